What follows belongs to an exercise in optimizing a design on an open flow for small area and a short achievable clock period; a production flow would make more cautious choices. Where RTL was checked, it was by simulation tests only, not by an equivalence proof against the original. Order is by start time. A run may have started before the one above it ended, and the first run may already hold edits. Some runs may be left out. An edit can pass the tests and still lose a function that they never use. Only the layout flow was run in run 14; the RTL was not checked for function there. Power figures rest on the tool's default switching activity, not on a simulated workload.

<file path="design/flow/config.mk">
export PLATFORM = sky130hd
export DESIGN_NAME = pool_ctrl
export DESIGN_NICKNAME = pool_ctrl
export VERILOG_FILES = /design/flow/design.v
export SDC_FILE = /design/flow/constraint.sdc
export NUM_CORES = 4
export LEC_CHECK = 0
export CAP_MARGIN = 20
export CORE_MARGIN = 2
export CORE_UTILIZATION = 40
export SLEW_MARGIN = 20
</file>
<file path="design/flow/constraint.sdc">
create_clock -name core_clock -period 5.5 [get_ports {clk}]
set_input_delay 1.1000 -clock core_clock [delete_from_list [all_inputs] [get_ports {clk}]]
set_output_delay 1.1000 -clock core_clock [all_outputs]
set_load 0.01 [all_outputs]
</file>
<file path="design/flow/design.v">
package pool_pkg;
    localparam int unsigned POOL_DATA_W = 32;
    localparam int unsigned POOL_MAX_W  = 64;
    localparam int unsigned POOL_DIM_W  = 7;
    typedef enum logic [1:0] {
        ST_IDLE  = 2'd0,
        ST_RUN   = 2'd1,
        ST_DRAIN = 2'd2,
        ST_DONE  = 2'd3
    } pool_state_e;
endpackage
module pool_line_buf #(
    parameter int unsigned DATA_W = 32,
    parameter int unsigned DEPTH  = 64,
    parameter int unsigned AW     = (DEPTH > 1) ? $clog2(DEPTH) : 1
) (
    input  logic              clk,
    input  logic              shift_i,
    input  logic [AW-2:0]     len_sel_i,    
    input  logic [DATA_W-1:0] din_i,
    output logic [DATA_W-1:0] dout_o
);
    localparam int unsigned NSEG = AW - 1;
    logic [DATA_W-1:0] seg_in [NSEG+1];
    assign seg_in[0] = din_i;
    for (genvar k = 0; k < NSEG; k++) begin : g_seg
        localparam int unsigned LEN = 2 << k;
        logic [DATA_W-1:0] sr [LEN];
        always_ff @(posedge clk) begin
            if (shift_i) begin
                sr[0] <= seg_in[k];
                for (int i = 1; i < LEN; i++) sr[i] <= sr[i-1];
            end
        end
        assign seg_in[k+1] = len_sel_i[k] ? sr[LEN-1] : seg_in[k];
    end
    logic [DATA_W-1:0] tail0_q, tail1_q;
    always_ff @(posedge clk) begin
        if (shift_i) begin
            tail0_q <= seg_in[NSEG];
            tail1_q <= tail0_q;
        end
    end
    assign dout_o = tail1_q;
endmodule
module pool_ctrl #(
    parameter int unsigned DATA_W = pool_pkg::POOL_DATA_W,
    parameter int unsigned MAX_W  = pool_pkg::POOL_MAX_W,
    parameter int unsigned DIM_W  = pool_pkg::POOL_DIM_W
) (
    input  logic              clk,
    input  logic              rst_n,
    input  logic              start,
    input  logic [DIM_W-1:0]  cfg_width,
    input  logic [DIM_W-1:0]  cfg_height,
    output logic              busy,
    output logic              done,
    output logic              cfg_err,
    input  logic [DATA_W-1:0] s_data,
    input  logic              s_valid,
    output logic              s_ready,
    output logic [DATA_W-1:0] k_d_in1,
    output logic [DATA_W-1:0] k_d_in2,
    output logic              k_in_valid,
    input  logic [DATA_W-1:0] k_d_out,
    input  logic              k_out_valid,
    output logic [DATA_W-1:0] m_data,
    output logic              m_valid
);
    localparam int unsigned AW = (MAX_W > 1) ? $clog2(MAX_W) : 1;
    logic run_q, drain_q, done_q, busy_q;
    logic run_d, drain_d, done_d;
    logic idle;
    logic [AW-2:0]      hw_m1_q;     
    logic [AW-1:0]      col_q;       
    logic [DIM_W-1:0]   row_q;       
    logic [AW-2:0]      rcol_q;      
    logic [DIM_W-2:0]   rrow_q;      
    logic               rdone_q;     
    logic              cfg_err_q;
    logic              kv_q;
    logic              mv_q;
    logic              shift_q;      
    logic [DATA_W-1:0] sd_q;         
    logic [DATA_W-1:0] md_q;
    logic cfg_ok;
    logic accept;
    logic odd_row;
    logic last_col;
    logic last_px;
    logic fwd;
    assign cfg_ok = !cfg_width[0] && !cfg_height[0]
                  && (cfg_width[DIM_W-1:1]  != '0)
                  && (cfg_height[DIM_W-1:1] != '0)
                  && (32'(cfg_width) <= MAX_W);
    assign idle     = !(run_q || drain_q || done_q);
    assign accept   = s_valid && run_q;
    assign odd_row  = !row_q[0];
    assign last_col = (col_q == '0);
    assign last_px  = last_col && (row_q == '0);
    assign fwd      = k_out_valid && busy_q && !rdone_q;
    assign run_d   = (idle && start && cfg_ok) || (run_q && !(accept && last_px));
    assign drain_d = (run_q && accept && last_px) || (drain_q && !rdone_q);
    assign done_d  = drain_q && rdone_q;
    always_ff @(posedge clk or negedge rst_n) begin
        if (!rst_n) begin
            run_q     <= 1'b0;
            drain_q   <= 1'b0;
            done_q    <= 1'b0;
            busy_q    <= 1'b0;
            cfg_err_q <= 1'b0;
            kv_q      <= 1'b0;
            mv_q      <= 1'b0;
        end else begin
            run_q     <= run_d;
            drain_q   <= drain_d;
            done_q    <= done_d;
            busy_q    <= run_d || drain_d;
            cfg_err_q <= idle && start && !cfg_ok;
            kv_q      <= accept && odd_row;
            mv_q      <= fwd;
        end
    end
    always_ff @(posedge clk) begin
        if (idle) begin
            hw_m1_q <= (AW-1)'(cfg_width[DIM_W-1:1] - 1'b1);
            col_q   <= AW'(cfg_width - 1'b1);
            row_q   <= cfg_height - 1'b1;
            rcol_q  <= (AW-1)'(cfg_width[DIM_W-1:1] - 1'b1);
            rrow_q  <= cfg_height[DIM_W-1:1] - 1'b1;
            rdone_q <= 1'b0;
        end else begin
            if (accept) begin
                if (last_col) begin
                    col_q <= {hw_m1_q, 1'b1};
                    row_q <= row_q - 1'b1;
                end else begin
                    col_q <= col_q - 1'b1;
                end
            end
            if (fwd) begin
                if (rcol_q == '0) begin
                    rcol_q <= hw_m1_q;
                    if (rrow_q == '0) rdone_q <= 1'b1;
                    else              rrow_q  <= rrow_q - 1'b1;
                end else begin
                    rcol_q <= rcol_q - 1'b1;
                end
            end
        end
    end
    always_ff @(posedge clk) begin
        shift_q <= accept;
        sd_q    <= s_data;
        md_q    <= k_d_out;
    end
    pool_line_buf #(
        .DATA_W (DATA_W),
        .DEPTH  (MAX_W),
        .AW     (AW)
    ) u_line_buf (
        .clk       (clk),
        .shift_i   (shift_q),
        .len_sel_i (hw_m1_q),
        .din_i     (sd_q),
        .dout_o    (k_d_in1)
    );
    assign s_ready    = run_q;
    assign busy       = busy_q;
    assign done       = done_q;
    assign cfg_err    = cfg_err_q;
    assign k_in_valid = kv_q;
    assign k_d_in2    = sd_q;
    assign m_valid    = mv_q;
    assign m_data     = md_q;
endmodule
</file>
<file path="design/flow/run.sh">
#!/bin/bash
# synth_recipe.tcl (not shown) runs the flow's synth.tcl, then flattens the netlist and writes it again
# the make line also repeats each setting of config.mk as NAME=value (left out here)
make -C /OpenROAD-flow-scripts/flow DESIGN_CONFIG=/design/flow/config.mk WORK_HOME=/design/flow/orfs CLKGATE_MAP_FILE= SYNTH_SCRIPT=/design/flow/synth_recipe.tcl finish
</file>
==> results of run 1 <==
-- kinds of logic after synthesis --
logic type | count (synthesis)
AO/OA/AOI/OAI | 140
XOR/XNOR | 26
adder cells (fa/ha/maj) | 9
buffers and inverters | 61
flip-flops | 2150
multiplexers | 69
AND/OR/NAND/NOR | 229
-- report_power, final --
part / leakage [nW] / internal, mW / switching (mW)
clock network: 3.19 / 7.78 / 5.83
registers: 20.0 / 22.7 / 1.03
logic: 2.23 / 1.01 / 2.58
-- worst max-delay path, delay by kind of cell (launching register included) --
family	cells	cell delay [ns]
simple gates	4	1.53
buf+inv	1	0.66
flops	1	0.41
fa+ha+maj	1	0.28
compound gates	2	0.25
xor+xnor	1	0.11
-- worst max-delay path by stage --
stage	startpoint	endpoint	slack, ns	cells past startpoint
after CTS	run_q	row_q[4]	1.96	9
after global placement	run_q	row_q[4]	2.10	9
after global routing	run_q	row_q[4]	1.59	9
after detailed placement	run_q	row_q[4]	1.97	9
final	run_q	row_q[4]	1.96	9
after floorplan	shift_q	u_line_buf.g_seg[0].sr[0][0]	-9.30	0
-- layout make-up --
cell class	instances	area, um^2
multi-input combinational	473	3250
fill	13500	88300
tap	2204	2760
timing repair buffer	228	2360
antenna	1	2.50
clock inverter	114	1000
inverter	16	60.1
sequential	2150	63900
clock buffer	264	5580
-- through the flow --
stage                     total power [mW]  setup WS, ns  cell area [um^2]  utilization
after detailed placement              27.7          1.97             72300        0.432
after floorplan                       26.1         -9.30             67400            -
final                                 40.9          1.96             78900        0.472
after global placement                27.5          2.10             72300        0.432
after global routing                  42.8          1.59             78900        0.472
after CTS                             41.6          1.96             78900        0.472
-- flip-flops by register name, indices dropped and copies added, names as in the netlist --
signal and flops:
sd_q 32, hw_m1_q 5, u_line_buf.tail0_q 32, u_line_buf.g_seg.sr 1984, md_q 32, col_q 6
done_q 1, u_line_buf.tail1_q 32, rdone_q 1, rrow_q 6, busy_q 1, cfg_err_q 1
shift_q 1, mv_q 1, run_q 1, drain_q 1, rcol_q 5, kv_q 1
row_q 7
-- cell usage after synthesis (7+ instances only) --
cell / number / area share
dfrtp_1: 7 / 0.0026
nor2_1: 80 / 0.0045
xnor2_1: 11 / 0.0014
o21a_1: 31 / 0.0035
edfxtp_1: 2077 / 0.93
o31ai_1: 33 / 0.0037
nand2_1: 52 / 0.0029
a21oi_1: 8 / 0.00059
mux2_2: 64 / 0.011
nor2b_1: 32 / 0.0030
ha_1: 9 / 0.0017
o31a_1: 33 / 0.0043
xor2_1: 15 / 0.0020
nand2b_1: 31 / 0.0029
dfxtp_1: 66 / 0.020
o21ai_0: 19 / 0.0014
nor3_1: 9 / 0.00067
inv_1: 16 / 0.00089
clkbuf_1: 38 / 0.0021
-- routing by layer --
layer | up-vias | track usage | wire, um
met5 | - | 0 | 0
met2 | 474 | 0.144 | 39400
met3 | 176 | 0.0293 | 4890
met1 | 13000 | 0.170 | 48500
met4 | 0 | 0.0401 | 2240
li1 | 11500 | - | -
==> results.toml, run 1 <==
[outcome]
status = "timing/DRC/antenna clean"

[synthesis]
synth_adder_area_share = 0.00167
ys_ff_latch = 2150
synth-compound-area-share = 0.0153
postSynthCellCount = 2684
synth.avg_cell_area_um2 = 25.1
yosys_warnings = 8
synth_edf_count = 2077
synth-simple-area-share = 0.0165
yosys.cell_types.count = 45
syn_area_um2 = 67400
synthArstFlopShare = 0.00326
synth_comb_area_leader = "simple AND/OR/NAND/NOR gates"
synthMuxAreaShare = 0.0114
synthFlopType = "edfxtp_1"
synth_xor_area_frac = 0.00338
synth_fp_nets = 2776
seq_area_frac_synth = 0.948

[critical_path]
ff2ff_setup_slack_ns = 1.96
regToRegEndpoint = "row_q[4]"
rr_startpoint = "run_q"
worst_setup_path_end_kind = "register"
worst-path-max-fanout = 31
critPathSlowestCell = "or3_1"
cp_cell_sequence = "or3_1, inv_1, and2_1, a21oi_1, ha_1, nor3b_1, xor2_1, nand2_1, o21ai_0"
critPathKind = "register to register"
critical-path-max-stage-delay_ns = 0.79
worst_r2r_path_depth = 9
cp.required_ns = 6.01
crit_arrival_ns = 4.05
start_kind = "register"

[sta]
hold_slack_ns = 0.407
fmax_ghz = 0.283
final_hold_viol_count = 0
finalClockSkew_ns = 0.0208
slew_headroom = 0.220
rsz0062_at_grt = "no"
worstMarginPinSlew_ns = 1.16
timing.setup.tns_ns = 0
fin_crit_ns = 3.54
maxSlewViolCount = 0
finalSetupViolations = 0
min_period_over_period = 0.643

[cts]
cts_resized = 0
cts_root_buf = "clkbuf_16"
cts_tree = "done"
cts_setup_buffers = 0
worstSkewPairLatency_ns = 0.81
clock-sinks = 2150
cts_made_buffers = 207
clkTransAtPathRegs_ns = 0.06
cts_buffer_depth = 3
cts-hold-fix-buffers = 0
h-tree-depth = 4

[placement]
gp_congestion = 0.736
dp_hpwl_mm = 47.6
portBuffers = 184
place_inst = 5071

[min_path]
hp-start = "u_line_buf.g_seg[4].sr[6][19]"
hold_path_depth = 0
hold_path_class = "register to register"
whs_endpoint = "u_line_buf.g_seg[4].sr[7][19]"

[route]
wl_per_cell_um = 17.4
wirelength_mm = 95.1
drtPass1Iterations = 5
vias_per_cell = 4.60
num_vias = 25100
drt_iter0_markers = 2408
drtAntennaViolNets = 0
drc_errors = 0

[cells_and_area]
drive_gt1_frac = 0.125
final_cell_mix = "edfxtp_1, clkbuf_16, clkdlybuf4s50_1"
area_delta_synth_final_pct = 17.1
finalNonFillerCells = 5450
final_common_cell = "edfxtp_1"
layout.nets = 3168

[flow_run]
drv_cap = 0

[grt]
grt_max_degree = 183
grt_pass1_wl_mm = 146
grt_usage = 0.109
first_global_vias = 24600
antenna_found_initial = 4
gr-total-overflow = 0

[floorplanning]
die-area_um2 = 172000
floorplan.initialDensity = 0.403
rows = 150
die_x_um = 414
coreArea_um2 = 167000
pin_count = 185
die_y_um = 414

[pwr]
ir_drop_mv = 0.306
powerDensity_nw_per_um2 = 518
leakage_nw = 25.4
==> run 2, diff against run 1 <==
--- a/design/flow/design.v
+++ b/design/flow/design.v
@@ -68,7 +68,7 @@
     output logic              m_valid
 );
     localparam int unsigned AW = (MAX_W > 1) ? $clog2(MAX_W) : 1;
-    logic run_q, drain_q, done_q, busy_q;
+    logic idle_q, run_q, drain_q, done_q, busy_q;
     logic run_d, drain_d, done_d;
     logic idle;
     logic [AW-2:0]      hw_m1_q;     
@@ -93,7 +93,7 @@
                   && (cfg_width[DIM_W-1:1]  != '0)
                   && (cfg_height[DIM_W-1:1] != '0)
                   && (32'(cfg_width) <= MAX_W);
-    assign idle     = !(run_q || drain_q || done_q);
+    assign idle     = idle_q;
     assign accept   = s_valid && run_q;
     assign odd_row  = !row_q[0];
     assign last_col = (col_q == '0);
@@ -104,6 +104,7 @@
     assign done_d  = drain_q && rdone_q;
     always_ff @(posedge clk or negedge rst_n) begin
         if (!rst_n) begin
+            idle_q    <= 1'b1;
             run_q     <= 1'b0;
             drain_q   <= 1'b0;
             done_q    <= 1'b0;
@@ -112,6 +113,7 @@
             kv_q      <= 1'b0;
             mv_q      <= 1'b0;
         end else begin
+            idle_q    <= !(run_d || drain_d || done_d);
             run_q     <= run_d;
             drain_q   <= drain_d;
             done_q    <= done_d;
--- a/design/flow/config.mk
+++ b/design/flow/config.mk
@@ -8,4 +8,5 @@
 export CAP_MARGIN = 20
 export CORE_MARGIN = 2
 export CORE_UTILIZATION = 40
+export SETUP_SLACK_MARGIN = 3.0
 export SLEW_MARGIN = 20
==> results.toml, run 2 <==
[outcome]
status = "timing/DRC/antenna clean"

[synthesis]
yosysMostFrequentCell = "edfxtp_1"
synth-compound-area-share = 0.0170
synth_adder_area_share = 0.00166
seq_area_frac_synth = 0.942
synth_edf_count = 2077
postSynthCellCount = 2676
ys_top_cells_by_area = "edfxtp_1, dfxtp_1, mux2_4"
synthMuxAreaShare = 0.0148
synth_comb_area_leader = "simple AND/OR/NAND/NOR gates"
synth.avg_cell_area_um2 = 25.4
synthFlopType = "edfxtp_1"
synthTopCellsByCount = "edfxtp_1, dfxtp_1, nor2_1"
yosysTopAreaCellShare = 0.919
synth_xor_area_frac = 0.00297
synth.largest_area_cell = "edfxtp_1"
yosys.cell_types.count = 50
synth_fp_nets = 2768
yosys_warnings = 8
synth-simple-area-share = 0.0174
ys_ff_latch = 2151
syn_area_um2 = 67900
synthArstFlopShare = 0.00372

[sta]
timing.setup.tns_ns = 0
slew_headroom = 0.339
finalSetupViolations = 0
final_hold_viol_count = 0
fin_crit_ns = 2.57
fmax_ghz = 0.389
worst_slack_ns = 2.93
rsz0062_at_grt = "yes"
min_period_over_period = 0.468
maxSlewViolCount = 0
finalClockSkew_ns = 0.0471
worstMarginPinSlew_ns = 0.991

[route]
drt_iter0_markers = 2358
wirelength_mm = 95.9
num_vias = 25200
wl_per_cell_um = 17.5
drc_errors = 0
drtPass1Iterations = 7
drtAntennaViolNets = 0
vias_per_cell = 4.60

[floorplanning]
rows = 151
floorplan.initialDensity = 0.402
die_x_um = 416
coreArea_um2 = 169000
die-area_um2 = 173000
die_y_um = 416
pin_count = 185

[cts]
clkTransAtPathRegs_ns = 0.06
cts_buffer_depth = 3
cts_root_buf = "clkbuf_16"
clock-sinks = 2151
cts_made_buffers = 210
worstSkewPairLatency_ns = 0.83
h-tree-depth = 4
cts_tree = "done"

[pwr]
p_sw_mw = 8.79
ir_drop_mv = 0.407
p_int_mw = 30.4
powerDensity_nw_per_um2 = 494
p_seq_frac = 0.565
leakage_nw = 25.6
switching_share = 0.224
clkPwrFrac = 0.362
p_comb_frac = 0.072
finalPower_mw = 39.2

[cells_and_area]
drive_gt1_frac = 0.190
finalNonFillerCells = 5482
area_delta_synth_final_pct = 16.9
layout.nets = 3184
largest-register = "u_line_buf.g_seg.sr"
final_cell_mix = "edfxtp_1, clkbuf_16, buf_2"
final_common_cell = "edfxtp_1"
largest_reg_flops = 1984

[grt]
grt_usage = 0.109
antenna_found_initial = 3
grt_pass1_wl_mm = 147
first_global_vias = 24600
grt_max_degree = 177
grt.busiest_layer = "met1"
met1_usage = 0.170
grt.met3_usage = 0.0284
use_met2 = 0.146
gr-total-overflow = 0

[critical_path]
path_delay_family = "flip-flops"
worst-path-max-fanout = 2
start_kind = "register"
cp.required_ns = 4.40
cp_num_buf_inv = 1
critPathKind = "register to output port"
cp_cell_sequence = "buf_6"
crit_arrival_ns = 1.47
critical-path-max-stage-delay_ns = 0.49
worst_r2r_path_depth = 1
crit_cells = 1
ff2ff_setup_slack_ns = 3.20
worst_setup_path_end_kind = "output port"
critPathSlowestCell = "dfrtp_2"

[placement]
gp_congestion = 0.715
place_inst = 5074
portBuffers = 184
dp_hpwl_mm = 48.0
pre_cts_slack_ns = 2.52

[min_path]
hold_path_depth = 0
hold_path_class = "register to register"

[flow_run]
drv_cap = 0
run 2: changes by cell type after synthesis, moves of 23 or more:
cell	change
o31ai_2	+25
mux2_2	-27
nor2_2	+23
o31ai_1	-28
nor2_1	-27
mux2_4	+28
run 2: logic make-up after synthesis:
kind of cell / after synthesis
compound gates: 132
xor+xnor: 23
buf+inv: 56
simple gates: 223
flops: 2151
fa+ha+maj: 9
mux: 82
run 2: worst paths after layout:
kind | endpoint | from
hold reg to reg | u_line_buf.g_seg[4].sr[2][18] | u_line_buf.g_seg[4].sr[1][18]
max in group asynchronous | mv_q | rst_n
setup / recovery | busy | busy_q
min in group asynchronous | run_q | rst_n
hold / removal | u_line_buf.g_seg[4].sr[2][18] | u_line_buf.g_seg[4].sr[1][18]
setup reg to reg | u_line_buf.g_seg[4].sr[13][0] | shift_q
run 2: what timing repair did:
item / in CTS / in global routing
setup buffers: 24 / 0
hold buffers: 0 / 0
endpoints found under the setup margin: 103 / 29
pin swaps: 0 / 0
gates resized for setup: 455 / 4
run 2: stage by stage:
stage	util	hold slack, ns	instance area [um^2]
6_report	0.470	0.381	79300
5_1_grt	0.470	0.404	79300
3_5_place_dp	0.430	0.405	72700
4_1_cts	0.470	0.386	79300
2_1_floorplan	-	0.400	67900
3_3_place_gp	0.430	0.400	72700
run 2: routing by layer:
layer,share of wire,wire length [um]
met1,0.51,48700
met2,0.42,40200
met3,0.049,4740
met4,0.024,2300
met5,0,0
run 2: area by class of cell:
type	instances	area, um^2
sequential	2151	64000
clock inverter	119	1360
inverter	14	52.6
multi-input combinational	469	3650
antenna	1	2.50
clock buffer	264	5510
tap	2218	2780
fill	13900	89600
timing repair buffer	246	2040
run 2: power groups by stage:
stage | logic [mW] | clock network, mW | registers (mW)
finish | 2.84 | 14.2 | 22.2
global route | 3.16 | 15.4 | 22.4
CTS | 2.92 | 14.7 | 22.2
detailed placement | 2.94 | 0 | 22.5
global placement | 2.86 | 0 | 22.4
floorplan | 1.05 | 0 | 24.5
==> run 3, diff against run 2 <==
--- a/design/flow/config.mk
+++ b/design/flow/config.mk
@@ -8,5 +8,7 @@
 export CAP_MARGIN = 20
 export CORE_MARGIN = 2
 export CORE_UTILIZATION = 40
+export CTS_BUF_LIST = sky130_fd_sc_hd__clkbuf_4 sky130_fd_sc_hd__clkbuf_8
+export CTS_CLUSTER_SIZE = 30
 export SETUP_SLACK_MARGIN = 3.0
 export SLEW_MARGIN = 20
==> results.toml, run 3 <==
[pwr]
p_sw_mw = 8.77
clkPwrFrac = 0.346
p_seq_frac = 0.579
finalPower_mw = 38.3
leakage_nw = 25.9
switching_share = 0.229
p_comb_frac = 0.075
ir_drop_mv = 0.268
powerDensity_nw_per_um2 = 482
p_int_mw = 29.5

[synthesis]
synth_fp_nets = 2768
seq_area_frac_synth = 0.942
ys_ff_latch = 2151
synth.largest_area_cell = "edfxtp_1"
yosysMostFrequentCell = "edfxtp_1"
postSynthCellCount = 2676
synth-simple-area-share = 0.0174
synth_comb_area_leader = "simple AND/OR/NAND/NOR gates"
synth_adder_area_share = 0.00166
synth_edf_count = 2077
synth.avg_cell_area_um2 = 25.4
synthArstFlopShare = 0.00372
ys_top_cells_by_area = "edfxtp_1, dfxtp_1, mux2_4"
yosysTopAreaCellShare = 0.919
synthFlopType = "edfxtp_1"
syn_area_um2 = 67900
synth-compound-area-share = 0.0170
synth_xor_area_frac = 0.00297
synthTopCellsByCount = "edfxtp_1, dfxtp_1, nor2_1"
yosys.cell_types.count = 50
yosys_warnings = 8
synthMuxAreaShare = 0.0148

[cells_and_area]
final_common_cell = "edfxtp_1"
multiInputGateArea_um2 = 3650
largest_reg_flops = 1984
final_area_um2 = 79500
fillers = 13900
area_delta_synth_final_pct = 17.2
postLayoutCoreUtil = 0.471
layout.nets = 3343
largest-register = "u_line_buf.g_seg.sr"
final-seq-area_um2 = 64000
final_cell_mix = "edfxtp_1, clkbuf_8, clkbuf_4"
drive_gt1_frac = 0.250

[critical_path]
path_delay_family = "flip-flops"
crit_start = "busy_q"
cp_cell_sequence = "buf_6"
critPathKind = "register to output port"
critical-path-max-stage-delay_ns = 0.48
worst-path-max-fanout = 2
start_kind = "register"
critPathSlowestCell = "dfrtp_2"
cp.required_ns = 4.40
crit_arrival_ns = 1.63
cp_num_buf_inv = 1
worst_setup_path_end_kind = "output port"
rr_startpoint = "hw_m1_q[1]"

[placement]
gp_congestion = 0.715
portBuffers = 184
dpl-instance-area_um2 = 72700
dp_hpwl_mm = 48.0

[sta]
finalSetupViolations = 0
hold_slack_ns = 0.386
worstMarginPinSlew_ns = 0.996
fmax_ghz = 0.366
rsz0062_at_grt = "yes"
min_period_over_period = 0.497
slew_headroom = 0.336
timing.setup.tns_ns = 0
final_hold_viol_count = 0
finalClockSkew_ns = 0.0572
fin_crit_ns = 2.73
maxSlewViolCount = 0

[route]
wl_per_cell_um = 17.2
drt_iter0_markers = 2195
drtAntennaViolNets = 0
wirelength_mm = 98.5
vias_per_cell = 4.55
drtPass1Iterations = 5
drc_errors = 0
num_vias = 26000

[cts]
cts_root_buf = "clkbuf_8"
clkTransAtPathRegs_ns = 0.06
cts_made_buffers = 361
h-tree-depth = 5
clock-sinks = 2151
worstSkewPairLatency_ns = 1.00
cts_buffer_depth = 4
cts_tree = "done"

[floorplanning]
rows = 151
die_x_um = 416
die_y_um = 416
coreArea_um2 = 169000
die-area_um2 = 173000
pin_count = 185
floorplan.initialDensity = 0.402

[grt]
first_global_vias = 26100
gr-total-overflow = 0
grt_usage = 0.112
grt_max_degree = 177
grt_pass1_wl_mm = 150
antenna_found_initial = 5

[min_path]
hold_path_class = "register to register"
hp-start = "u_line_buf.g_seg[3].sr[8][21]"

[flow_run]
drv_cap = 0

[outcome]
status = "timing/DRC/antenna clean"
-- run 3: cell counts after synthesis --
Identical to the previous run, type by type.
-- run 3: path summary, 6_finish.rpt --
check                      cells past startpoint  slack (ns)                       endpoint
setup / recovery                               1        2.77                           busy
hold / removal                                 0        0.39  u_line_buf.g_seg[3].sr[9][21]
setup reg to reg                               4        3.20   u_line_buf.g_seg[4].sr[0][4]
hold reg to reg                                0        0.39  u_line_buf.g_seg[3].sr[9][21]
max in group asynchronous                      1        4.73                      cfg_err_q
min in group asynchronous                      1        0.43                        drain_q
-- run 3: routing by layer --
layer,share of wire,wire length [um],vias to the layer above,track usage
met5,0,0,-,0
li1,-,-,11900,-
met2,0.42,41100,615,0.148
met3,0.057,5580,221,0.0370
met1,0.50,49400,13300,0.168
met4,0.025,2430,0,0.0443
-- run 3: power by group through the flow --
stage                     registers, mW  clock network [mW]  logic (mW)
after global routing               22.4                14.6        3.19
after CTS                          22.2                13.9        2.94
after global placement             22.4                   0        2.86
after floorplan                    24.5                   0        1.05
final                              22.2                13.3        2.86
after detailed placement           22.5                   0        2.94
-- run 3: what timing repair did --
action                     4_1_cts  5_1_grt
setup buffers                   32        0
gates resized for setup        493       21
hold buffers                     0        0
setup endpoints to repair      104      102
hold endpoints to repair         0        0
-- run 3: kinds of logic after synthesis --
family | count (synthesis)
AND/OR/NAND/NOR | 223
AO/OA/AOI/OAI | 132
flip-flops | 2151
adder cells (fa/ha/maj) | 9
multiplexers | 82
XOR/XNOR | 23
buffers and inverters | 56
-- run 3: cell type report --
class | instances | share of cell area
sequential | 2151 | 0.804
clock buffer | 482 | 0.0751
multi-input combinational | 469 | 0.0459
tap | 2218 | 0.0349
timing repair buffer | 254 | 0.0294
clock inverter | 132 | 0.00958
inverter | 14 | 0.000661
antenna | 4 | 0.000126
-- run 3: metrics by stage --
| step | setup WS [ns] | cells |
|---|---|---|
| floorplan | -9.30 | 2676 |
| global placement | 2.54 | 5074 |
| detailed placement | 2.52 | 5074 |
| CTS | 2.57 | 5720 |
| global route | 2.60 | 5722 |
| finish | 2.77 | 5724 |
==> run 4, diff against run 3 <==
==> design/flow/config.mk (replaced) <==
export PLATFORM = sky130hd
export DESIGN_NAME = pool_ctrl
export DESIGN_NICKNAME = pool_ctrl
export VERILOG_FILES = /design/flow/design.v
export SDC_FILE = /design/flow/constraint.sdc
export NUM_CORES = 4
export LEC_CHECK = 0
export CAP_MARGIN = 20
export CORE_MARGIN = 2
export CORE_UTILIZATION = 65
export SETUP_SLACK_MARGIN = 3.2
export SLEW_MARGIN = 20
==> results.toml, run 4 <==
[outcome]
status = "timing/DRC/antenna clean"

[floorplanning]
die-area_um2 = 107000
rows = 118
die_x_um = 327
floorplan.initialDensity = 0.656
pin_count = 185
die_y_um = 327
coreArea_um2 = 103000

[synthesis]
ys_ff_latch = 2151
syn_area_um2 = 67900
ys_top_cells_by_area = "edfxtp_1, dfxtp_1, mux2_4"
yosysMostFrequentCell = "edfxtp_1"
synthArstFlopShare = 0.00372
synth.largest_area_cell = "edfxtp_1"
synthFlopType = "edfxtp_1"
synthTopCellsByCount = "edfxtp_1, dfxtp_1, nor2_1"
yosys_warnings = 8
synth.avg_cell_area_um2 = 25.4
synth_fp_nets = 2768
synth_edf_count = 2077
postSynthCellCount = 2676
seq_area_frac_synth = 0.942
yosysTopAreaCellShare = 0.919
yosys.cell_types.count = 50

[cts]
cts_tree = "done"
worstSkewPairLatency_ns = 0.76
cts-hold-fix-buffers = 0
cts_root_buf = "clkbuf_16"
h-tree-depth = 4
cts_buffer_depth = 3
clkTransAtPathRegs_ns = 0.06
cts_made_buffers = 195
clock-sinks = 2151

[route]
drc_errors = 0
vias_per_cell = 5.45
drt_iter0_markers = 2648
wirelength_mm = 93.0
num_vias = 25200
wl_per_cell_um = 20.1
drtAntennaViolNets = 0
drtPass1Iterations = 5

[sta]
finalClockSkew_ns = 0.0223
rsz0062_at_grt = "yes"
fmax_ghz = 0.403
min_period_over_period = 0.451
slew_headroom = 0.318
finalSetupViolations = 0
worstMarginPinSlew_ns = 1.02
timing.setup.tns_ns = 0
final_hold_viol_count = 0
fin_crit_ns = 2.48
maxSlewViolCount = 0

[cells_and_area]
largest_reg_flops = 1984
layout.nets = 3179
drive_gt1_frac = 0.184
final_common_cell = "edfxtp_1"
finalNonFillerCells = 4618
diodes = 0
largest-register = "u_line_buf.g_seg.sr"
area_delta_synth_final_pct = 14.7
fillers = 5634
final_cell_mix = "edfxtp_1, clkbuf_16, clkdlybuf4s50_1"

[grt]
first_global_vias = 24800
grt_pass1_wl_mm = 143
grt_usage = 0.175
antenna_found_initial = 0
grt_max_degree = 189
gr-total-overflow = 0

[min_path]
hp-start = "u_line_buf.g_seg[2].sr[6][2]"
hold_path_class = "register to register"
whs_endpoint = "u_line_buf.g_seg[2].sr[7][2]"
hold_path_depth = 0

[placement]
dp_hpwl_mm = 45.9
place_inst = 4234
gp_congestion = 0.783
portBuffers = 184

[pwr]
powerDensity_nw_per_um2 = 484
leakage_nw = 25.3
finalPower_mw = 37.7
ir_drop_mv = 0.461

[critical_path]
ff2ff_setup_slack_ns = 3.32
crit_arrival_ns = 1.38
regToRegEndpoint = "rrow_q[5]"
path_delay_family = "flip-flops"
critPathKind = "register to output port"
cp_num_buf_inv = 1
worst_r2r_path_depth = 5
start_kind = "register"
rr_startpoint = "rcol_q[0]"
cp_cell_sequence = "buf_2"
critical-path-max-stage-delay_ns = 0.45
cp.required_ns = 4.40
worst-path-max-fanout = 1
worst_setup_path_end_kind = "output port"
critPathSlowestCell = "edfxtp_1"

[flow_run]
drv_cap = 0
[run 4: kinds of logic after synthesis]
logic type,share of synthesized area
flops,0.942
fa+ha+maj,0.00166
compound gates,0.0170
mux,0.0148
simple gates,0.0174
xor+xnor,0.00297
buf+inv,0.00454
[run 4: cell type report]
cell class | instances | area (um^2) | area share
clock inverter | 93 | 619 | 0.00795
sequential | 2151 | 64000 | 0.822
clock buffer | 255 | 5380 | 0.0691
timing repair buffer | 256 | 2420 | 0.0311
multi-input combinational | 469 | 3660 | 0.0471
tap | 1380 | 1730 | 0.0222
inverter | 14 | 52.6 | 0.000675
[run 4: power breakdown]
part | leakage, nW | internal [mW] | switching (mW) | total (mW)
Combinational | 2.65 | 0.828 | 2.12 | 2.95
Sequential | 19.7 | 21.4 | 0.744 | 22.1
Clock | 2.94 | 7.21 | 5.41 | 12.6
Total | 25.3 | 29.4 | 8.28 | 37.7
[run 4: worst max-delay path by stage]
| stage | from | to | slack (ns) | depth (start not counted) |
|---|---|---|---|---|
| after floorplan | shift_q | u_line_buf.g_seg[0].sr[0][0] | -9.30 | 0 |
| after global placement | cfg_width[2] | col_q[5] | 2.59 | 7 |
| after detailed placement | cfg_width[2] | col_q[5] | 2.59 | 7 |
| after CTS | u_line_buf.tail1_q[0] | k_d_in1[0] | 2.91 | 1 |
| after global routing | u_line_buf.tail1_q[0] | k_d_in1[0] | 2.95 | 1 |
| final | u_line_buf.tail1_q[0] | k_d_in1[0] | 3.02 | 1 |
[run 4: per-stage QoR]
step | utilization | hold slack, ns | worst slack (ns) | instance area, um^2
after floorplan | - | 0.400 | -9.30 | 67900
after global placement | 0.692 | 0.400 | 2.59 | 71600
after detailed placement | 0.692 | 0.405 | 2.59 | 71600
after CTS | 0.751 | 0.409 | 2.91 | 77700
after global routing | 0.752 | 0.412 | 2.95 | 77900
final | 0.752 | 0.406 | 3.02 | 77900
[run 4: repair_timing]
item,4_1_cts,5_1_grt
setup endpoints to repair,396,115
gates resized for setup,502,22
setup buffers,32,4
[run 4: layer usage]
| layer | track usage | vias up | routed length, um |
|---|---|---|---|
| li1 | - | 11500 | - |
| met1 | 0.289 | 12900 | 46600 |
| met2 | 0.238 | 600 | 39900 |
| met3 | 0.0343 | 178 | 4330 |
| met4 | 0.0617 | 0 | 2140 |
| met5 | 0 | - | 0 |
==> run 5, diff against run 4 <==
--- a/design/flow/config.mk
+++ b/design/flow/config.mk
@@ -8,5 +8,7 @@
 export CAP_MARGIN = 20
 export CORE_MARGIN = 2
 export CORE_UTILIZATION = 65
+export CTS_CLUSTER_DIAMETER = 80
+export CTS_CLUSTER_SIZE = 24
 export SETUP_SLACK_MARGIN = 3.2
 export SLEW_MARGIN = 20
==> results.toml, run 5 <==
[synthesis]
yosysMostFrequentCell = "edfxtp_1"
synth_fp_nets = 2768
yosys.cell_types.count = 50
seq_area_frac_synth = 0.942
ys_ff_latch = 2151
postSynthCellCount = 2676
synthArstFlopShare = 0.00372
yosys_warnings = 8
synthFlopType = "edfxtp_1"
synthTopCellsByCount = "edfxtp_1, dfxtp_1, nor2_1"
syn_area_um2 = 67900
yosysTopAreaCellShare = 0.919
ys_top_cells_by_area = "edfxtp_1, dfxtp_1, mux2_4"
synth.largest_area_cell = "edfxtp_1"
synth.avg_cell_area_um2 = 25.4
synth_edf_count = 2077

[critical_path]
critPathSlowestCell = "edfxtp_1"
rr_startpoint = "rcol_q[0]"
worst-path-max-fanout = 1
ff2ff_setup_slack_ns = 3.29
worst_setup_path_end_kind = "output port"
cp_cell_sequence = "buf_2"
worst_r2r_path_depth = 5
cp-endpoint = "k_d_in1[0]"
crit_arrival_ns = 1.31
cp.required_ns = 4.40
critPathKind = "register to output port"
regToRegEndpoint = "rrow_q[3]"
crit_cells = 1
cp_num_buf_inv = 1
critical-path-max-stage-delay_ns = 0.46
path_delay_family = "flip-flops"
crit_start = "u_line_buf.tail1_q[0]"
start_kind = "register"

[route]
drtPass1Iterations = 7
wirelength_mm = 89.4
vias_per_cell = 5.54
wl_per_cell_um = 20.3
drtAntennaViolNets = 0
drt_iter0_markers = 2581
num_vias = 24400
drc_errors = 0

[grt]
antenna_found_initial = 1
use_met2 = 0.229
grt.met3_usage = 0.0260
first_global_vias = 23500
grt_usage = 0.166
grt_pass1_wl_mm = 138
gr-total-overflow = 0
grt.busiest_layer = "met1"
met1_usage = 0.284
grt_max_degree = 189

[pwr]
ir_drop_mv = 0.506
p_comb_frac = 0.090
p_sw_mw = 7.28
finalPower_mw = 32.8
p_int_mw = 25.5
clkPwrFrac = 0.238
leakage_nw = 23.7
p_seq_frac = 0.672
switching_share = 0.222
powerDensity_nw_per_um2 = 441

[cts]
h-tree-depth = 3
cts_root_buf = "clkbuf_16"
worstSkewPairLatency_ns = 0.69
clock-sinks = 2151
cts_made_buffers = 99
cts_tree = "done"
cts_buffer_depth = 3
clkTransAtPathRegs_ns = 0.09

[floorplanning]
die_y_um = 327
rows = 118
floorplan.initialDensity = 0.656
coreArea_um2 = 103000
die_x_um = 327
pin_count = 185
die-area_um2 = 107000

[sta]
fin_crit_ns = 2.41
final_hold_viol_count = 0
maxSlewViolCount = 0
rsz0062_at_grt = "yes"
worstMarginPinSlew_ns = 1.01
finalSetupViolations = 0
timing.setup.tns_ns = 0
min_period_over_period = 0.439
fmax_ghz = 0.414
slew_headroom = 0.325
finalClockSkew_ns = 0.0230

[placement]
dp_hpwl_mm = 45.9
gp_congestion = 0.783
portBuffers = 184

[cells_and_area]
drive_gt1_frac = 0.148
diodes = 0
final_cell_mix = "edfxtp_1, clkbuf_16, clkdlybuf4s50_1"
largest-register = "u_line_buf.g_seg.sr"
final_common_cell = "edfxtp_1"
area_delta_synth_final_pct = 9.78
layout.nets = 3083
postLayoutCoreUtil = 0.720
largest_reg_flops = 1984
final-seq-area_um2 = 64000
fillers = 5992
multiInputGateArea_um2 = 3660

[min_path]
hold_path_class = "register to register"
hold_path_depth = 0

[outcome]
status = "timing/DRC/antenna clean"

[flow_run]
drv_cap = 0
[run 5: routing by layer]
layer  part of all wire  routed length, um
met1               0.51              45300
met2               0.43              38500
met3              0.041               3690
met4              0.021               1850
met5                  0                  0
[run 5: area by class of cell]
class,count,area share
sequential,2151,0.859
clock buffer,138,0.0358
multi-input combinational,469,0.0492
clock inverter,4,0.000386
tap,1380,0.0232
inverter,14,0.000705
timing repair buffer,256,0.0318
[run 5: kinds of logic (layout without fill, tap and decap cells)]
logic type / Yosys count / after routing / share of synthesized area
adder cells (fa/ha/maj): 9 / 9 / 0.00166
AO/OA/AOI/OAI: 132 / 132 / 0.0170
XOR/XNOR: 23 / 23 / 0.00297
AND/OR/NAND/NOR: 223 / 223 / 0.0174
multiplexers: 82 / 82 / 0.0148
flip-flops: 2151 / 2151 / 0.942
buffers and inverters: 56 / 412 / 0.00454
[run 5: power groups by stage]
stage | Sequential, mW | Combinational (mW) | Clock (mW)
5_1_grt | 22.3 | 3.25 | 8.68
2_1_floorplan | 24.5 | 1.05 | 0
4_1_cts | 22.1 | 2.95 | 8.15
6_report | 22.1 | 2.94 | 7.82
3_3_place_gp | 22.4 | 2.80 | 0
3_5_place_dp | 22.4 | 2.94 | 0
[run 5: how the worst min path moves through the flow]
stage,slack (ns),start,end
6_report,0.42,u_line_buf.g_seg[2].sr[3][25],u_line_buf.g_seg[2].sr[4][25]
5_1_grt,0.42,u_line_buf.g_seg[4].sr[7][2],u_line_buf.g_seg[4].sr[8][2]
4_1_cts,0.41,u_line_buf.g_seg[4].sr[7][2],u_line_buf.g_seg[4].sr[8][2]
3_5_place_dp,0.40,u_line_buf.g_seg[0].sr[0][9],u_line_buf.g_seg[0].sr[1][9]
3_3_place_gp,0.40,u_line_buf.g_seg[4].sr[17][24],u_line_buf.g_seg[4].sr[18][24]
2_1_floorplan,0.40,u_line_buf.g_seg[0].sr[0][0],u_line_buf.g_seg[0].sr[1][0]
[run 5: what timing repair did]
item                                    in CTS  in global routing
endpoints found under the setup margin     454                100
resized for setup                          497                 13
gates cloned                                 0                  0
hold buffers                                 0                  0
setup buffers                               32                  4
[run 5: metrics by stage]
step                      hold WS (ns)  std cells  area, um^2  setup WS [ns]
final                            0.416       4412       74500           3.09
after global placement           0.400       4234       71600           2.59
after floorplan                  0.400       2676       67900          -9.30
after CTS                        0.412       4408       74400           2.96
after detailed placement         0.405       4234       71600           2.59
after global routing             0.422       4412       74500           3.01
==> run 6, diff against run 5 <==
--- a/design/flow/config.mk
+++ b/design/flow/config.mk
@@ -8,7 +8,7 @@
 export CAP_MARGIN = 20
 export CORE_MARGIN = 2
 export CORE_UTILIZATION = 65
-export CTS_CLUSTER_DIAMETER = 80
-export CTS_CLUSTER_SIZE = 24
+export CTS_CLUSTER_DIAMETER = 100
+export CTS_CLUSTER_SIZE = 30
 export SETUP_SLACK_MARGIN = 3.2
 export SLEW_MARGIN = 20
==> results.toml, run 6 <==
[critical_path]
cp_cell_sequence = "buf_2"
worst_setup_path_end_kind = "output port"
regToRegEndpoint = "rrow_q[5]"
cp_num_buf_inv = 1
critical-path-max-stage-delay_ns = 0.47
critPathSlowestCell = "edfxtp_1"
cp.required_ns = 4.40
rr_startpoint = "rcol_q[0]"
ff2ff_setup_slack_ns = 3.30
start_kind = "register"
crit_arrival_ns = 1.33
path_delay_family = "flip-flops"
worst-path-max-fanout = 1
critPathKind = "register to output port"
worst_r2r_path_depth = 5

[synthesis]
synthArstFlopShare = 0.00372
synth-simple-area-share = 0.0174
synth_comb_area_leader = "simple AND/OR/NAND/NOR gates"
synth-compound-area-share = 0.0170
synth.largest_area_cell = "edfxtp_1"
seq_area_frac_synth = 0.942
yosysTopAreaCellShare = 0.919
synth_xor_area_frac = 0.00297
synth_fp_nets = 2768
synth.avg_cell_area_um2 = 25.4
yosys_warnings = 8
ys_top_cells_by_area = "edfxtp_1, dfxtp_1, mux2_4"
syn_area_um2 = 67900
yosysMostFrequentCell = "edfxtp_1"
ys_ff_latch = 2151
yosys.cell_types.count = 50
postSynthCellCount = 2676
synthMuxAreaShare = 0.0148
synthTopCellsByCount = "edfxtp_1, dfxtp_1, nor2_1"
synth_edf_count = 2077
synth_adder_area_share = 0.00166
synthFlopType = "edfxtp_1"

[floorplanning]
die_y_um = 327
die-area_um2 = 107000
die_x_um = 327
floorplan.initialDensity = 0.656
pin_count = 185
rows = 118
coreArea_um2 = 103000

[sta]
final_hold_viol_count = 0
maxSlewViolCount = 0
worstMarginPinSlew_ns = 0.991
fmax_ghz = 0.412
finalClockSkew_ns = 0.0220
min_period_over_period = 0.441
rsz0062_at_grt = "yes"
fin_crit_ns = 2.43
finalSetupViolations = 0
timing.setup.tns_ns = 0
slew_headroom = 0.339

[placement]
dp_hpwl_mm = 45.9
portBuffers = 184
gp_congestion = 0.783
place_inst = 4234
dpl-instance-area_um2 = 71600

[cts]
clkTransAtPathRegs_ns = 0.10
cts_root_buf = "clkbuf_16"
cts_tree = "done"
cts-hold-fix-buffers = 0
clock-sinks = 2151
worstSkewPairLatency_ns = 0.68
cts_made_buffers = 81
h-tree-depth = 3
cts_buffer_depth = 3

[cells_and_area]
postLayoutCoreUtil = 0.716
diodes = 0
final_cell_mix = "edfxtp_1, clkbuf_16, clkdlybuf4s50_1"
layout.nets = 3064
area_delta_synth_final_pct = 9.14
final_common_cell = "edfxtp_1"
finalNonFillerCells = 4386
fillers = 6045
final_area_um2 = 74100
largest_reg_flops = 1984
largest-register = "u_line_buf.g_seg.sr"
drive_gt1_frac = 0.143

[route]
drt_iter0_markers = 2443
wirelength_mm = 88.9
wl_per_cell_um = 20.3
vias_per_cell = 5.55
drc_errors = 0
drtPass1Iterations = 5
drtAntennaViolNets = 0
num_vias = 24300

[min_path]
hold_path_class = "register to register"
whs_endpoint = "u_line_buf.g_seg[3].sr[4][16]"
hp-start = "u_line_buf.g_seg[3].sr[3][16]"
hold_path_depth = 0

[pwr]
ir_drop_mv = 0.325
leakage_nw = 23.5
finalPower_mw = 32.2
powerDensity_nw_per_um2 = 435

[grt]
antenna_found_initial = 1
gr-total-overflow = 0
grt_max_degree = 189
grt_usage = 0.165
grt_pass1_wl_mm = 137
first_global_vias = 23300

[flow_run]
drv_cap = 0

[outcome]
status = "timing/DRC/antenna clean"
[run 6: changes by cell type in the layout (fill, tap and decap cells not counted), sizes merged]
cell / previous run / this run
inv: 17 / 15
clkbuf: 140 / 116
dlygate4sd2: 0 / 1
buf: 172 / 171
[run 6: power by group]
| part | internal (mW) | switching [mW] | total, mW |
|---|---|---|---|
| Sequential | 21.3 | 0.737 | 22.1 |
| Clock | 2.91 | 4.30 | 7.20 |
| Combinational | 0.822 | 2.11 | 2.93 |
[run 6: final cells by class]
| class | instances | area (um^2) | area share |
|---|---|---|---|
| Clock buffer | 115 | 2260 | 0.0305 |
| Clock inverter | 2 | 27.5 | 0.000372 |
| Inverter | 14 | 52.6 | 0.000710 |
| Multi-Input combinational cell | 469 | 3660 | 0.0495 |
| Sequential cell | 2151 | 64000 | 0.864 |
| Tap cell | 1380 | 1730 | 0.0233 |
| Timing Repair Buffer | 255 | 2340 | 0.0316 |
[run 6: kinds of logic after synthesis]
family,count (synthesis)
AO/OA/AOI/OAI,132
XOR/XNOR,23
adder cells (fa/ha/maj),9
buffers and inverters,56
flip-flops,2151
multiplexers,82
AND/OR/NAND/NOR,223
[run 6: per-layer routing]
| metal | GRT usage | up-vias | wire length (um) |
|---|---|---|---|
| met4 | 0.0401 | 0 | 1770 |
| met1 | 0.282 | 12700 | 45500 |
| li1 | - | 11100 | - |
| met2 | 0.230 | 444 | 38300 |
| met3 | 0.0249 | 108 | 3360 |
| met5 | 0 | - | 0 |
[run 6: metrics by stage]
step	hold WS (ns)	worst slack (ns)
floorplan	0.400	-9.30
global placement	0.400	2.59
detailed placement	0.405	2.59
CTS	0.419	2.97
global route	0.424	3.00
finish	0.407	3.07
[run 6: worst max-delay path by stage]
| stage | slack (ns) | endpoint | cells after the start | from |
|---|---|---|---|---|
| after global routing | 3.00 | k_d_in1[0] | 1 | u_line_buf.tail1_q[0] |
| after detailed placement | 2.59 | col_q[5] | 7 | cfg_width[2] |
| after CTS | 2.97 | k_d_in2[6] | 1 | sd_q[6] |
| after global placement | 2.59 | col_q[5] | 7 | cfg_width[2] |
| final | 3.07 | k_d_in1[0] | 1 | u_line_buf.tail1_q[0] |
| after floorplan | -9.30 | u_line_buf.g_seg[0].sr[0][0] | 0 | shift_q |
[run 6: repair_timing]
item / CTS / global route
setup endpoints to repair: 447 / 98
setup buffers: 32 / 3
gates resized for setup: 483 / 22
==> run 7, diff against run 6 <==
--- a/design/flow/config.mk
+++ b/design/flow/config.mk
@@ -7,8 +7,8 @@
 export LEC_CHECK = 0
 export CAP_MARGIN = 20
 export CORE_MARGIN = 2
-export CORE_UTILIZATION = 65
+export CORE_UTILIZATION = 80
 export CTS_CLUSTER_DIAMETER = 100
 export CTS_CLUSTER_SIZE = 30
-export SETUP_SLACK_MARGIN = 3.2
+export SETUP_SLACK_MARGIN = 3.1
 export SLEW_MARGIN = 20
==> results.toml, run 7 <==
[synthesis]
postSynthCellCount = 2676
syn_area_um2 = 67900
yosysTopAreaCellShare = 0.919
synth.largest_area_cell = "edfxtp_1"
synth_fp_nets = 2768
synthArstFlopShare = 0.00372
synthFlopType = "edfxtp_1"
ys_top_cells_by_area = "edfxtp_1, dfxtp_1, mux2_4"
synth.avg_cell_area_um2 = 25.4
synth_edf_count = 2077
synthTopCellsByCount = "edfxtp_1, dfxtp_1, nor2_1"
ys_ff_latch = 2151
yosys.cell_types.count = 50
yosysMostFrequentCell = "edfxtp_1"
yosys_warnings = 8
seq_area_frac_synth = 0.942

[placement]
portBuffers = 184
gp_congestion = 0.799
dp_hpwl_mm = 55.0

[outcome]
stop_error = "[ERROR DPL-0033] detailed placement checks failed during check placement."
status = "stopped before the end"
failed_stage = "detailed placement"

[floorplanning]
rows = 106
die_y_um = 295
floorplan.initialDensity = 0.810
die_x_um = 295
pin_count = 185
==> run 7: cell counts after synthesis <==
Identical to the previous run, type by type.
==> run 7: how the worst max path moves through the flow <==
| stage | end | from | depth (start not counted) |
|---|---|---|---|
| 3_3_place_gp | col_q[5] | cfg_width[2] | 7 |
| 2_1_floorplan | u_line_buf.g_seg[0].sr[0][0] | shift_q | 0 |
==> run 7: logic make-up after synthesis <==
family / after synthesis / synth area share
buffers and inverters: 56 / 0.00454
xor gates and xnor gates: 23 / 0.00297
AOI/OAI and AO/OA: 132 / 0.0170
DFF: 2151 / 0.942
adders and majority gates: 9 / 0.00166
muxes: 82 / 0.0148
and+or+nand+nor: 223 / 0.0174
==> run 7: stage by stage <==
stage	cell area [um^2]	setup slack [ns]	total power, mW	hold slack [ns]	instances
3_3_place_gp	71200	2.59	25.1	0.400	3981
2_1_floorplan	67900	-9.30	25.6	0.400	2676
==> run 7: power groups by stage <==
stage / sequential [mW] / clock (mW) / combinational [mW]
2_1_floorplan: 24.5 / 0 / 1.05
3_3_place_gp: 22.3 / 0 / 2.71
==> run 8, diff against run 7 <==
--- a/design/flow/design.v
+++ b/design/flow/design.v
@@ -18,30 +18,30 @@
     input  logic              shift_i,
     input  logic [AW-2:0]     len_sel_i,    
     input  logic [DATA_W-1:0] din_i,
-    output logic [DATA_W-1:0] dout_o
+    output logic [DATA_W-1:0] tap_o
 );
     localparam int unsigned NSEG = AW - 1;
-    logic [DATA_W-1:0] seg_in [NSEG+1];
-    assign seg_in[0] = din_i;
+    logic [DATA_W-1:0] head0_q, head1_q;
+    always_ff @(posedge clk) begin
+        if (shift_i) begin
+            head0_q <= din_i;
+            head1_q <= head0_q;
+        end
+    end
+    logic [DATA_W-1:0] seg_out [NSEG+1];
+    assign seg_out[0] = head1_q;
     for (genvar k = 0; k < NSEG; k++) begin : g_seg
         localparam int unsigned LEN = 2 << k;
         logic [DATA_W-1:0] sr [LEN];
         always_ff @(posedge clk) begin
             if (shift_i) begin
-                sr[0] <= seg_in[k];
+                sr[0] <= seg_out[k];
                 for (int i = 1; i < LEN; i++) sr[i] <= sr[i-1];
             end
         end
-        assign seg_in[k+1] = len_sel_i[k] ? sr[LEN-1] : seg_in[k];
+        assign seg_out[k+1] = len_sel_i[k] ? sr[LEN-1] : seg_out[k];
     end
-    logic [DATA_W-1:0] tail0_q, tail1_q;
-    always_ff @(posedge clk) begin
-        if (shift_i) begin
-            tail0_q <= seg_in[NSEG];
-            tail1_q <= tail0_q;
-        end
-    end
-    assign dout_o = tail1_q;
+    assign tap_o = seg_out[NSEG];
 endmodule
 module pool_ctrl #(
     parameter int unsigned DATA_W = pool_pkg::POOL_DATA_W,
@@ -80,8 +80,9 @@
     logic              cfg_err_q;
     logic              kv_q;
     logic              mv_q;
-    logic              shift_q;      
     logic [DATA_W-1:0] sd_q;         
+    logic [DATA_W-1:0] su_q;         
+    logic [DATA_W-1:0] lb_tap;
     logic [DATA_W-1:0] md_q;
     logic cfg_ok;
     logic accept;
@@ -152,8 +153,8 @@
         end
     end
     always_ff @(posedge clk) begin
-        shift_q <= accept;
         sd_q    <= s_data;
+        su_q    <= lb_tap;
         md_q    <= k_d_out;
     end
     pool_line_buf #(
@@ -162,16 +163,17 @@
         .AW     (AW)
     ) u_line_buf (
         .clk       (clk),
-        .shift_i   (shift_q),
+        .shift_i   (accept),
         .len_sel_i (hw_m1_q),
-        .din_i     (sd_q),
-        .dout_o    (k_d_in1)
+        .din_i     (s_data),
+        .tap_o     (lb_tap)
     );
     assign s_ready    = run_q;
     assign busy       = busy_q;
     assign done       = done_q;
     assign cfg_err    = cfg_err_q;
     assign k_in_valid = kv_q;
+    assign k_d_in1    = su_q;
     assign k_d_in2    = sd_q;
     assign m_valid    = mv_q;
     assign m_data     = md_q;
--- a/design/flow/config.mk
+++ b/design/flow/config.mk
@@ -7,8 +7,8 @@
 export LEC_CHECK = 0
 export CAP_MARGIN = 20
 export CORE_MARGIN = 2
-export CORE_UTILIZATION = 80
+export CORE_UTILIZATION = 65
 export CTS_CLUSTER_DIAMETER = 100
 export CTS_CLUSTER_SIZE = 30
-export SETUP_SLACK_MARGIN = 3.1
+export SETUP_SLACK_MARGIN = 3.2
 export SLEW_MARGIN = 20
==> results.toml, run 8 <==
[outcome]
status = "timing/DRC/antenna clean"

[pwr]
finalPower_mw = 33.4
leakage_nw = 24.0
ir_drop_mv = 0.394
powerDensity_nw_per_um2 = 443

[cts]
cts_tree = "done"
cts_buffer_depth = 3
cts_root_buf = "clkbuf_16"
worstSkewPairLatency_ns = 0.68
h-tree-depth = 3
clock-sinks = 2182
cts-hold-fix-buffers = 0
cts_made_buffers = 82
clkTransAtPathRegs_ns = 0.11

[placement]
place_inst = 4287
dp_hpwl_mm = 46.6
gp_congestion = 0.753
portBuffers = 184

[route]
drtPass1Iterations = 7
num_vias = 24600
vias_per_cell = 5.51
wl_per_cell_um = 20.6
drc_errors = 0
wirelength_mm = 92.2
drtAntennaViolNets = 0
drt_iter0_markers = 2448

[synthesis]
synth_edf_count = 2077
syn_area_um2 = 68500
synthArstFlopShare = 0.00367
synthFlopType = "edfxtp_1"
yosys_warnings = 8
ys_top_cells_by_area = "edfxtp_1, dfxtp_1, mux2_4"
ys_ff_latch = 2182
yosys.cell_types.count = 50
seq_area_frac_synth = 0.942
synth_fp_nets = 2799
postSynthCellCount = 2707
synth.largest_area_cell = "edfxtp_1"
yosysMostFrequentCell = "edfxtp_1"
yosysTopAreaCellShare = 0.911
synthTopCellsByCount = "edfxtp_1, dfxtp_1, nor2_1"
synth.avg_cell_area_um2 = 25.3

[critical_path]
crit_cells = 6
worst_r2r_path_depth = 5
cp.required_ns = 5.87
critPathKind = "primary input to register"
worst-path-max-fanout = 22
regToRegEndpoint = "rrow_q[3]"
start_kind = "primary input"
rr_startpoint = "rcol_q[0]"
cp_num_buf_inv = 5
cp-endpoint = "u_line_buf.g_seg[1].sr[0][6]"
crit_start = "s_valid"
critical-path-max-stage-delay_ns = 0.48
crit_arrival_ns = 2.72
critPathSlowestCell = "clkdlybuf4s50_1"
path_delay_family = "buffers and inverters"
worst_setup_path_end_kind = "register"
cp_cell_sequence = "clkdlybuf4s50_1, nand2_1, clkinvlp_4, buf_12, buf_16, buf_4"
ff2ff_setup_slack_ns = 3.33

[cells_and_area]
postLayoutCoreUtil = 0.720
area_delta_synth_final_pct = 10.2
finalNonFillerCells = 4465
fillers = 6074
drive_gt1_frac = 0.145
largest-register = "u_line_buf.g_seg.sr"
final_cell_mix = "edfxtp_1, clkbuf_16, clkdlybuf4s50_1"
final_common_cell = "edfxtp_1"
layout.nets = 3101
largest_reg_flops = 1984

[sta]
worstMarginPinSlew_ns = 0.842
rsz0062_at_grt = "yes"
min_period_over_period = 0.428
timing.setup.tns_ns = 0
fmax_ghz = 0.425
finalSetupViolations = 0
finalClockSkew_ns = 0.0207
fin_crit_ns = 2.35
maxSlewViolCount = 0
final_hold_viol_count = 0
hold_slack_ns = 0.412
slew_headroom = 0.438

[floorplanning]
rows = 119
pin_count = 185
die_y_um = 329
coreArea_um2 = 105000
die-area_um2 = 108000
floorplan.initialDensity = 0.653
die_x_um = 329

[flow_run]
drv_cap = 0

[min_path]
hold_path_class = "register to register"

[grt]
gr-total-overflow = 0
first_global_vias = 23600
grt_pass1_wl_mm = 139
grt_max_degree = 97
grt_usage = 0.169
antenna_found_initial = 2
[run 8: cell count changes after synthesis]
cell	change
dfxtp_1	+31
[run 8: final cells by class]
type / count / area, um^2 / area share
clock buffer: 144 / 2350 / 0.0311
sequential: 2182 / 64600 / 0.856
multi-input combinational: 469 / 3650 / 0.0484
tap: 1391 / 1740 / 0.0231
antenna: 2 / 5.00 / 0.0000663
inverter: 14 / 56.3 / 0.000746
timing repair buffer: 260 / 3020 / 0.0400
clock inverter: 3 / 26.3 / 0.000348
[run 8: report_power, final]
group	switching [mW]	leakage [nW]	internal (mW)	total (mW)
Sequential	0.806	20.0	21.7	22.5
Combinational	2.31	2.87	1.20	3.51
Clock	4.41	1.13	2.96	7.38
Total	7.53	24.0	25.9	33.4
[run 8: cells by family (layout without fill, tap and decap cells)]
family / Yosys count / count (layout) / share of synthesized area
XOR/XNOR: 23 / 23 / 0.00294
AO/OA/AOI/OAI: 132 / 132 / 0.0168
buffers and inverters: 56 / 421 / 0.00449
adder cells (fa/ha/maj): 9 / 9 / 0.00164
AND/OR/NAND/NOR: 223 / 223 / 0.0172
multiplexers: 82 / 82 / 0.0147
other: 0 / 2 / 0
flip-flops: 2182 / 2182 / 0.942
[run 8: worst min-delay path by stage]
stage	startpoint	endpoint	cells past startpoint
6_report	u_line_buf.g_seg[2].sr[3][4]	u_line_buf.g_seg[2].sr[4][4]	0
4_1_cts	u_line_buf.g_seg[2].sr[3][4]	u_line_buf.g_seg[2].sr[4][4]	0
3_3_place_gp	u_line_buf.g_seg[0].sr[0][21]	u_line_buf.g_seg[0].sr[1][21]	0
2_1_floorplan	u_line_buf.g_seg[0].sr[0][0]	u_line_buf.g_seg[0].sr[1][0]	0
5_1_grt	u_line_buf.g_seg[2].sr[3][4]	u_line_buf.g_seg[2].sr[4][4]	0
3_5_place_dp	u_line_buf.g_seg[0].sr[0][19]	u_line_buf.g_seg[0].sr[1][19]	0
[run 8: repair_timing]
action                     in CTS  in global routing
resized for setup             505                 61
cloned                         12                  8
setup endpoints to repair    2122                926
setup buffers                   8                  1
[run 8: stage by stage]
stage / area (um^2) / worst slack, ns
CTS: 75000 / 3.01
floorplan: 68500 / -26.96
finish: 75400 / 3.15
detailed placement: 72400 / 1.99
global route: 75400 / 3.10
global placement: 72400 / 2.03
[run 8: metal layers]
metal / GRT usage / share of wire / up-vias
met5: 0 / 0 / -
met4: 0.0391 / 0.019 / 0
met3: 0.0275 / 0.043 / 114
met2: 0.234 / 0.43 / 500
met1: 0.287 / 0.51 / 12800
li1: - / - / 11200
==> run 9, diff against run 8 <==
==> design/flow/design.v: back to that of run 2 <==
--- a/design/flow/config.mk
+++ b/design/flow/config.mk
@@ -7,8 +7,8 @@
 export LEC_CHECK = 0
 export CAP_MARGIN = 20
 export CORE_MARGIN = 2
-export CORE_UTILIZATION = 65
+export CORE_UTILIZATION = 72
 export CTS_CLUSTER_DIAMETER = 100
-export CTS_CLUSTER_SIZE = 30
-export SETUP_SLACK_MARGIN = 3.2
+export CTS_CLUSTER_SIZE = 28
+export SETUP_SLACK_MARGIN = 3.1
 export SLEW_MARGIN = 20
==> results.toml, run 9 <==
[cells_and_area]
diodes = 0
fillers = 4620
largest_reg_flops = 1984
largest-register = "u_line_buf.g_seg.sr"
layout.nets = 3061
final_area_um2 = 73800
drive_gt1_frac = 0.139
area_delta_synth_final_pct = 8.73
finalNonFillerCells = 4261
postLayoutCoreUtil = 0.791
final_cell_mix = "edfxtp_1, clkbuf_16, clkdlybuf4s50_1"
final_common_cell = "edfxtp_1"

[floorplanning]
die-area_um2 = 96700
floorplan.initialDensity = 0.727
die_x_um = 311
rows = 112
coreArea_um2 = 93300
pin_count = 185
die_y_um = 311

[sta]
worstMarginPinSlew_ns = 1.09
rsz0062_at_grt = "yes"
final_hold_viol_count = 0
finalClockSkew_ns = 0.0272
finalSetupViolations = 0
timing.setup.tns_ns = 0
min_period_over_period = 0.443
fmax_ghz = 0.411
fin_crit_ns = 2.44
maxSlewViolCount = 0
slew_headroom = 0.273

[synthesis]
synthArstFlopShare = 0.00372
postSynthCellCount = 2676
synth-simple-area-share = 0.0174
synth_xor_area_frac = 0.00297
yosysMostFrequentCell = "edfxtp_1"
synth_edf_count = 2077
synth-compound-area-share = 0.0170
yosys.cell_types.count = 50
synth.avg_cell_area_um2 = 25.4
ys_top_cells_by_area = "edfxtp_1, dfxtp_1, mux2_4"
yosys_warnings = 8
synthMuxAreaShare = 0.0148
synthFlopType = "edfxtp_1"
ys_ff_latch = 2151
syn_area_um2 = 67900
synth_comb_area_leader = "simple AND/OR/NAND/NOR gates"
seq_area_frac_synth = 0.942
synth.largest_area_cell = "edfxtp_1"
synth_adder_area_share = 0.00166
synth_fp_nets = 2768
yosysTopAreaCellShare = 0.919
synthTopCellsByCount = "edfxtp_1, dfxtp_1, nor2_1"

[flow_run]
drv_cap = 0

[route]
vias_per_cell = 5.75
drtAntennaViolNets = 0
num_vias = 24500
wl_per_cell_um = 21.7
drc_errors = 0
wirelength_mm = 92.3
drt_iter0_markers = 2525
drtPass1Iterations = 5

[critical_path]
cp_num_buf_inv = 1
cp.required_ns = 4.40
worst_setup_path_end_kind = "output port"
start_kind = "register"
critPathKind = "register to output port"
critPathSlowestCell = "edfxtp_1"
critical-path-max-stage-delay_ns = 0.49
path_delay_family = "flip-flops"
crit_arrival_ns = 1.34
worst-path-max-fanout = 1
cp_cell_sequence = "buf_6"

[pwr]
p_seq_frac = 0.683
finalPower_mw = 32.4
powerDensity_nw_per_um2 = 439
leakage_nw = 23.4
p_comb_frac = 0.089
p_int_mw = 25.1
p_sw_mw = 7.28
ir_drop_mv = 0.333
clkPwrFrac = 0.228
switching_share = 0.224

[cts]
clkTransAtPathRegs_ns = 0.12
cts_root_buf = "clkbuf_16"
cts_made_buffers = 86
h-tree-depth = 3
worstSkewPairLatency_ns = 0.70
clock-sinks = 2151
cts_buffer_depth = 3
cts_tree = "done"

[grt]
first_global_vias = 23800
grt_pass1_wl_mm = 140
grt_usage = 0.190
gr-total-overflow = 0
antenna_found_initial = 3
grt_max_degree = 189

[placement]
gp_congestion = 0.779
place_inst = 4102
dp_hpwl_mm = 45.9
dpl-instance-area_um2 = 71400
portBuffers = 184

[outcome]
status = "timing/DRC/antenna clean"

[min_path]
hold_path_class = "register to register"
==> run 9: cell types whose count changed after synthesis, sizes merged <==
| cell | change |
|---|---|
| dfxtp | -31 |
==> run 9: final cells by class <==
| class | instances | area [um^2] | area share |
|---|---|---|---|
| inverters | 14 | 52.6 | 0.000712 |
| well taps | 1254 | 1570 | 0.0213 |
| multi-input cells | 469 | 3650 | 0.0495 |
| clock buffers | 120 | 2340 | 0.0318 |
| flip-flops and latches | 2151 | 64000 | 0.867 |
| clock inverters | 6 | 43.8 | 0.000594 |
| repair buffers | 247 | 2140 | 0.0291 |
==> run 9: what timing repair did <==
item,in CTS,in global routing
hold buffers,0,0
hold endpoints to repair,0,0
gates cloned,0,0
gates resized for setup,396,36
setup endpoints to repair,330,78
setup buffers,31,2
==> run 9: power by group through the flow <==
stage	Sequential (mW)	Clock (mW)	Combinational [mW]
floorplan	24.5	0	1.05
global placement	22.4	0	2.72
detailed placement	22.5	0	2.88
CTS	22.2	7.66	2.90
global route	22.3	8.13	3.20
finish	22.1	7.39	2.89
==> run 9: per-layer routing <==
metal | vias up | track usage | part of all wire
li1 | 11100 | - | -
met1 | 12700 | 0.312 | 0.48
met2 | 544 | 0.280 | 0.45
met3 | 129 | 0.0271 | 0.045
met4 | 0 | 0.0449 | 0.020
met5 | - | 0 | 0
==> run 9: per-stage QoR <==
| stage | hold WS, ns | setup slack (ns) |
|---|---|---|
| after floorplan | 0.400 | -9.30 |
| after global placement | 0.401 | 2.60 |
| after detailed placement | 0.405 | 2.55 |
| after CTS | 0.406 | 2.97 |
| after global routing | 0.419 | 3.01 |
| final | 0.410 | 3.06 |
==> run 9: kinds of logic (layout without fill, tap and decap cells) <==
group,count (synthesis),count (layout)
buffers and inverters,56,387
AOI/OAI and AO/OA,132,132
xor gates and xnor gates,23,23
muxes,82,82
DFF,2151,2151
and+or+nand+nor,223,223
adders and majority gates,9,9
==> run 9: worst paths after layout <==
kind / depth (start not counted) / slack (ns) / start / end
hold reg to reg: 0 / 0.41 / u_line_buf.g_seg[4].sr[11][2] / u_line_buf.g_seg[4].sr[12][2]
min in group asynchronous: 1 / 0.68 / rst_n / mv_q
setup / recovery: 1 / 3.06 / u_line_buf.tail1_q[7] / k_d_in1[7]
setup reg to reg: 5 / 3.24 / hw_m1_q[0] / u_line_buf.tail0_q[15]
hold / removal: 0 / 0.41 / u_line_buf.g_seg[4].sr[11][2] / u_line_buf.g_seg[4].sr[12][2]
max in group asynchronous: 1 / 4.52 / rst_n / idle_q
==> run 10, diff against run 9 <==
==> design/flow/config.mk (replaced) <==
export PLATFORM = sky130hd
export DESIGN_NAME = pool_ctrl
export DESIGN_NICKNAME = pool_ctrl
export VERILOG_FILES = /design/flow/design.v
export SDC_FILE = /design/flow/constraint.sdc
export NUM_CORES = 4
export LEC_CHECK = 0
export ABC_AREA = 1
export CAP_MARGIN = 20
export CORE_MARGIN = 2
export CORE_UTILIZATION = 65
export CTS_CLUSTER_DIAMETER = 100
export CTS_CLUSTER_SIZE = 30
export SETUP_SLACK_MARGIN = 3.05
export SLEW_MARGIN = 20
==> results.toml, run 10 <==
[cells_and_area]
final_cell_mix = "edfxtp_1, nand2_1, nand3_1"
diodes = 0
area_delta_synth_final_pct = 8.89
largest-register = "u_line_buf.g_seg.sr"
final_common_cell = "edfxtp_1"
fillers = 6129
final_area_um2 = 73700
layout.nets = 3252
postLayoutCoreUtil = 0.713
largest_reg_flops = 1984
drive_gt1_frac = 0.0952

[sta]
worstMarginPinSlew_ns = 1.00
worst_slack_ns = 3.07
min_period_over_period = 0.443
fmax_ghz = 0.411
rsz0062_at_grt = "yes"
final_hold_viol_count = 0
slew_headroom = 0.333
fin_crit_ns = 2.43
timing.setup.tns_ns = 0
maxSlewViolCount = 0
finalClockSkew_ns = 0.0167
finalSetupViolations = 0

[synthesis]
ys_ff_latch = 2151
synth_fp_nets = 2981
synth_edf_count = 2077
synthFlopType = "edfxtp_1"
yosysMostFrequentCell = "edfxtp_1"
yosys_warnings = 8
yosys.cell_types.count = 32
synthTopCellsByCount = "edfxtp_1, nand2_1, nand3_1"
seq_area_frac_synth = 0.944
syn_area_um2 = 67700
postSynthCellCount = 2889
yosysTopAreaCellShare = 0.922
synth.largest_area_cell = "edfxtp_1"
synth.avg_cell_area_um2 = 23.4
ys_top_cells_by_area = "edfxtp_1, dfxtp_1, nand2_1"
synthArstFlopShare = 0.00372

[pwr]
ir_drop_mv = 0.332
leakage_nw = 24.6
powerDensity_nw_per_um2 = 417

[placement]
pre_cts_slack_ns = 2.52
portBuffers = 184
dp_hpwl_mm = 47.9
gp_congestion = 0.766
dpl-instance-area_um2 = 71400

[route]
drtPass1Iterations = 6
wl_per_cell_um = 20.1
drtAntennaViolNets = 0
drt_iter0_markers = 2799
wirelength_mm = 91.8
vias_per_cell = 5.52
num_vias = 25300
drc_errors = 0

[cts]
clock-sinks = 2151
cts_buffer_depth = 3
worstSkewPairLatency_ns = 0.67
cts_root_buf = "clkbuf_16"
h-tree-depth = 3
cts_made_buffers = 81
cts_tree = "done"
clkTransAtPathRegs_ns = 0.11

[critical_path]
critical-path-max-stage-delay_ns = 0.48
critPathKind = "register to output port"
crit_arrival_ns = 1.33
ff2ff_setup_slack_ns = 3.18
worst-path-max-fanout = 1
crit_start = "u_line_buf.tail1_q[9]"
worst_setup_path_end_kind = "output port"
start_kind = "register"
cp_num_buf_inv = 1
critPathSlowestCell = "edfxtp_1"
path_delay_family = "flip-flops"
cp_cell_sequence = "buf_2"
rr_startpoint = "hw_m1_q[4]"
cp.required_ns = 4.40

[grt]
antenna_found_initial = 2
grt_max_degree = 191
first_global_vias = 24100
gr-total-overflow = 0
grt_pass1_wl_mm = 140
grt_usage = 0.170

[floorplanning]
pin_count = 185
floorplan.initialDensity = 0.655
rows = 118
die_x_um = 327
die_y_um = 327
coreArea_um2 = 103000
die-area_um2 = 107000

[min_path]
hp-start = "u_line_buf.g_seg[4].sr[20][22]"
hold_path_class = "register to register"

[flow_run]
drv_cap = 0

[outcome]
status = "timing/DRC/antenna clean"
==> run 10: cell types whose count changed after synthesis, moves of 31 or more <==
cell	change
nand3_1	+106
inv_1	+61
or2_2	+33
o31a_1	-34
mux2_2	-37
o21a_1	-31
nor2b_1	-32
o21ai_0	+40
nand2b_1	-32
o211ai_2	+32
nand2_1	+233
==> run 10: worst paths after layout <==
check                                                       to  cells past startpoint
min in group asynchronous                              drain_q                      1
max in group asynchronous                               idle_q                      1
worst min register to register  u_line_buf.g_seg[4].sr[21][22]                      0
worst min-delay path            u_line_buf.g_seg[4].sr[21][22]                      0
worst max-delay path                                k_d_in1[9]                      1
worst max register to register                        col_q[5]                      6
==> run 10: metrics by stage <==
stage	total power, mW	std cells	hold WS, ns
after floorplan	24.0	2889	0.400
after global placement	23.8	4440	0.401
after detailed placement	23.9	4440	0.405
after CTS	31.1	4568	0.416
after global routing	32.0	4574	0.420
final	30.7	4574	0.416
==> run 10: what timing repair did <==
action,4_1_cts,5_1_grt
setup buffers,11,6
cloned,0,0
endpoints found under the setup margin,134,474
endpoints found under the hold margin,0,0
resized for setup,302,29
hold buffers,0,0
==> run 10: cells by family (layout without fill, tap and decap cells) <==
group | after synthesis | in the layout | share of synthesized area
AO/OA/AOI/OAI | 100 | 100 | 0.0112
XOR/XNOR | 18 | 18 | 0.00233
adder cells (fa/ha/maj) | 9 | 9 | 0.00166
buffers and inverters | 122 | 427 | 0.00856
flip-flops | 2151 | 2151 | 0.944
AND/OR/NAND/NOR | 489 | 489 | 0.0318
==> run 10: cell type report <==
cell class / count / area (um^2) / share of cell area
sequential: 2151 / 64000 / 0.868
clock buffer: 114 / 2240 / 0.0303
timing repair buffer: 230 / 2210 / 0.0299
clock inverter: 3 / 28.8 / 0.000391
inverter: 80 / 310 / 0.00421
multi-input combinational: 616 / 3180 / 0.0432
tap: 1380 / 1730 / 0.0234
==> run 10: layer usage <==
layer	vias up	wire length, um	share of wire	global-route usage
li1	11500	-	-	-
met1	13100	46100	0.50	0.291
met2	544	40100	0.44	0.238
met3	104	4040	0.044	0.0263
met4	0	1530	0.017	0.0352
met5	-	0	0	0
==> run 10: power breakdown <==
part           leakage, nW  internal (mW)  switching, mW
clock network         1.10           2.88           4.33
logic                 3.10          0.504           1.57
registers             20.4           20.8          0.662
total                 24.6           24.2           6.56
==> run 11, diff against run 10 <==
==> design/flow/config.mk (replaced) <==
export PLATFORM = sky130hd
export DESIGN_NAME = pool_ctrl
export DESIGN_NICKNAME = pool_ctrl
export VERILOG_FILES = /design/flow/design.v
export SDC_FILE = /design/flow/constraint.sdc
export NUM_CORES = 4
export LEC_CHECK = 0
export CAP_MARGIN = 20
export CORE_MARGIN = 2
export CORE_UTILIZATION = 65
export CTS_CLUSTER_DIAMETER = 100
export CTS_CLUSTER_SIZE = 30
export SETUP_SLACK_MARGIN = 3.0
export SLEW_MARGIN = 20
==> results.toml, run 11 <==
[grt]
gr-total-overflow = 0
grt_usage = 0.165
grt_max_degree = 189
antenna_found_initial = 1
grt_pass1_wl_mm = 136
first_global_vias = 23200

[synthesis]
yosysTopAreaCellShare = 0.919
synth.largest_area_cell = "edfxtp_1"
synthTopCellsByCount = "edfxtp_1, dfxtp_1, nor2_1"
ys_top_cells_by_area = "edfxtp_1, dfxtp_1, mux2_4"
ys_ff_latch = 2151
synth_edf_count = 2077
synth.avg_cell_area_um2 = 25.4
yosys_warnings = 8
postSynthCellCount = 2676
syn_area_um2 = 67900
yosysMostFrequentCell = "edfxtp_1"
synthFlopType = "edfxtp_1"
synth_fp_nets = 2768
seq_area_frac_synth = 0.942
synthArstFlopShare = 0.00372
yosys.cell_types.count = 50

[min_path]
hold_path_class = "register to register"
hold_path_depth = 0
whs_endpoint = "u_line_buf.g_seg[2].sr[3][7]"
hp-start = "u_line_buf.g_seg[2].sr[2][7]"

[sta]
slew_headroom = 0.339
hold_slack_ns = 0.411
final_hold_viol_count = 0
worstMarginPinSlew_ns = 0.992
fmax_ghz = 0.411
fin_crit_ns = 2.43
timing.setup.tns_ns = 0
maxSlewViolCount = 0
rsz0062_at_grt = "no"
min_period_over_period = 0.442
worst_slack_ns = 3.07
finalSetupViolations = 0
finalClockSkew_ns = 0.0235

[route]
vias_per_cell = 5.56
wirelength_mm = 88.4
drtPass1Iterations = 5
drtAntennaViolNets = 0
drt_iter0_markers = 2522
wl_per_cell_um = 20.3
drc_errors = 0
num_vias = 24200

[floorplanning]
rows = 118
pin_count = 185
floorplan.initialDensity = 0.656
die-area_um2 = 107000
die_x_um = 327
coreArea_um2 = 103000
die_y_um = 327

[cells_and_area]
finalNonFillerCells = 4356
final_common_cell = "edfxtp_1"
final_area_um2 = 73900
largest-register = "u_line_buf.g_seg.sr"
layout.nets = 3034
largest_reg_flops = 1984
drive_gt1_frac = 0.103
final_cell_mix = "edfxtp_1, clkbuf_16, clkdlybuf4s50_1"
area_delta_synth_final_pct = 8.90
postLayoutCoreUtil = 0.714
diodes = 0
fillers = 6071

[cts]
worstSkewPairLatency_ns = 0.69
cts_root_buf = "clkbuf_16"
cts_buffer_depth = 3
h-tree-depth = 3
clkTransAtPathRegs_ns = 0.11
clock-sinks = 2151
cts_made_buffers = 81
cts_tree = "done"

[critical_path]
cp.required_ns = 4.40
crit_cells = 1
start_kind = "register"
worst-path-max-fanout = 3
critPathKind = "register to output port"
crit_arrival_ns = 1.33
worst_setup_path_end_kind = "output port"
path_delay_family = "flip-flops"
ff2ff_setup_slack_ns = 3.20
worst_r2r_path_depth = 5
cp_cell_sequence = "dlygate4sd2_1"
critical-path-max-stage-delay_ns = 0.38
critPathSlowestCell = "dfxtp_4"
regToRegEndpoint = "rrow_q[4]"
cp_num_buf_inv = 1
rr_startpoint = "idle_q"

[pwr]
finalPower_mw = 32.2
ir_drop_mv = 0.325
leakage_nw = 23.3
powerDensity_nw_per_um2 = 435

[flow_run]
drv_cap = 0

[placement]
dpl-instance-area_um2 = 71600
pre_cts_slack_ns = 2.59
place_inst = 4234
gp_congestion = 0.783
dp_hpwl_mm = 45.9
portBuffers = 184

[outcome]
status = "timing/DRC/antenna clean"
run 11: how the worst max path moves through the flow:
| stage | startpoint | to | slack, ns |
|---|---|---|---|
| final | sd_q[7] | k_d_in2[7] | 3.07 |
| after global routing | sd_q[29] | k_d_in2[29] | 3.00 |
| after CTS | sd_q[6] | k_d_in2[6] | 2.97 |
| after detailed placement | cfg_width[2] | col_q[5] | 2.59 |
| after global placement | cfg_width[2] | col_q[5] | 2.59 |
| after floorplan | shift_q | u_line_buf.g_seg[0].sr[0][0] | -9.30 |
run 11: layout make-up:
cell class	count	area (um^2)	area share
clock buffers	115	2260	0.0306
clock inverters	2	27.5	0.000373
inverters	14	52.6	0.000711
multi-input cells	469	3660	0.0495
flip-flops and latches	2151	64000	0.866
well taps	1380	1730	0.0234
repair buffers	225	2200	0.0298
run 11: logic make-up (layout without fill, tap and decap cells):
family          count (synthesis)  in the layout  synth area share
simple gates                  223            223            0.0174
xor+xnor                       23             23           0.00297
mux                            82             82            0.0148
compound gates                132            132            0.0170
flops                        2151           2151             0.942
fa+ha+maj                       9              9           0.00166
buf+inv                        56            356           0.00454
run 11: what timing repair did:
action | 4_1_cts | 5_1_grt
setup buffers | 2 | 3
hold buffers | 0 | 0
gates resized for setup | 206 | 30
setup endpoints to repair | 106 | 33
run 11: routing by layer:
metal	global-route usage	vias to the layer above	wire length, um
li1	-	11000	-
met1	0.282	12700	45300
met2	0.228	435	38000
met3	0.0248	107	3310
met4	0.0408	0	1790
met5	0	-	0
run 11: power by group:
part	total, mW	internal [mW]	switching [mW]
registers	22.1	21.3	0.769
clock network	7.20	2.91	4.30
logic	2.85	0.789	2.06
total	32.2	25.0	7.13
==> run 12, diff against run 11 <==
--- a/design/flow/config.mk
+++ b/design/flow/config.mk
@@ -5,10 +5,11 @@
 export SDC_FILE = /design/flow/constraint.sdc
 export NUM_CORES = 4
 export LEC_CHECK = 0
+export ABC_AREA = 1
 export CAP_MARGIN = 20
 export CORE_MARGIN = 2
 export CORE_UTILIZATION = 65
 export CTS_CLUSTER_DIAMETER = 100
 export CTS_CLUSTER_SIZE = 30
-export SETUP_SLACK_MARGIN = 3.0
+export SETUP_SLACK_MARGIN = 3.4
 export SLEW_MARGIN = 20
==> results.toml, run 12 <==
[outcome]
status = "timing/DRC/antenna clean"

[critical_path]
cp_num_buf_inv = 1
crit_cells = 1
ff2ff_setup_slack_ns = 3.50
path_delay_family = "flip-flops"
worst-path-max-fanout = 1
critical-path-max-stage-delay_ns = 0.48
start_kind = "register"
crit_arrival_ns = 1.33
cp.required_ns = 4.40
crit_start = "u_line_buf.tail1_q[29]"
cp_cell_sequence = "buf_2"
rr_startpoint = "col_q[0]"
cp-endpoint = "k_d_in1[29]"
worst_r2r_path_depth = 6
worst_setup_path_end_kind = "output port"
regToRegEndpoint = "row_q[3]"
critPathKind = "register to output port"
critPathSlowestCell = "edfxtp_1"

[cells_and_area]
largest_reg_flops = 1984
diodes = 0
drive_gt1_frac = 0.121
final_area_um2 = 74000
largest-register = "u_line_buf.g_seg.sr"
layout.nets = 3284
area_delta_synth_final_pct = 9.42
final_cell_mix = "edfxtp_1, nand2_1, nand3_1"
final-seq-area_um2 = 64000
multiInputGateArea_um2 = 3210
final_common_cell = "edfxtp_1"
fillers = 6063

[route]
num_vias = 25400
wirelength_mm = 93.1
drt_iter0_markers = 2866
wl_per_cell_um = 20.2
drc_errors = 0
drtPass1Iterations = 5
drtAntennaViolNets = 0
vias_per_cell = 5.51

[synthesis]
synth_fp_nets = 2981
seq_area_frac_synth = 0.944
synth.largest_area_cell = "edfxtp_1"
ys_top_cells_by_area = "edfxtp_1, dfxtp_1, nand2_1"
synthFlopType = "edfxtp_1"
ys_ff_latch = 2151
synthTopCellsByCount = "edfxtp_1, nand2_1, nand3_1"
syn_area_um2 = 67700
yosys.cell_types.count = 32
synthArstFlopShare = 0.00372
postSynthCellCount = 2889
yosys_warnings = 8
yosysMostFrequentCell = "edfxtp_1"
synth_edf_count = 2077
synth.avg_cell_area_um2 = 23.4
yosysTopAreaCellShare = 0.922

[placement]
dp_hpwl_mm = 47.9
dpl-instance-area_um2 = 71400
gp_congestion = 0.766
pre_cts_slack_ns = 2.52
portBuffers = 184

[sta]
rsz0062_at_grt = "yes"
min_period_over_period = 0.441
fin_crit_ns = 2.43
finalClockSkew_ns = 0.0181
final_hold_viol_count = 0
worstMarginPinSlew_ns = 1.02
fmax_ghz = 0.412
finalSetupViolations = 0
timing.setup.tns_ns = 0
worst_slack_ns = 3.07
maxSlewViolCount = 0
hold_slack_ns = 0.417
slew_headroom = 0.317

[cts]
h-tree-depth = 3
cts-hold-fix-buffers = 0
cts_buffer_depth = 3
worstSkewPairLatency_ns = 0.68
clkTransAtPathRegs_ns = 0.11
cts_made_buffers = 81
cts_root_buf = "clkbuf_16"
clock-sinks = 2151
cts_tree = "done"

[grt]
grt.met3_usage = 0.0261
use_met2 = 0.242
met1_usage = 0.293
gr-total-overflow = 0
antenna_found_initial = 2
grt_usage = 0.172
grt.busiest_layer = "met1"
grt_max_degree = 191
first_global_vias = 24200
grt_pass1_wl_mm = 141

[floorplanning]
die-area_um2 = 107000
die_x_um = 327
rows = 118
die_y_um = 327
floorplan.initialDensity = 0.655
coreArea_um2 = 103000
pin_count = 185

[pwr]
powerDensity_nw_per_um2 = 417
ir_drop_mv = 0.332
leakage_nw = 24.8

[flow_run]
drv_cap = 0

[min_path]
hold_path_class = "register to register"
hp-start = "u_line_buf.g_seg[4].sr[20][22]"
hold_path_depth = 0
run 12: cell types whose count changed in the layout (fill, tap and decap cells not counted), moves of 45 or more:
cell | before | now
nand2_1 | 48 | 280
dlygate4sd2_1 | 45 | 0
buf_6 | 2 | 53
nand3_1 | 3 | 109
inv_1 | 14 | 73
buf_2 | 10 | 56
run 12: how the worst min path moves through the flow:
stage / end
floorplan: u_line_buf.g_seg[0].sr[1][0]
finish: u_line_buf.g_seg[4].sr[21][22]
global route: u_line_buf.g_seg[4].sr[29][9]
CTS: u_line_buf.g_seg[2].sr[5][2]
detailed placement: u_line_buf.g_seg[0].sr[1][5]
global placement: u_line_buf.g_seg[2].sr[1][8]
run 12: metrics by stage:
step	total power [mW]	util	instances
floorplan	24.0	-	2889
global placement	23.8	0.691	4440
detailed placement	23.9	0.691	4440
CTS	31.1	0.714	4591
global route	32.1	0.716	4606
finish	30.8	0.716	4606
run 12: cell type report:
type	instances	area share
sequential	2151	0.864
multi-input combinational	616	0.0434
timing repair buffer	261	0.0336
clock buffer	114	0.0302
tap	1380	0.0233
inverter	80	0.00451
clock inverter	3	0.000389
timing repair inverter	1	0.000118
run 12: cells by family (layout without fill, tap and decap cells):
kind of cell	Yosys count	count (layout)	synth area share
flip-flops	2151	2151	0.944
adder cells (fa/ha/maj)	9	9	0.00166
AND/OR/NAND/NOR	489	489	0.0318
XOR/XNOR	18	18	0.00233
buffers and inverters	122	459	0.00856
AO/OA/AOI/OAI	100	100	0.0112
run 12: power breakdown:
| part | internal, mW | switching, mW | total, mW |
|---|---|---|---|
| combinational | 0.571 | 1.63 | 2.20 |
| clock | 2.88 | 4.33 | 7.21 |
| sequential | 20.8 | 0.634 | 21.4 |
| total | 24.2 | 6.60 | 30.8 |
run 12: routing by layer:
layer / vias up / wire length (um)
li1: 11600 / -
met1: 13200 / 46600
met2: 528 / 41000
met3: 101 / 3930
met4: 0 / 1550
met5: - / 0
run 12: repair_timing:
action                                   CTS  global route
pin swaps                                  0             0
cloned                                     0             1
resized for setup                        515            28
endpoints found under the setup margin  1825           597
setup buffers                             34            14
==> run 13, diff against run 12 <==
--- a/design/flow/config.mk
+++ b/design/flow/config.mk
@@ -11,5 +11,5 @@
 export CORE_UTILIZATION = 65
 export CTS_CLUSTER_DIAMETER = 100
 export CTS_CLUSTER_SIZE = 30
-export SETUP_SLACK_MARGIN = 3.4
+export SETUP_SLACK_MARGIN = 3.7
 export SLEW_MARGIN = 20
==> results.toml, run 13 <==
[outcome]
status = "timing/DRC/antenna clean"

[sta]
fmax_ghz = 0.411
fin_crit_ns = 2.43
finalClockSkew_ns = 0.0188
final_hold_viol_count = 0
timing.setup.tns_ns = 0
rsz0062_at_grt = "yes"
slew_headroom = 0.436
worst_slack_ns = 3.07
maxSlewViolCount = 0
worstMarginPinSlew_ns = 0.847
finalSetupViolations = 0
min_period_over_period = 0.442

[cells_and_area]
largest-register = "u_line_buf.g_seg.sr"
drive_gt1_frac = 0.146
area_delta_synth_final_pct = 10.5
largest_reg_flops = 1984
final_common_cell = "edfxtp_1"
final_cell_mix = "edfxtp_1, nand2_1, clkbuf_16"
layout.nets = 3305

[critical_path]
critPathSlowestCell = "edfxtp_1"
critical-path-max-stage-delay_ns = 0.48
start_kind = "register"
crit_arrival_ns = 1.33
worst_setup_path_end_kind = "output port"
path_delay_family = "flip-flops"
cp.required_ns = 4.40
rr_startpoint = "hw_m1_q[4]"
critPathKind = "register to output port"
crit_start = "u_line_buf.tail1_q[9]"
cp_num_buf_inv = 1
worst_r2r_path_depth = 6
regToRegEndpoint = "col_q[5]"
cp_cell_sequence = "buf_2"
ff2ff_setup_slack_ns = 3.74
worst-path-max-fanout = 1

[synthesis]
ys_ff_latch = 2151
ys_top_cells_by_area = "edfxtp_1, dfxtp_1, nand2_1"
postSynthCellCount = 2889
seq_area_frac_synth = 0.944
yosysMostFrequentCell = "edfxtp_1"
syn_area_um2 = 67700
synth.avg_cell_area_um2 = 23.4
synth_edf_count = 2077
synthTopCellsByCount = "edfxtp_1, nand2_1, nand3_1"
yosys_warnings = 8
synthArstFlopShare = 0.00372
yosys.cell_types.count = 32
yosysTopAreaCellShare = 0.922
synth.largest_area_cell = "edfxtp_1"
synthFlopType = "edfxtp_1"
synth_fp_nets = 2981

[route]
drc_errors = 0
vias_per_cell = 5.55
wirelength_mm = 96.5
drt_iter0_markers = 2889
drtAntennaViolNets = 0
drtPass1Iterations = 5
wl_per_cell_um = 20.9
num_vias = 25700

[grt]
antenna_found_initial = 2
first_global_vias = 24400
grt_max_degree = 191
grt_usage = 0.177
grt_pass1_wl_mm = 144
gr-total-overflow = 0

[floorplanning]
die_x_um = 327
rows = 118
coreArea_um2 = 103000
die-area_um2 = 107000
pin_count = 185
floorplan.initialDensity = 0.655
die_y_um = 327

[min_path]
hold_path_depth = 0
whs_endpoint = "u_line_buf.g_seg[4].sr[25][23]"
hp-start = "u_line_buf.g_seg[4].sr[24][23]"
hold_path_class = "register to register"

[cts]
cts-hold-fix-buffers = 0
cts_made_buffers = 81
worstSkewPairLatency_ns = 0.67
cts_tree = "done"
clkTransAtPathRegs_ns = 0.11
cts_root_buf = "clkbuf_16"
cts_buffer_depth = 3
h-tree-depth = 3
clock-sinks = 2151

[pwr]
powerDensity_nw_per_um2 = 416
leakage_nw = 25.1
ir_drop_mv = 0.332

[placement]
portBuffers = 184
pre_cts_slack_ns = 2.52
gp_congestion = 0.766
dp_hpwl_mm = 47.9

[flow_run]
drv_cap = 0
run 13: cell types whose count changed in the layout (fill, tap and decap cells not counted), sizes merged, moves of 3 or more:
cell	delta
clkdlybuf4s50	-6
dlymetal6s2s	+3
clkbuf	+4
buf	+16
run 13: metal layers:
layer | wire [um] | global-route usage | vias up
li1 | - | - | 11600
met1 | 47600 | 0.297 | 13400
met2 | 43100 | 0.254 | 555
met3 | 4110 | 0.0267 | 113
met4 | 1770 | 0.0390 | 0
met5 | 0 | 0 | -
run 13: worst max-delay path by stage:
stage | end | slack [ns] | depth (start not counted)
after floorplan | u_line_buf.g_seg[0].sr[0][0] | -9.30 | 0
after global placement | rrow_q[2] | 2.66 | 5
after detailed placement | rrow_q[5] | 2.52 | 5
after CTS | k_d_in1[9] | 3.00 | 1
after global routing | k_d_in1[9] | 3.00 | 1
final | k_d_in1[9] | 3.07 | 1
run 13: power by group:
| group | switching (mW) | leakage (nW) | internal, mW |
|---|---|---|---|
| Sequential | 0.642 | 20.4 | 20.8 |
| Clock | 4.34 | 1.10 | 2.88 |
| Combinational | 1.74 | 3.64 | 0.700 |
run 13: final cells by class:
type                            count  area [um^2]
Antenna cell                        1         2.50
Clock buffer                      114         2240
Clock inverter                      3         28.8
Fill cell                        5980        28600
Inverter                           80          380
Multi-Input combinational cell    616         3510
Sequential cell                  2151        64000
Tap cell                         1380         1730
Timing Repair Buffer              281         2880
Timing Repair inverter              2         17.5
run 13: cell families after synthesis:
kind of cell | Yosys count | share of synthesized area
compound gates | 100 | 0.0112
xor+xnor | 18 | 0.00233
fa+ha+maj | 9 | 0.00166
buf+inv | 122 | 0.00856
flops | 2151 | 0.944
simple gates | 489 | 0.0318
run 13: what timing repair did:
action	CTS	global route
setup endpoints to repair	2212	440
setup buffers	49	14
endpoints found under the hold margin	0	0
gates cloned	4	3
gates resized for setup	563	97
pin swaps	2	18
run 13: metrics by stage:
stage	hold WS (ns)	util	total power, mW	area [um^2]	instances
2_1_floorplan	0.400	-	24.0	67700	2889
3_3_place_gp	0.401	0.691	23.8	71400	4440
3_5_place_dp	0.405	0.691	23.9	71400	4440
4_1_cts	0.416	0.718	31.3	74200	4610
5_1_grt	0.419	0.723	32.3	74800	4627
6_report	0.416	0.723	31.1	74800	4628
==> run 14, diff against run 13 <==
--- a/design/flow/design.v
+++ b/design/flow/design.v
@@ -18,7 +18,8 @@
     input  logic              shift_i,
     input  logic [AW-2:0]     len_sel_i,    
     input  logic [DATA_W-1:0] din_i,
-    output logic [DATA_W-1:0] dout_o
+    output logic [DATA_W-1:0] dout_o,       
+    output logic [DATA_W-1:0] dout_next_o   
 );
     localparam int unsigned NSEG = AW - 1;
     logic [DATA_W-1:0] seg_in [NSEG+1];
@@ -41,7 +42,8 @@
             tail1_q <= tail0_q;
         end
     end
-    assign dout_o = tail1_q;
+    assign dout_o      = tail1_q;
+    assign dout_next_o = shift_i ? tail0_q : tail1_q;
 endmodule
 module pool_ctrl #(
     parameter int unsigned DATA_W = pool_pkg::POOL_DATA_W,
@@ -83,6 +85,8 @@
     logic              shift_q;      
     logic [DATA_W-1:0] sd_q;         
     logic [DATA_W-1:0] md_q;
+    logic [DATA_W-1:0] su_q;         
+    logic [DATA_W-1:0] lb_next;
     logic cfg_ok;
     logic accept;
     logic odd_row;
@@ -154,6 +158,7 @@
     always_ff @(posedge clk) begin
         shift_q <= accept;
         sd_q    <= s_data;
+        su_q    <= lb_next;
         md_q    <= k_d_out;
     end
     pool_line_buf #(
@@ -165,13 +170,15 @@
         .shift_i   (shift_q),
         .len_sel_i (hw_m1_q),
         .din_i     (sd_q),
-        .dout_o    (k_d_in1)
+        .dout_o      (),
+        .dout_next_o (lb_next)
     );
     assign s_ready    = run_q;
     assign busy       = busy_q;
     assign done       = done_q;
     assign cfg_err    = cfg_err_q;
     assign k_in_valid = kv_q;
+    assign k_d_in1    = su_q;
     assign k_d_in2    = sd_q;
     assign m_valid    = mv_q;
     assign m_data     = md_q;
--- a/design/flow/config.mk
+++ b/design/flow/config.mk
@@ -11,5 +11,5 @@
 export CORE_UTILIZATION = 65
 export CTS_CLUSTER_DIAMETER = 100
 export CTS_CLUSTER_SIZE = 30
-export SETUP_SLACK_MARGIN = 3.7
+export SETUP_SLACK_MARGIN = 3.4
 export SLEW_MARGIN = 20
==> results.toml, run 14 <==
[cts]
clkTransAtPathRegs_ns = 0.11
worstSkewPairLatency_ns = 0.68
clock-sinks = 2151
cts_tree = "done"
cts_buffer_depth = 3
cts-hold-fix-buffers = 0
cts_made_buffers = 81
cts_root_buf = "clkbuf_16"
h-tree-depth = 3

[critical_path]
path_delay_family = "flip-flops"
critPathKind = "register to output port"
cp.required_ns = 4.40
critical-path-max-stage-delay_ns = 0.51
cp_cell_sequence = "buf_2"
start_kind = "register"
critPathSlowestCell = "edfxtp_1"
crit_arrival_ns = 1.38
worst_setup_path_end_kind = "output port"
cp_num_buf_inv = 1
worst-path-max-fanout = 1

[route]
wirelength_mm = 91.7
vias_per_cell = 5.48
drtAntennaViolNets = 0
num_vias = 25200
drt_iter0_markers = 2740
drtPass1Iterations = 5
wl_per_cell_um = 19.9
drc_errors = 0

[synthesis]
yosysMostFrequentCell = "edfxtp_1"
postSynthCellCount = 2886
seq_area_frac_synth = 0.945
ys_top_cells_by_area = "edfxtp_1, dfxtp_1, nand2_1"
synth.avg_cell_area_um2 = 23.4
yosys_warnings = 8
ys_ff_latch = 2151
synthTopCellsByCount = "edfxtp_1, nand2_1, nand3_1"
synth.largest_area_cell = "edfxtp_1"
synth_fp_nets = 2978
yosysTopAreaCellShare = 0.922
yosys.cell_types.count = 31
syn_area_um2 = 67600
synthArstFlopShare = 0.00372
synth_edf_count = 2077
synthFlopType = "edfxtp_1"

[outcome]
status = "timing/DRC/antenna clean"

[grt]
gr-total-overflow = 0
use_met2 = 0.239
met1_usage = 0.291
first_global_vias = 24400
grt_max_degree = 196
grt.met3_usage = 0.0248
grt.busiest_layer = "met1"
grt_usage = 0.171
grt_pass1_wl_mm = 141
antenna_found_initial = 1

[sta]
fmax_ghz = 0.404
maxSlewViolCount = 0
fin_crit_ns = 2.48
timing.setup.tns_ns = 0
slew_headroom = 0.328
finalSetupViolations = 0
worstMarginPinSlew_ns = 1.01
min_period_over_period = 0.451
rsz0062_at_grt = "yes"
final_hold_viol_count = 0
finalClockSkew_ns = 0.0189

[pwr]
finalPower_mw = 30.9
powerDensity_nw_per_um2 = 417
ir_drop_mv = 0.336
leakage_nw = 24.8

[cells_and_area]
diodes = 0
largest_reg_flops = 1984
final_common_cell = "edfxtp_1"
fillers = 6111
drive_gt1_frac = 0.123
final_cell_mix = "edfxtp_1, nand2_1, nand3_1"
area_delta_synth_final_pct = 9.38
largest-register = "u_line_buf.g_seg.sr"
layout.nets = 3282

[placement]
gp_congestion = 0.763
portBuffers = 184
dp_hpwl_mm = 47.9

[flow_run]
drv_cap = 0

[floorplanning]
rows = 118
pin_count = 185
floorplan.initialDensity = 0.654
die_x_um = 327
die_y_um = 327
die-area_um2 = 107000
coreArea_um2 = 103000

[min_path]
hold_path_class = "register to register"
==> run 14: cell count changes after synthesis, sizes merged, moves of 2 or more <==
cell | before | now
xnor2 | 7 | 9
o21ai | 53 | 55
nand3 | 109 | 107
o211ai | 36 | 38
inv | 80 | 73
buf | 29 | 27
clkbuf | 13 | 16
nand2 | 281 | 283
xor2 | 11 | 9
==> run 14: final timing paths <==
kind                                                  end  cells after the start  slack (ns)                     startpoint
max                                           k_d_in1[10]                      1        3.02         u_line_buf.tail1_q[10]
min                        u_line_buf.g_seg[3].sr[10][25]                      0        0.42  u_line_buf.g_seg[3].sr[9][25]
max reg2reg                                     rrow_q[4]                      5        3.50                         idle_q
min reg2reg                u_line_buf.g_seg[3].sr[10][25]                      0        0.42  u_line_buf.g_seg[3].sr[9][25]
max in group asynchronous                          idle_q                      1        4.51                          rst_n
min in group asynchronous                            mv_q                      1        0.68                          rst_n
==> run 14: per-stage QoR <==
stage	utilization	worst slack (ns)	cell area [um^2]	hold slack [ns]	instances
floorplan	-	-9.30	67600	0.400	2886
global placement	0.691	2.66	71400	0.401	4444
detailed placement	0.691	2.55	71400	0.405	4444
CTS	0.715	2.96	73900	0.415	4593
global route	0.716	2.96	74000	0.426	4598
finish	0.716	3.02	74000	0.418	4598
==> run 14: per-layer routing <==
metal,up-vias,routed length [um],share of wire
met5,-,0,0
met4,0,1660,0.018
met3,110,3560,0.039
met2,476,40000,0.44
met1,13000,46400,0.51
li1,11600,-,-
==> run 14: kinds of logic (layout without fill, tap and decap cells) <==
group,count (synthesis),count (layout),synth area share
XOR/XNOR,18,18,0.00233
AO/OA/AOI/OAI,102,102,0.0114
buffers and inverters,117,449,0.00820
flip-flops,2151,2151,0.945
AND/OR/NAND/NOR,489,489,0.0318
adder cells (fa/ha/maj),9,9,0.00166
==> run 14: timing repair <==
| action | CTS | global route |
|---|---|---|
| resized for setup | 521 | 21 |
| hold endpoints to repair | 0 | 0 |
| gates cloned | 1 | 0 |
| setup buffers | 37 | 5 |
| endpoints found under the setup margin | 1667 | 133 |
==> run 14: worst register-to-register path, stage by stage (launching register included) <==
cell and delay [ns]:
dfstp_4 0.74, clkinvlp_4 0.22, a21boi_1 0.35, ha_1 0.25, nand2_1 0.08, xnor2_1 0.13
==> run 14: report_power, final <==
group	switching [mW]	internal [mW]	total, mW
clock	4.33	2.92	7.25
sequential	0.642	20.8	21.5
combinational	1.60	0.559	2.16
==> run 14: area by class of cell <==
| cell class | count | area (um^2) | share of cell area |
|---|---|---|---|
| repair buffers | 263 | 2470 | 0.0334 |
| inverters | 74 | 295 | 0.00399 |
| flip-flops and latches | 2151 | 64000 | 0.865 |
| multi-input cells | 618 | 3210 | 0.0434 |
| clock inverters | 2 | 20.0 | 0.000271 |
| well taps | 1380 | 1730 | 0.0233 |
| clock buffers | 109 | 2260 | 0.0305 |
| repair inverters | 1 | 5.00 | 0.0000676 |
==> run 15, diff against run 14 <==
==> design/flow/design.v: back to that of run 8 <==
==> results.toml, run 15 <==
[outcome]
status = "timing/DRC/antenna clean"

[sta]
min_period_over_period = 0.426
final_hold_viol_count = 0
fin_crit_ns = 2.34
hold_slack_ns = 0.420
worstMarginPinSlew_ns = 0.819
slew_headroom = 0.454
fmax_ghz = 0.427
finalSetupViolations = 0
finalClockSkew_ns = 0.0192
worst_slack_ns = 3.16
timing.setup.tns_ns = 0
rsz0062_at_grt = "yes"
maxSlewViolCount = 0

[grt]
first_global_vias = 24300
antenna_found_initial = 2
grt_max_degree = 152
grt_pass1_wl_mm = 141
gr-total-overflow = 0
grt_usage = 0.172

[synthesis]
synth_fp_nets = 3012
yosysTopAreaCellShare = 0.913
synth_edf_count = 2077
yosys.cell_types.count = 32
yosys_warnings = 8
synthArstFlopShare = 0.00367
synthFlopType = "edfxtp_1"
synth.avg_cell_area_um2 = 23.4
ys_top_cells_by_area = "edfxtp_1, dfxtp_1, nand2_1"
syn_area_um2 = 68300
yosysMostFrequentCell = "edfxtp_1"
ys_ff_latch = 2182
seq_area_frac_synth = 0.945
postSynthCellCount = 2920
synthTopCellsByCount = "edfxtp_1, nand2_1, nand3_1"
synth.largest_area_cell = "edfxtp_1"

[pwr]
leakage_nw = 25.3
clkPwrFrac = 0.236
switching_share = 0.213
finalPower_mw = 31.6
powerDensity_nw_per_um2 = 420
p_sw_mw = 6.74
p_seq_frac = 0.687
ir_drop_mv = 0.302
p_comb_frac = 0.077
p_int_mw = 24.8

[cells_and_area]
final_cell_mix = "edfxtp_1, nand2_1, nand3_1"
diodes = 0
area_delta_synth_final_pct = 10.2
final_area_um2 = 75200
final_common_cell = "edfxtp_1"
drive_gt1_frac = 0.118
layout.nets = 3302
postLayoutCoreUtil = 0.725
largest_reg_flops = 1984
largest-register = "u_line_buf.g_seg.sr"
finalNonFillerCells = 4657

[cts]
cts_root_buf = "clkbuf_16"
h-tree-depth = 3
cts_buffer_depth = 3
cts_made_buffers = 82
clkTransAtPathRegs_ns = 0.11
cts-hold-fix-buffers = 0
cts_tree = "done"
clock-sinks = 2182
worstSkewPairLatency_ns = 0.70

[route]
vias_per_cell = 5.43
drt_iter0_markers = 2774
num_vias = 25300
wl_per_cell_um = 20.1
drtAntennaViolNets = 0
wirelength_mm = 93.5
drtPass1Iterations = 5
drc_errors = 0

[critical_path]
path_delay_family = "flip-flops"
critPathSlowestCell = "dfrtp_1"
worst_r2r_path_depth = 9
rr_startpoint = "run_q"
critical-path-max-stage-delay_ns = 0.40
worst-path-max-fanout = 1
regToRegEndpoint = "u_line_buf.g_seg[4].sr[21][23]"
cp.required_ns = 4.40
crit_arrival_ns = 1.24
critPathKind = "register to output port"
cp_cell_sequence = "buf_2"
ff2ff_setup_slack_ns = 3.49
worst_setup_path_end_kind = "output port"
start_kind = "register"
cp_num_buf_inv = 1

[placement]
dp_hpwl_mm = 47.7
portBuffers = 184
dpl-instance-area_um2 = 72000
pre_cts_slack_ns = 1.88
place_inst = 4473
gp_congestion = 0.805

[floorplanning]
coreArea_um2 = 104000
rows = 118
floorplan.initialDensity = 0.658
die-area_um2 = 108000
die_x_um = 328
die_y_um = 328
pin_count = 185

[min_path]
hold_path_depth = 0
hold_path_class = "register to register"
whs_endpoint = "u_line_buf.g_seg[0].sr[1][30]"
hp-start = "u_line_buf.g_seg[0].sr[0][30]"

[flow_run]
drv_cap = 0
## run 15: kinds of logic after synthesis
family,count (synthesis),synth area share
flops,2182,0.945
compound gates,100,0.0111
buf+inv,122,0.00848
fa+ha+maj,9,0.00165
simple gates,489,0.0315
xor+xnor,18,0.00231
## run 15: worst max path at each step
stage	depth (start not counted)	end	start	slack, ns
global route	1	k_in_valid	kv_q	3.09
detailed placement	6	u_line_buf.g_seg[4].sr[15][23]	s_valid	1.88
CTS	1	k_in_valid	kv_q	3.10
finish	1	k_in_valid	kv_q	3.16
floorplan	2	u_line_buf.g_seg[0].sr[0][0]	s_valid	-26.95
global placement	6	u_line_buf.g_seg[4].sr[19][23]	s_valid	1.95
## run 15: routing by layer
layer | vias to the layer above | GRT usage | part of all wire
met5 | - | 0 | 0
met4 | 0 | 0.0365 | 0.016
met3 | 95 | 0.0268 | 0.039
met2 | 496 | 0.249 | 0.45
met1 | 13000 | 0.285 | 0.49
li1 | 11700 | - | -
## run 15: what timing repair did
item,CTS,global route
cloned,16,2
resized for setup,526,55
setup buffers,12,3
pin swaps,1,0
setup endpoints to repair,2316,440
## run 15: area by class of cell
class | count | area (um^2)
clock buffers | 148 | 2410
clock inverters | 3 | 21.3
fillers | 5962 | 28600
inverters | 80 | 343
multi-input cells | 616 | 3220
flip-flops and latches | 2182 | 64600
well taps | 1380 | 1730
repair buffers | 247 | 2900
repair inverters | 1 | 8.76
## run 15: power by group through the flow
stage | clock [mW] | combinational [mW] | sequential (mW)
2_1_floorplan | 0 | 1.12 | 22.5
4_1_cts | 7.74 | 2.42 | 21.7
3_3_place_gp | 0 | 2.12 | 22.0
3_5_place_dp | 0 | 2.22 | 22.1
5_1_grt | 8.28 | 2.70 | 21.9
6_report | 7.44 | 2.43 | 21.7
==> run 16, diff against run 15 <==
==> design/flow/flow/run.sh (new file) <==
#!/bin/bash
set -o pipefail
cp standard.sh standard_sh.log
export BUFFER_PORTS_ARGS="-buffer_cell sky130_fd_sc_hd__buf_1"
bash standard.sh > standard.log 2>&1
==> design/flow/standard.sh (new file) <==
#!/bin/bash
# synth_recipe.tcl (not shown) runs the flow's synth.tcl, then flattens the netlist and writes it again
# the make line also repeats each setting of config.mk as NAME=value (left out here)
make -C /OpenROAD-flow-scripts/flow DESIGN_CONFIG=/design/flow/config.mk WORK_HOME=/design/flow/orfs CLKGATE_MAP_FILE= SYNTH_SCRIPT=/design/flow/synth_recipe.tcl "${@:-finish}"
removed: design/flow/run.sh
==> results.toml, run 16 <==
[critical_path]
rr_startpoint = "run_q"
worst_r2r_path_depth = 7
critical-path-max-stage-delay_ns = 0.41
cp.required_ns = 4.40
regToRegEndpoint = "u_line_buf.g_seg[4].sr[29][11]"
critPathKind = "register to output port"
cp_cell_sequence = "buf_2"
cp_num_buf_inv = 1
path_delay_family = "flip-flops"
worst-path-max-fanout = 2
crit_start = "run_q"
worst_setup_path_end_kind = "output port"
start_kind = "register"
ff2ff_setup_slack_ns = 3.47
crit_arrival_ns = 1.24
critPathSlowestCell = "dfrtp_1"

[outcome]
status = "timing/DRC/antenna clean"

[grt]
first_global_vias = 24400
grt_max_degree = 181
gr-total-overflow = 0
grt_pass1_wl_mm = 142
grt_usage = 0.172
antenna_found_initial = 2

[pwr]
leakage_nw = 25.1
finalPower_mw = 31.6
ir_drop_mv = 0.382
powerDensity_nw_per_um2 = 422

[cts]
cts_buffer_depth = 3
worstSkewPairLatency_ns = 0.69
cts-hold-fix-buffers = 0
clock-sinks = 2182
cts_tree = "done"
cts_made_buffers = 82
cts_root_buf = "clkbuf_16"
h-tree-depth = 3
clkTransAtPathRegs_ns = 0.11

[min_path]
hold_path_class = "primary input to async pin"

[floorplanning]
die_x_um = 328
coreArea_um2 = 104000
die_y_um = 328
floorplan.initialDensity = 0.658
die-area_um2 = 108000
pin_count = 185
rows = 118

[sta]
finalSetupViolations = 0
maxSlewViolCount = 0
worstMarginPinSlew_ns = 0.700
slew_headroom = 0.534
fin_crit_ns = 2.34
finalClockSkew_ns = 0.0222
min_period_over_period = 0.425
fmax_ghz = 0.428
rsz0062_at_grt = "yes"
timing.setup.tns_ns = 0
final_hold_viol_count = 0

[synthesis]
postSynthCellCount = 2920
yosysTopAreaCellShare = 0.913
yosys.cell_types.count = 32
synth_fp_nets = 3012
synthFlopType = "edfxtp_1"
ys_ff_latch = 2182
synthTopCellsByCount = "edfxtp_1, nand2_1, nand3_1"
seq_area_frac_synth = 0.945
synth_edf_count = 2077
syn_area_um2 = 68300
synthArstFlopShare = 0.00367
yosys_warnings = 8
synth.avg_cell_area_um2 = 23.4
ys_top_cells_by_area = "edfxtp_1, dfxtp_1, nand2_1"
yosysMostFrequentCell = "edfxtp_1"
synth.largest_area_cell = "edfxtp_1"

[flow_run]
drv_cap = 0

[route]
wl_per_cell_um = 20.3
num_vias = 25600
wirelength_mm = 94.9
drc_errors = 0
vias_per_cell = 5.48
drtAntennaViolNets = 0
drt_iter0_markers = 2956
drtPass1Iterations = 5

[placement]
dp_hpwl_mm = 48.7
portBuffers = 184
gp_congestion = 0.789

[cells_and_area]
postLayoutCoreUtil = 0.720
area_delta_synth_final_pct = 9.45
final_cell_mix = "edfxtp_1, nand2_1, nand3_1"
largest-register = "u_line_buf.g_seg.sr"
largest_reg_flops = 1984
final_common_cell = "edfxtp_1"
layout.nets = 3313
drive_gt1_frac = 0.121
==> run 16: cell counts after synthesis <==
No cell type changed its count.
==> run 16: logic make-up (layout without fill, tap and decap cells) <==
logic type               Yosys count  in the layout  synth area share
flip-flops                      2182           2182             0.945
AND/OR/NAND/NOR                  489            489            0.0315
buffers and inverters            122            489           0.00848
AO/OA/AOI/OAI                    100            100            0.0111
XOR/XNOR                          18             18           0.00231
adder cells (fa/ha/maj)            9              9           0.00165
other                              0              1                 0
==> run 16: timing repair <==
item | 4_1_cts | 5_1_grt
cloned | 5 | 13
setup buffers | 5 | 4
endpoints found under the setup margin | 1740 | 1218
resized for setup | 200 | 80
==> run 16: area by class of cell <==
class                      instances  area (um^2)
multi-input combinational        616         3220
antenna                            1         2.50
sequential                      2182        64600
tap                             1380         1730
timing repair buffer             258         2410
clock buffer                     148         2410
fill                            5996        29100
inverter                          80          343
clock inverter                     2         17.5
timing repair inverter             1         8.76
==> run 16: worst max path at each step <==
stage / to / slack, ns / cells after the start
after floorplan: u_line_buf.g_seg[0].sr[0][0] / -26.95 / 2
after global placement: u_line_buf.g_seg[4].sr[26][12] / 1.87 / 5
after detailed placement: u_line_buf.g_seg[4].sr[28][29] / 2.13 / 6
after CTS: s_ready / 3.11 / 1
after global routing: s_ready / 3.11 / 1
final: s_ready / 3.16 / 1
==> run 16: metal layers <==
| metal | share of wire | routed length [um] | vias up | GRT usage |
|---|---|---|---|---|
| li1 | - | - | 11700 | - |
| met1 | 0.49 | 46400 | 13200 | 0.283 |
| met2 | 0.45 | 42900 | 508 | 0.249 |
| met3 | 0.040 | 3770 | 113 | 0.0269 |
| met4 | 0.019 | 1820 | 2 | 0.0421 |
| met5 | 0.000095 | 9 | - | 0 |
==> run 16: where the power goes <==
part	internal [mW]	leakage, nW	switching [mW]	total [mW]
sequential	21.0	20.7	0.674	21.7
combinational	0.711	3.27	1.69	2.40
clock	3.02	1.15	4.41	7.43
==> run 16: metrics by stage <==
| stage | std cells | hold slack (ns) | setup WS [ns] | area, um^2 |
|---|---|---|---|---|
| 3_5_place_dp | 4490 | 0.405 | 2.13 | 71000 |
| 2_1_floorplan | 2920 | 0.400 | -26.95 | 68300 |
| 5_1_grt | 4667 | 0.318 | 3.11 | 74700 |
| 4_1_cts | 4650 | 0.270 | 3.11 | 74100 |
| 3_3_place_gp | 4489 | 0.400 | 1.87 | 71000 |
| 6_report | 4668 | 0.324 | 3.16 | 74700 |
==> run 17, diff against run 16 <==
--- a/design/flow/config.mk
+++ b/design/flow/config.mk
@@ -8,8 +8,8 @@
 export ABC_AREA = 1
 export CAP_MARGIN = 20
 export CORE_MARGIN = 2
-export CORE_UTILIZATION = 65
+export CORE_UTILIZATION = 68
 export CTS_CLUSTER_DIAMETER = 100
 export CTS_CLUSTER_SIZE = 30
-export SETUP_SLACK_MARGIN = 3.4
+export SETUP_SLACK_MARGIN = 3.5
 export SLEW_MARGIN = 20
==> results.toml, run 17 <==
[outcome]
status = "timing/DRC/antenna clean"

[pwr]
p_seq_frac = 0.687
switching_share = 0.216
p_int_mw = 24.8
p_comb_frac = 0.080
leakage_nw = 25.2
p_sw_mw = 6.83
clkPwrFrac = 0.233
powerDensity_nw_per_um2 = 422
ir_drop_mv = 0.288

[floorplanning]
die-area_um2 = 103000
pin_count = 185
die_y_um = 321
coreArea_um2 = 99900
rows = 116
floorplan.initialDensity = 0.684
die_x_um = 321

[route]
drtAntennaViolNets = 0
drtPass1Iterations = 6
vias_per_cell = 5.61
drc_errors = 0
wl_per_cell_um = 21.0
num_vias = 25700
drt_iter0_markers = 2884
wirelength_mm = 96.2

[cts]
cts_made_buffers = 82
h-tree-depth = 3
cts_tree = "done"
worstSkewPairLatency_ns = 0.69
clock-sinks = 2182
cts_buffer_depth = 3
cts_root_buf = "clkbuf_16"
clkTransAtPathRegs_ns = 0.11
cts-hold-fix-buffers = 0

[cells_and_area]
diodes = 0
largest_reg_flops = 1984
layout.nets = 3317
final_common_cell = "edfxtp_1"
final_cell_mix = "edfxtp_1, nand2_1, nand3_1"
drive_gt1_frac = 0.124
area_delta_synth_final_pct = 9.73
largest-register = "u_line_buf.g_seg.sr"
final-seq-area_um2 = 64600
fillers = 5477
multiInputGateArea_um2 = 3230

[synthesis]
seq_area_frac_synth = 0.945
postSynthCellCount = 2920
synthFlopType = "edfxtp_1"
synth.largest_area_cell = "edfxtp_1"
yosys_warnings = 8
synthArstFlopShare = 0.00367
synth_edf_count = 2077
synth.avg_cell_area_um2 = 23.4
yosys.cell_types.count = 32
synthTopCellsByCount = "edfxtp_1, nand2_1, nand3_1"
yosysTopAreaCellShare = 0.913
syn_area_um2 = 68300
ys_ff_latch = 2182
ys_top_cells_by_area = "edfxtp_1, dfxtp_1, nand2_1"
synth_fp_nets = 3012
yosysMostFrequentCell = "edfxtp_1"

[grt]
first_global_vias = 24400
grt.busiest_layer = "met1"
grt.met3_usage = 0.0307
grt_pass1_wl_mm = 142
antenna_found_initial = 2
use_met2 = 0.257
met1_usage = 0.303
grt_usage = 0.181
gr-total-overflow = 0
grt_max_degree = 162

[critical_path]
crit_arrival_ns = 1.23
path_delay_family = "flip-flops"
critPathKind = "register to output port"
start_kind = "register"
cp.required_ns = 4.40
worst_setup_path_end_kind = "output port"
critical-path-max-stage-delay_ns = 0.41
critPathSlowestCell = "dfrtp_1"
worst-path-max-fanout = 2
cp_cell_sequence = "buf_1"
cp_num_buf_inv = 1

[sta]
timing.setup.tns_ns = 0
worstMarginPinSlew_ns = 0.698
fmax_ghz = 0.430
min_period_over_period = 0.423
slew_headroom = 0.535
fin_crit_ns = 2.33
finalSetupViolations = 0
finalClockSkew_ns = 0.0215
maxSlewViolCount = 0
rsz0062_at_grt = "yes"
final_hold_viol_count = 0
worst_slack_ns = 3.17

[placement]
gp_congestion = 0.812
portBuffers = 184
dp_hpwl_mm = 47.8
pre_cts_slack_ns = 2.09

[min_path]
hold_path_class = "primary input to async pin"

[flow_run]
drv_cap = 0
-- run 17: cell counts after synthesis --
Identical to the previous run, type by type.
-- run 17: final cells by class --
class,count,area share
Clock buffer,144,0.0313
Multi-Input combinational cell,616,0.0432
Timing Repair inverter,3,0.000334
Inverter,80,0.00458
Sequential cell,2182,0.862
Timing Repair Buffer,260,0.0362
Clock inverter,3,0.000351
Tap cell,1298,0.0217
-- run 17: final timing paths --
path	endpoint	depth (start not counted)	start	slack [ns]
max in group asynchronous	idle_q	1	rst_n	4.90
max reg2reg	u_line_buf.g_seg[4].sr[15][18]	7	run_q	3.52
min	cfg_err_q	1	rst_n	0.29
min reg2reg	u_line_buf.g_seg[4].sr[4][17]	0	u_line_buf.g_seg[4].sr[3][17]	0.41
min in group core_clock	u_line_buf.g_seg[4].sr[4][17]	0	u_line_buf.g_seg[4].sr[3][17]	0.41
max	s_ready	1	run_q	3.17
-- run 17: routing by layer --
metal	wire length [um]	part of all wire	up-vias
li1	-	-	11800
met1	47500	0.49	13300
met2	42300	0.44	560
met3	4350	0.045	133
met4	2090	0.022	0
met5	0	0	-
-- run 17: what timing repair did --
action / 4_1_cts / 5_1_grt
setup buffers: 5 / 4
gates resized for setup: 222 / 81
pin swaps: 0 / 1
endpoints found under the hold margin: 0 / 0
cloned: 10 / 19
endpoints found under the setup margin: 2266 / 1573
-- run 17: power by group through the flow --
| stage | registers [mW] | logic, mW | clock network [mW] |
|---|---|---|---|
| after CTS | 21.7 | 2.37 | 7.65 |
| after global placement | 22.0 | 2.01 | 0 |
| after floorplan | 22.5 | 1.12 | 0 |
| after detailed placement | 22.1 | 2.12 | 0 |
| final | 21.7 | 2.53 | 7.37 |
| after global routing | 21.9 | 2.78 | 8.15 |
-- run 17: kinds of logic (layout without fill, tap and decap cells) --
kind of cell,count (synthesis),count (layout),synth area share
xor gates and xnor gates,18,18,0.00231
AOI/OAI and AO/OA,100,100,0.0111
and+or+nand+nor,489,489,0.0315
adders and majority gates,9,9,0.00165
buffers and inverters,122,490,0.00848
DFF,2182,2182,0.945
-- run 17: metrics by stage --
stage                     total power [mW]  utilization  cells  instance area, um^2  hold slack (ns)
after floorplan                       23.6            -   2920                68300            0.400
final                                 31.6        0.750   4586                74900            0.287
after global placement                24.0        0.709   4401                70800            0.400
after CTS                             31.8        0.742   4563                74100            0.250
after detailed placement              24.2        0.709   4401                70800            0.405
after global routing                  32.8        0.750   4586                74900            0.279

-- separate check: timing with driven ports --
In the flow no input, the clock included, has a driving cell. The finished layouts below were timed again as built, in two steps. Step 1 sets driving cells, clkbuf_16 on the clock port and buf_2 on the other inputs (assumed; they add their load-dependent delay and slew). Step 2 also shifts input and output timing later by t, the mid clock arrival at the registers, as if the neighbouring blocks saw the same clock. Slacks: ideal ports / drivers / drivers and shift; pairs: ideal ports / drivers.
run | t, ns | setup WS [ns] | worst setup path at the end | clock arrival spread, ns
run 1 | 0.866 | 1.963 / 1.963 / 1.963 | register to register | 0.030 / 0.030
run 2 | 0.875 | 2.927 / 2.857 / 2.428 | input to register | 0.049 / 0.049
run 3 | 1.036 | 2.766 / 2.698 / 2.415 | input to register | 0.060 / 0.060
run 4 | 0.826 | 3.018 / 2.947 / 2.520 | input to register | 0.028 / 0.028
run 5 | 0.752 | 3.086 / 3.014 / 2.571 | input to register | 0.025 / 0.025
run 6 | 0.737 | 3.073 / 3.004 / 2.536 | input to register | 0.036 / 0.036
run 8 | 0.743 | 3.145 / 3.114 / 2.449 | input to register | 0.030 / 0.030
run 9 | 0.756 | 3.065 / 2.992 / 2.528 | input to register | 0.039 / 0.038
run 10 | 0.734 | 3.066 / 2.999 / 2.726 | input to register | 0.022 / 0.021
run 11 | 0.738 | 3.067 / 2.998 / 2.515 | input to register | 0.035 / 0.036
run 12 | 0.735 | 3.072 / 3.005 / 2.784 | input to register | 0.022 / 0.022
run 13 | 0.732 | 3.068 / 3.001 / 2.964 | input to register | 0.023 / 0.023
run 14 | 0.743 | 3.022 / 2.953 / 2.762 | input to register | 0.025 / 0.024
run 15 | 0.754 | 3.157 / 3.090 / 2.685 | input to register | 0.025 / 0.025
run 16 | 0.751 | 3.161 / 3.088 / 2.841 | input to register | 0.033 / 0.032
run 17 | 0.747 | 3.172 / 3.106 / 2.889 | input to register | 0.022 / 0.022
After both steps setup and hold are still met in every run listed. For run 8, which loses most, drivers alone change the setup slack by -0.031 ns; drivers and shift together by -0.696 ns.
